What follows belongs to an exercise in optimizing a design on an open flow for small area; a production flow would make more cautious choices. The RTL was checked by simulation tests, not by an equivalence proof against the original design. Runs are listed by start time; runs that overlapped did not see each other's results, and the first one shown may already differ from the original design. The series may have gaps, and a smaller design here may also do less where the tests do not look. Power and IR drop assume default switching activity.

==> flow/design.v <==
module regfile_sb #(
  parameter int unsigned XLEN     = 32,
  parameter int unsigned NREG     = 32,
  parameter int unsigned SP_IDX   = 2,
  parameter logic [31:0] SP_RESET = 32'h7FFFEFFC,
  parameter bit          BYPASS   = 1'b1,
  localparam int unsigned AW      = $clog2(NREG),
  localparam int unsigned CW      = AW + 1
) (
  input  logic            clk,
  input  logic            rst,
  input  logic [AW-1:0]   A1,
  input  logic [AW-1:0]   A2,
  output logic [XLEN-1:0] RD1,
  output logic [XLEN-1:0] RD2,
  input  logic            WE,
  input  logic [AW-1:0]   A3,
  input  logic [XLEN-1:0] WD3,
  input  logic            ISS_V,
  input  logic [AW-1:0]   ISS_RD,
  output logic            BUSY1,
  output logic            BUSY2,
  output logic            HAZARD,
  output logic [CW-1:0]   PEND_CNT
);
  localparam logic [XLEN-1:0] SP_RST = XLEN'(SP_RESET);
  logic [XLEN-1:0] mem [NREG];
  logic [NREG-1:0] busy;
  logic [NREG-1:0] busy_nxt;
  logic [CW-1:0]   pend_nxt;
  logic            wr_v;
  logic            set_v;
  logic            set_new;
  logic            clr_real;
  logic            fwd1;
  logic            fwd2;
  logic            fwd_i;
  assign wr_v  = WE && (A3 != '0);
  assign set_v = ISS_V && (ISS_RD != '0);
  always_ff @(posedge clk or negedge rst) begin
    if (!rst) begin
      for (int unsigned i = 0; i < NREG; i++) begin
        mem[i] <= (i == SP_IDX) ? SP_RST : '0;
      end
    end else if (wr_v) begin
      mem[A3] <= WD3;
    end
  end
  always_comb begin
    busy_nxt = busy;
    set_new  = set_v && !busy[ISS_RD];
    clr_real = wr_v && busy[A3] && !(set_v && (ISS_RD == A3));
    if (wr_v) begin
      busy_nxt[A3] = 1'b0;
    end
    if (set_v) begin
      busy_nxt[ISS_RD] = 1'b1;
    end
    busy_nxt[0] = 1'b0;
    pend_nxt = PEND_CNT + CW'(set_new) - CW'(clr_real);
  end
  always_ff @(posedge clk or negedge rst) begin
    if (!rst) begin
      busy     <= '0;
      PEND_CNT <= '0;
    end else begin
      busy     <= busy_nxt;
      PEND_CNT <= pend_nxt;
    end
  end
  always_comb begin
    fwd1  = BYPASS && wr_v && (A3 == A1);
    fwd2  = BYPASS && wr_v && (A3 == A2);
    fwd_i = BYPASS && wr_v && (A3 == ISS_RD);
  end
  always_comb begin
    RD1 = '0;
    RD2 = '0;
    if (A1 != '0) begin
      RD1 = fwd1 ? WD3 : mem[A1];
    end
    if (A2 != '0) begin
      RD2 = fwd2 ? WD3 : mem[A2];
    end
  end
  always_comb begin
    BUSY1  = busy[A1] && !fwd1;
    BUSY2  = busy[A2] && !fwd2;
    HAZARD = BUSY1 || BUSY2 || (ISS_V && busy[ISS_RD] && !fwd_i);
  end
endmodule
==> flow/run.sh <==
#!/bin/bash
# synth_recipe.tcl (not shown) runs the flow's synth.tcl, then flattens the netlist and writes it again
# the make line also repeats each setting of config.mk as NAME=value (left out here)
make -C /OpenROAD-flow-scripts/flow DESIGN_CONFIG=/design/flow/config.mk WORK_HOME=/design/flow/orfs CLKGATE_MAP_FILE= SYNTH_SCRIPT=/design/flow/synth_recipe.tcl finish
==> flow/config.mk <==
export PLATFORM = sky130hd
export DESIGN_NAME = regfile_sb
export DESIGN_NICKNAME = regfile_sb
export VERILOG_FILES = /design/flow/design.v
export SDC_FILE = /design/flow/constraint.sdc
export NUM_CORES = 4
export LEC_CHECK = 0
export CAP_MARGIN = 20
export CORE_MARGIN = 2
export CORE_UTILIZATION = 40
export SLEW_MARGIN = 20
==> flow/constraint.sdc <==
create_clock -name core_clock -period 10.0 [get_ports {clk}]
set_input_delay 2.0000 -clock core_clock [delete_from_list [all_inputs] [get_ports {clk}]]
set_output_delay 2.0000 -clock core_clock [all_outputs]
set_load 0.01 [all_outputs]
==> impl_metrics.csv, run 1 <==
group,metric,value,unit
run_status,status,"no timing/DRC/antenna violations",
detailed_routing,drtIter0Drc,9363,
cts,cts_hold_buf,0,
detailed_routing,via_per_inst,7.550,
detailed_routing,ant_nets,0,
cts,cts_tree,"built",
grt,grt_pass1_vias,45490,
power,vdd_drop_max,0.1346,mV
layout,fin_util,0.4590,
floorplanning,die_w,370.4,um
power,p_per_area,200.5,nW/um^2
layout,nets,4630,
synthesis,synth_edf_count,0,
critical_path,r2r_end,"PEND_CNT[4]",
synthesis,async_flop_share,1.000,
synthesis,seq_area_frac_synth,0.4802,
synthesis,synth-seq-cells,1029,
sta,rsz0062_at_grt,"no",
sta,max_freq,112.5,MHz
critical_path,path_max_fanout,16,
sta,setup_violations,0,
cts,htreeDepth,3,
floorplanning,fp-row-count,134,
cts,cts_made_buffers,111,
floorplanning,boundaryPins,129,
power,leakagePower,26.85,nW
sta,finClkSkew,10.63,ps
sta,hold_viol_final,0,
layout,drive_gt1_frac,0.3407,
layout,layout_common_cells,"1001 x dfrtp_1, 996 x mux2_2, 694 x a22oi_1, 243 x and3_1, 178 x buf_4",
hold_path,holdPathEnd,"PEND_CNT[0]",
placed_design,hpwl,152600,um
layout,seq_area,25780,sq um
floorplanning,die-area,137200,sq um
critical_path,cp-start-kind,"primary input",
synthesis,ys.flop_type,"dfrtp_1",
cts,cts-root-buf,"clkbuf_16",
hold_path,hold_depth,1,
layout,area_growth_syn_to_layout,13.95,%
floorplanning,die_h,370.4,um
sta,slew_viol_final,0,
placed_design,numPortBuffers,128,
synthesis,postSynthCellCount,4581,
critical_path,critPathKind,"primary input to primary output",
cts,cts.path.max_buffers,3,
critical_path,critPathRequiredTime,8000,ps
grt,grt_overflow,0,
synthesis,synth_warnings,2,
layout,layout_commonest_cell,"dfrtp_1",
sta,max_slew_margin,0.1005,
sta,tightest_slew,1346,ps
grt,antenna_found_initial,18,
detailed_routing,drt-total-wl,270700,um
synthesis,synth.cell_area,53690,sq um
flow_run,max_cap_viol_count,0,
grt,grt_max_degree,176,
detailed_routing,wire_per_inst,42.02,um
critical_path,crit_path_end_kind,"primary output",
sta,fin_hold_ws,519.0,ps
placed_design,gp_congestion,0.9932,
cts,cts_post_setup_buffers_inserted,0,
hold_path,min-delay-start,"PEND_CNT[0]",
floorplanning,coreArea,133300,sq um
detailed_routing,drt_first_pass_iters,10,
synthesis,avgSynthCellArea,11.72,sq um
cts,clkSlewWorstSetupHoldPaths,60,ps
critical_path,r2r_setup_slack,6670,ps
cts,clock-sinks,1029,
floorplanning,start_util,0.4028,
cts,cts_resized,0,
sta,totalNegativeSetupSlack,0,ps
grt,track_usage,0.3845,
synthesis,synth_nets,4654,
layout,multiInputGateArea,26310,sq um
critical_path,crit_start,"A1[3]",
sta,fin_crit_sh,0.8885,
sta,period_minus_slack,8885,ps
critical_path,r2r-start,"busy[23]",
critical_path,critical_path_arrival,6890,ps
grt,grt_pass1_wl,370300,um
detailed_routing,vias,48640,
critical_path,reg2reg_depth,11,
cts,clk_latency,710,ps
hold_path,min_path_type,"flop to flop",
synthesis,ys_types,72,
detailed_routing,drc,0,
layout,fill_cells,12140,
## through the flow
step	power [W]	area (sq um)	setup slack, ps	instances
finish	0.01226	61180	1115	6442
global route	0.01260	61130	1339	6421
CTS	0.01215	61030	1456	6412
detailed placement	0.007895	57280	1459	6207
global placement	0.007840	57280	1540	6207
floorplan	0.006863	53690	3680	4581
## final cells by class
| class | count | area share |
|---|---|---|
| multi-input combinational | 3063 | 0.4300 |
| sequential | 1029 | 0.4214 |
| clock buffer | 163 | 0.05284 |
| timing repair buffer | 326 | 0.04836 |
| tap | 1768 | 0.03616 |
| clock inverter | 42 | 0.008548 |
| inverter | 26 | 0.001595 |
| antenna | 25 | 0.001022 |
## worst max path at each step
stage / endpoint
final: RD1[10]
after global routing: RD1[10]
after CTS: RD2[6]
after detailed placement: RD2[6]
after global placement: RD1[10]
after floorplan: RD2[12]
## sequential cells by signal, indices dropped and copies added, names as in the netlist
| name | cells |
|---|---|
| busy | 31 |
| mem | 992 |
| PEND_CNT | 6 |
## power breakdown
part	internal, W	leakage, nW	switching, W
Sequential	0.00503	13.1	0.000854
Clock	0.00247	1.84	0.00185
Combinational	0.00105	11.9	0.00101
Total	0.00855	26.8	0.00371
## per-layer routing
layer  GRT usage  vias up  part of all wire
li1            -    17720                 -
met2      0.5176     5044              0.39
met5    0.004895        -           0.00082
met4      0.2671       14             0.093
met3      0.1725     1697              0.16
met1      0.4873    24160              0.35
## worst max-delay path: stages
cell             delay (ps)
clkdlybuf4s50_1        1060
nor3b_4                 980
and2_2                  920
buf_4                   400
a22oi_1                 170
nand3_1                 200
nor4_1                  100
a21oi_1                 400
clkdlybuf4s50_1         630
## cell families (layout without fill, tap and decap cells)
group,after synthesis,in the layout,share of synthesized area
AOI/OAI and AO/OA,1111,1111,0.1540
muxes,1040,1040,0.2234
DFF,1029,1029,0.4802
and+or+nand+nor,867,867,0.09270
buffers and inverters,489,557,0.04099
xor gates and xnor gates,28,28,0.004567
adders and majority gates,17,17,0.004101
other,0,25,0
## synthesized netlist by cell type, types with 16 or more instances
| library cell | instances | area, sq um |
|---|---|---|
| and3_1 | 243 | 1520 |
| nand3_1 | 173 | 865.8 |
| xnor2_1 | 18 | 157.7 |
| mux2_2 | 996 | 11220 |
| clkbuf_1 | 229 | 859.6 |
| nand2_1 | 95 | 356.6 |
| nor2_1 | 55 | 206.5 |
| a22oi_1 | 694 | 5210 |
| dfrtp_1 | 1001 | 25050 |
| and2_1 | 24 | 150.1 |
| buf_1 | 37 | 138.9 |
| mux2i_1 | 17 | 170.2 |
| o21ai_0 | 132 | 660.6 |
| nor4_1 | 59 | 369.1 |
| buf_2 | 167 | 835.8 |
| nand4_1 | 97 | 606.8 |
| dfstp_2 | 28 | 735.7 |
| nor2_2 | 17 | 106.4 |
| inv_1 | 26 | 97.59 |
| a22o_1 | 32 | 280.3 |
| nor3_1 | 29 | 145.1 |
| a21oi_1 | 84 | 420.4 |
| a222oi_1 | 42 | 420.4 |
| mux4_2 | 27 | 608.1 |
| a2111oi_0 | 57 | 499.2 |
| ha_1 | 16 | 200.2 |
==> run 2: changes to the inputs <==
--- a/flow/design.v
+++ b/flow/design.v
@@ -26,4 +26,6 @@
   localparam logic [XLEN-1:0] SP_RST = XLEN'(SP_RESET);
   logic [XLEN-1:0] mem [NREG];
+  logic [NREG-1:0] wsel;      
+  logic [NREG-1:0] vld;       
   logic [NREG-1:0] busy;
   logic [NREG-1:0] busy_nxt;
@@ -38,11 +40,27 @@
   assign wr_v  = WE && (A3 != '0);
   assign set_v = ISS_V && (ISS_RD != '0);
-  always_ff @(posedge clk or negedge rst) begin
-    if (!rst) begin
-      for (int unsigned i = 0; i < NREG; i++) begin
-        mem[i] <= (i == SP_IDX) ? SP_RST : '0;
+  always_comb begin
+    for (int unsigned i = 0; i < NREG; i++) begin
+      wsel[i] = wr_v && (A3 == AW'(i));
+    end
+  end
+  logic [NREG-1:0] wsel_n;
+  assign wsel_n = ~wsel;
+  assign mem[0] = '0;
+  assign vld[0] = 1'b0;
+  for (genvar i = 1; i < NREG; i++) begin : g_reg
+    logic [XLEN-1:0] mem_d;
+    for (genvar b = 0; b < XLEN; b++) begin : g_bit
+      rf_hold u_hold (.q(mem[i][b]), .w(WD3[b]), .e(wsel[i]), .ne(wsel_n[i]), .d(mem_d[b]));
+    end
+    always_ff @(posedge clk) begin
+      mem[i] <= mem_d;
+    end
+    always_ff @(posedge clk or negedge rst) begin
+      if (!rst) begin
+        vld[i] <= 1'b0;
+      end else if (wsel[i]) begin
+        vld[i] <= 1'b1;
       end
-    end else if (wr_v) begin
-      mem[A3] <= WD3;
     end
   end
@@ -74,12 +92,26 @@
     fwd_i = BYPASS && wr_v && (A3 == ISS_RD);
   end
+  logic [NREG-1:0] rs1, rs2;
+  logic            sp1, sp2;
   always_comb begin
-    RD1 = '0;
-    RD2 = '0;
-    if (A1 != '0) begin
-      RD1 = fwd1 ? WD3 : mem[A1];
+    for (int unsigned i = 0; i < NREG; i++) begin
+      rs1[i] = (A1 == AW'(i)) && vld[i] && !fwd1;
+      rs2[i] = (A2 == AW'(i)) && vld[i] && !fwd2;
     end
-    if (A2 != '0) begin
-      RD2 = fwd2 ? WD3 : mem[A2];
+    sp1 = (A1 == AW'(SP_IDX)) && !vld[SP_IDX] && !fwd1;
+    sp2 = (A2 == AW'(SP_IDX)) && !vld[SP_IDX] && !fwd2;
+  end
+  for (genvar b = 0; b < XLEN; b++) begin : g_rd
+    logic [NREG-1:0] col;
+    for (genvar i = 1; i < NREG; i++) begin : g_col
+      assign col[i] = mem[i][b];
+    end
+    assign col[0] = WD3[b];
+    if (SP_RST[b]) begin : g_sp
+      rf_orsel #(.N(NREG), .HAS_C(1)) u_rd1 (.d(col), .s({rs1[NREG-1:1], fwd1}), .c(sp1), .y(RD1[b]));
+      rf_orsel #(.N(NREG), .HAS_C(1)) u_rd2 (.d(col), .s({rs2[NREG-1:1], fwd2}), .c(sp2), .y(RD2[b]));
+    end else begin : g_nsp
+      rf_orsel #(.N(NREG), .HAS_C(0)) u_rd1 (.d(col), .s({rs1[NREG-1:1], fwd1}), .c(1'b0), .y(RD1[b]));
+      rf_orsel #(.N(NREG), .HAS_C(0)) u_rd2 (.d(col), .s({rs2[NREG-1:1], fwd2}), .c(1'b0), .y(RD2[b]));
     end
   end
@@ -90,2 +122,67 @@
   end
 endmodule
+module rf_orsel #(
+  parameter int unsigned N = 32,
+  parameter bit          HAS_C = 1'b0,
+  localparam int unsigned NG = (N + 2) / 3,
+  localparam int unsigned NH = (NG + 3) / 4
+) (
+  input  logic [N-1:0] d,
+  input  logic [N-1:0] s,
+  input  logic         c,
+  output logic         y
+);
+  logic [NG-1:0] g;
+  logic [NH-1:0] h;
+  localparam int unsigned NF = N / 3;            
+  localparam bit bool_tail = (N % 3 == 2);
+  for (genvar k = 0; k < NF; k++) begin : g_aoi
+    rf_aoi222 u (.a(d[3*k +: 3]), .b(s[3*k +: 3]), .y(g[k]));
+  end
+  for (genvar k = 0; k < NH; k++) begin : g_nand
+    if (4*k + 4 <= NF) begin : g4
+      rf_nand4 u (.a(g[4*k +: 4]), .y(h[k]));
+    end else if (4*k + 3 == NF && !bool_tail) begin : g3
+      rf_nand3 u (.a(g[4*k +: 3]), .y(h[k]));
+    end else if (4*k + 2 == NF && bool_tail) begin : g2t
+      rf_tail u (.g(g[4*k +: 2]), .a(d[N-2 +: 2]), .b(s[N-2 +: 2]), .y(h[k]));
+    end
+  end
+  assign y = (|h) | (HAS_C && c);
+endmodule
+module rf_aoi222 (
+  input  logic [2:0] a,
+  input  logic [2:0] b,
+  output logic       y
+);
+  assign y = !((a[0] && b[0]) || (a[1] && b[1]) || (a[2] && b[2]));
+endmodule
+module rf_hold (
+  input  logic q,
+  input  logic w,
+  input  logic e,
+  input  logic ne,
+  output logic d
+);
+  assign d = (q && ne) || (w && e);
+endmodule
+module rf_tail (
+  input  logic [1:0] g,
+  input  logic [1:0] a,
+  input  logic [1:0] b,
+  output logic       y
+);
+  assign y = !(g[0] && g[1] && !((a[0] && b[0]) || (a[1] && b[1])));
+endmodule
+module rf_nand4 (
+  input  logic [3:0] a,
+  output logic       y
+);
+  assign y = !(&a);
+endmodule
+module rf_nand3 (
+  input  logic [2:0] a,
+  output logic       y
+);
+  assign y = !(&a);
+endmodule
--- a/flow/config.mk
+++ b/flow/config.mk
@@ -10,2 +10,4 @@
 export CORE_UTILIZATION = 40
 export SLEW_MARGIN = 20
+export SYNTH_HIERARCHICAL = 1
+export SYNTH_MINIMUM_KEEP_SIZE = 0
==> impl_metrics.csv, run 2 <==
group,metric,value,unit
cts,cts_resized,0,
power,vdd_drop_max,0.1725,mV
power,leakagePower,19.34,nW
cts,clkSlewWorstSetupHoldPaths,60,ps
sta,hold_viol_final,0,
floorplanning,die_w,328.6,um
grt,grt_pass1_wl,289400,um
synthesis,avgSynthCellArea,12.03,sq um
grt,grt_overflow,0,
sta,tightest_slew,1367,ps
critical_path,critPathKind,"primary input to primary output",
critical_path,crit_path_end_kind,"primary output",
detailed_routing,wl_met2,81690,um
layout,top_regs,"mem x992, busy x31, vld x31",
synthesis,synth_warnings,9,
detailed_routing,top_layer,"met5",
critical_path,r2r_end,"PEND_CNT[5]",
critical_path,path_max_fanout,32,
sta,max_freq,106.8,MHz
critical_path,cp-start-kind,"primary input",
sta,totalNegativeSetupSlack,0,ps
cts,clk_latency,700,ps
hold_path,holdPathEnd,"vld[14]",
layout,area_growth_syn_to_layout,18.56,%
detailed_routing,drtIter0Drc,9653,
grt,antenna_found_initial,12,
layout,layout_common_cells,"993 x a22o_1, 992 x dfxtp_1, 640 x a222oi_1, 154 x buf_4, 130 x nand4_1",
placed_design,hpwl,116000,um
layout,fill_cells,9533,
layout,regMostFlops,"mem",
detailed_routing,ant_nets,0,
run_status,status,"no timing/DRC/antenna violations",
placed_design,numPortBuffers,128,
placed_design,gp_congestion,0.9280,
layout,largest_reg_flops,992,
layout,layout_commonest_cell,"a22o_1",
grt,grt_pass1_vias,39810,
floorplanning,coreArea,104800,sq um
critical_path,critPathRequiredTime,8000,ps
floorplanning,die-area,108000,sq um
cts,htreeDepth,3,
detailed_routing,vias,42430,
synthesis,synth.cell_area,42140,sq um
detailed_routing,drc,0,
sta,max_slew_margin,0.08833,
detailed_routing,drt_first_pass_iters,15,
placed_design,dpl.cell_count,5145,
sta,finClkSkew,16.13,ps
layout,nets,3938,
detailed_routing,wire_per_inst,38.70,um
floorplanning,boundaryPins,129,
hold_path,hold_depth,1,
grt,track_usage,0.3652,
detailed_routing,via_per_inst,7.928,
cts,cts_post_setup_buffers_inserted,0,
floorplanning,start_util,0.4020,
cts,clock-sinks,1060,
cts,cts-root-buf,"clkbuf_16",
grt,grt_max_degree,69,
detailed_routing,met1Wirelength,76240,um
floorplanning,fp-row-count,119,
floorplanning,die_h,328.6,um
layout,drive_gt1_frac,0.1067,
hold_path,min-delay-start,"vld[14]",
sta,fin_crit_sh,0.9366,
sta,rsz0062_at_grt,"no",
detailed_routing,drt-total-wl,207100,um
detailed_routing,dr_wl_met3,33150,um
sta,slew_viol_final,0,
synthesis,synth_nets,3575,
critical_path,reg2reg_depth,13,
synthesis,postSynthCellCount,3502,
power,p_per_area,236.3,nW/um^2
cts,cts_tree,"built",
cts,cts_made_buffers,109,
layout,fin_util,0.4766,
cts,cts_hold_buf,0,
layout,final_cells,5351,
cts,cts.path.max_buffers,3,
critical_path,r2r-start,"busy[3]",
sta,setup_violations,0,
critical_path,critical_path_arrival,7370,ps
sta,period_minus_slack,9366,ps
flow_run,max_cap_viol_count,0,
critical_path,r2r_setup_slack,6750,ps
hold_path,min_path_type,"flop to flop",
==> run 2: power by group <==
group	switching, W	total, W	leakage, nW	internal (W)
clock	0.00180	0.00420	1.81	0.00240
combinational	0.000755	0.00177	8.47	0.00102
sequential	0.000721	0.00583	9.06	0.00511
==> run 2: cell type report <==
cell class	instances	area (sq um)	share of cell area
sequential	1060	21560	0.4316
multi-input combinational	2365	20380	0.4079
clock buffer	167	3297	0.06599
timing repair buffer	282	2432	0.04869
tap	1391	1740	0.03484
clock inverter	33	359.1	0.007188
inverter	47	176.4	0.003531
antenna	6	15.01	0.0003005
==> run 2: critical path, stage by stage <==
cell and delay (ps):
clkdlybuf4s50_1 510, inv_1 90, ha_1 360, and2_1 230, ha_1 190, nor2b_1 110, buf_4 170, nand2_1 90
o21ai_0 570, nor3_1 200, and3_2 710, a222oi_1 640, nand4_1 200, or4_1 720, clkdlybuf4s50_1 560
==> run 2: how the worst max path moves through the flow <==
stage	slack, ps	start	end	cells after the start
after floorplan	2680	A3[0]	RD2[10]	15
after global placement	1040	A3[0]	RD1[21]	15
after detailed placement	950	A3[0]	RD1[21]	15
after CTS	940	A3[0]	RD1[21]	15
after global routing	580	A3[0]	RD1[21]	15
final	630	A3[0]	RD1[21]	15
==> run 2: through the flow <==
step	hold slack, ps	setup slack [ps]	power (W)	cell area [sq um]
floorplan	440.3	2684	0.006854	42140
global placement	458.0	1041	0.007546	46280
detailed placement	457.0	950.3	0.007605	46290
CTS	474.0	936.4	0.01173	49940
global route	488.7	577.5	0.01218	49950
finish	472.5	634.3	0.01180	49960
==> run 2: routing by layer <==
metal  track usage  up-vias
li1              -    16800
met1        0.4736    20780
met2        0.4948     3952
met3        0.1482      876
met4        0.2402       12
met5      0.007098        -
==> run 3: changes to the inputs <==
==> flow/flow/run.sh (new file) <==
#!/bin/bash
# Own layout flow: the standard ORFS flow (standard.sh) with a few extra
# ORFS settings from flow/extra.mk (port buffer cell, clock tree options).
# Each tool's output goes to the ORFS logs under orfs/logs; make's own output
# goes to flow_make.log in the work folder.
set -euo pipefail
W=$PWD
cp config.mk own_config.mk
cat flow/extra.mk >> own_config.mk
sed "s#DESIGN_CONFIG=[^ ]*#DESIGN_CONFIG=$W/own_config.mk#" standard.sh > own_standard.sh
grep -q "DESIGN_CONFIG=$W/own_config.mk" own_standard.sh
bash own_standard.sh > flow_make.log 2>&1
==> flow/flow/extra.mk (new file) <==
export BUFFER_PORTS_ARGS = -buffer_cell sky130_fd_sc_hd__buf_1
export CTS_ARGS = -sink_clustering_enable -repair_clock_nets -dont_use_dummy_load -buf_list {sky130_fd_sc_hd__clkbuf_4} -root_buf sky130_fd_sc_hd__clkbuf_8
==> flow/standard.sh (new file) <==
#!/bin/bash
# synth_recipe.tcl (not shown) runs the flow's synth.tcl, then flattens the netlist and writes it again
# the make line also repeats each setting of config.mk as NAME=value (left out here)
make -C /OpenROAD-flow-scripts/flow DESIGN_CONFIG=/design/flow/config.mk WORK_HOME=/design/flow/orfs CLKGATE_MAP_FILE= SYNTH_SCRIPT=/design/flow/synth_recipe.tcl "${@:-finish}"
removed: flow/run.sh
==> impl_metrics.csv, run 3 <==
group,metric,value,unit
run_status,status,"no timing/DRC/antenna violations",
cts,clk_latency,880,ps
sta,slew_viol_final,0,
critical_path,critical-path-max-stage-delay,770,ps
synthesis,postSynthCellCount,3502,
detailed_routing,met1Wirelength,76520,um
critical_path,critical_path_arrival,7040,ps
cts,cts_hold_buf,0,
critical_path,path_max_fanout,18,
sta,setup_violations,0,
sta,max_freq,110.6,MHz
critical_path,crit_slowest_cell,"or4_1",
power,leakagePower,18.59,nW
critical_path,r2r_end,"PEND_CNT[5]",
layout,layout_commonest_cell,"a22o_1",
cts,cts.path.max_buffers,4,
layout,fin_area,47780,sq um
floorplanning,die_w,328.6,um
detailed_routing,drtIter0Drc,10190,
hold_path,holdPathEnd,"vld[30]",
power,p_per_area,223.0,nW/um^2
sta,tightest_slew,1367,ps
placed_design,hpwl,111600,um
layout,seq_area,21560,sq um
critical_path,r2r-start,"busy[3]",
placed_design,dpl-instance-area,45310,sq um
detailed_routing,dr_wl_met3,34130,um
cts,cts_tree,"built",
synthesis,synth.cell_area,42140,sq um
cts,clock-sinks,1060,
layout,layout_common_cells,"993 x a22o_1, 992 x dfxtp_1, 640 x a222oi_1, 262 x clkbuf_4, 130 x nand4_1",
cts,clkSlewWorstSetupHoldPaths,50,ps
cts,cts-root-buf,"clkbuf_8",
placed_design,gp_congestion,0.9266,
layout,regMostFlops,"mem",
hold_path,min_path_type,"flop to flop",
flow_run,max_cap_viol_count,0,
layout,area_growth_syn_to_layout,13.40,%
sta,totalNegativeSetupSlack,0,ps
critical_path,crit_chain,"buf_1 -> buf_4 -> inv_1 -> ha_1 -> and2_1 -> ha_1 -> nand2b_1 -> nor2_1 -> a211oi_1 -> and3_1 -> buf_4 -> a222oi_1 -> nand4_1 -> or4_1 -> buf_1",
cts,cts_made_buffers,295,
critical_path,reg2reg_depth,13,
detailed_routing,drt_first_pass_iters,17,
floorplanning,coreArea,104800,sq um
layout,largest_reg_flops,992,
grt,track_usage,0.3609,
synthesis,synth_warnings,9,
critical_path,crit_path_end_kind,"primary output",
sta,finClkSkew,46.21,ps
detailed_routing,ant_nets,0,
critical_path,r2r_setup_slack,6620,ps
sta,rsz0062_at_grt,"no",
synthesis,avgSynthCellArea,12.03,sq um
detailed_routing,via_per_inst,7.927,
layout,top_regs,"mem x992, busy x31, vld x31",
layout,fill_cells,9929,
floorplanning,fp-row-count,119,
detailed_routing,vias,42960,
layout,multiInputGateArea,20390,sq um
sta,fin_crit_sh,0.9044,
layout,nets,4094,
detailed_routing,drt-total-wl,203800,um
grt,grt_pass1_vias,40520,
power,vdd_drop_max,0.1776,mV
detailed_routing,drc,0,
detailed_routing,top_layer,"met5",
cts,cts_resized,0,
grt,grt_max_degree,69,
floorplanning,boundaryPins,129,
sta,hold_viol_final,0,
placed_design,numPortBuffers,128,
placed_design,dpl.cell_count,5114,
cts,cts_post_setup_buffers_inserted,0,
layout,final_cells,5420,
grt,antenna_found_initial,13,
hold_path,hold_depth,1,
critical_path,cp-start-kind,"primary input",
detailed_routing,wl_met2,79470,um
sta,period_minus_slack,9044,ps
floorplanning,die_h,328.6,um
layout,drive_gt1_frac,0.1359,
cts,htreeDepth,5,
floorplanning,start_util,0.4020,
detailed_routing,wire_per_inst,37.59,um
critical_path,critPathKind,"primary input to primary output",
grt,grt_pass1_wl,286000,um
critical_path,critPathRequiredTime,8000,ps
floorplanning,die-area,108000,sq um
hold_path,min-delay-start,"vld[30]",
synthesis,synth_nets,3575,
grt,grt_overflow,0,
sta,max_slew_margin,0.08871,
-- run 3: cell types whose count changed in the layout (fill, tap and decap cells not counted), sizes merged --
cell           previous run  this run
clkinvlp                  2         0
bufinv                    5         0
clkdlybuf4s50           127         0
buf                     155       223
diode                     6        10
clkinv                   21         0
clkbuf                  167       324
inv                      52        47
-- run 3: final cells by class --
type	count	area share
Sequential cell	1060	0.4512
Multi-Input combinational cell	2365	0.4268
Clock buffer	295	0.05067
Tap cell	1391	0.03642
Timing Repair Buffer	252	0.03074
Inverter	47	0.003692
Antenna cell	10	0.0005237
-- run 3: per-layer routing --
layer / vias to the layer above / track usage
li1: 17110 / -
met1: 20880 / 0.4731
met2: 4137 / 0.4806
met3: 834 / 0.1550
met4: 8 / 0.2278
met5: - / 0.005324
-- run 3: power breakdown --
| group | internal (W) | switching (W) | total [W] |
|---|---|---|---|
| combinational | 0.000917 | 0.000734 | 0.00165 |
| sequential | 0.00511 | 0.000727 | 0.00584 |
| clock | 0.00150 | 0.00167 | 0.00317 |
| total | 0.00753 | 0.00313 | 0.0107 |
-- run 3: worst max path at each step --
stage	from	to	slack (ps)
floorplan	A3[0]	RD2[10]	2680
detailed placement	A3[0]	RD2[29]	1370
global route	A3[0]	RD2[16]	900
finish	A3[0]	RD2[16]	960
global placement	A3[0]	RD2[29]	1410
CTS	A3[0]	RD2[29]	1370
-- run 3: stage by stage --
| stage | hold WS, ps | setup slack, ps | total power (W) | util |
|---|---|---|---|---|
| after floorplan | 440.3 | 2684 | 0.006854 | - |
| after global routing | 499.5 | 900.3 | 0.01109 | 0.4558 |
| after global placement | 455.7 | 1412 | 0.007435 | 0.4323 |
| final | 479.3 | 956.4 | 0.01066 | 0.4559 |
| after CTS | 475.0 | 1372 | 0.01061 | 0.4554 |
| after detailed placement | 461.6 | 1372 | 0.007492 | 0.4323 |
-- run 3: worst max-delay path, delay by kind of cell --
family,cells,cell delay [ps]
simple gates,6,2750
compound gates,2,590
buf+inv,5,1110
fa+ha+maj,2,560
==> run 4: changes to the inputs <==
--- a/flow/design.v
+++ b/flow/design.v
@@ -37,5 +37,4 @@
   logic            fwd1;
   logic            fwd2;
-  logic            fwd_i;
   assign wr_v  = WE && (A3 != '0);
   assign set_v = ISS_V && (ISS_RD != '0);
@@ -65,15 +64,20 @@
     end
   end
+  logic [NREG-1:0] busy_w;
+  logic [NREG-1:0] set_sel;
+  logic            bw1, bw2, bwi, b3;
   always_comb begin
-    busy_nxt = busy;
-    set_new  = set_v && !busy[ISS_RD];
-    clr_real = wr_v && busy[A3] && !(set_v && (ISS_RD == A3));
-    if (wr_v) begin
-      busy_nxt[A3] = 1'b0;
+    for (int unsigned i = 0; i < NREG; i++) begin
+      set_sel[i] = set_v && (ISS_RD == AW'(i));
     end
-    if (set_v) begin
-      busy_nxt[ISS_RD] = 1'b1;
-    end
+    busy_w   = busy & ~wsel;
+    busy_nxt    = busy_w | set_sel;
     busy_nxt[0] = 1'b0;
+    bw1      = busy_w[A1];
+    bw2      = busy_w[A2];
+    bwi      = busy_w[ISS_RD];
+    b3       = busy[A3];
+    set_new  = set_v && !bwi;
+    clr_real = wr_v && b3;
     pend_nxt = PEND_CNT + CW'(set_new) - CW'(clr_real);
   end
@@ -88,17 +92,18 @@
   end
   always_comb begin
-    fwd1  = BYPASS && wr_v && (A3 == A1);
-    fwd2  = BYPASS && wr_v && (A3 == A2);
-    fwd_i = BYPASS && wr_v && (A3 == ISS_RD);
+    fwd1 = BYPASS && wr_v && (A3 == A1);
+    fwd2 = BYPASS && wr_v && (A3 == A2);
   end
-  logic [NREG-1:0] rs1, rs2;
-  logic            sp1, sp2;
+  logic [NREG-1:0] rs1, rs2, vld_w;
+  logic            sp1, sp2, sp_w;
   always_comb begin
+    vld_w = vld & ~wsel;
+    sp_w  = !vld[SP_IDX] && !wsel[SP_IDX];
     for (int unsigned i = 0; i < NREG; i++) begin
-      rs1[i] = (A1 == AW'(i)) && vld[i] && !fwd1;
-      rs2[i] = (A2 == AW'(i)) && vld[i] && !fwd2;
+      rs1[i] = (A1 == AW'(i)) && vld_w[i];
+      rs2[i] = (A2 == AW'(i)) && vld_w[i];
     end
-    sp1 = (A1 == AW'(SP_IDX)) && !vld[SP_IDX] && !fwd1;
-    sp2 = (A2 == AW'(SP_IDX)) && !vld[SP_IDX] && !fwd2;
+    sp1 = (A1 == AW'(SP_IDX)) && sp_w;
+    sp2 = (A2 == AW'(SP_IDX)) && sp_w;
   end
   for (genvar b = 0; b < XLEN; b++) begin : g_rd
@@ -117,7 +122,7 @@
   end
   always_comb begin
-    BUSY1  = busy[A1] && !fwd1;
-    BUSY2  = busy[A2] && !fwd2;
-    HAZARD = BUSY1 || BUSY2 || (ISS_V && busy[ISS_RD] && !fwd_i);
+    BUSY1  = bw1;
+    BUSY2  = bw2;
+    HAZARD = bw1 || bw2 || (ISS_V && bwi);
   end
 endmodule
==> flow/flow/extra.mk (replaced) <==
export BUFFER_PORTS_ARGS = -buffer_cell sky130_fd_sc_hd__buf_1
export CTS_ARGS = -sink_clustering_enable -repair_clock_nets -dont_use_dummy_load -buf_list {sky130_fd_sc_hd__clkbuf_4} -root_buf sky130_fd_sc_hd__clkbuf_16 -sink_clustering_size 10 -sink_clustering_max_diameter 50
==> impl_metrics.csv, run 4 <==
group,metric,value,unit
detailed_routing,drt-total-wl,198100,um
synthesis,synth_nets,3616,
placed_design,post-place-ws,1956,ps
power,leakagePower,17.61,nW
layout,layout_commonest_cell,"a22o_1",
sta,rsz0062_at_grt,"no",
grt,track_usage,0.3528,
critical_path,cpMostUsedCell,"buf_4",
placed_design,numPortBuffers,128,
layout,area_growth_syn_to_layout,11.30,%
critical_path,critical_path_arrival,6280,ps
hold_path,min_path_type,"flop to flop",
critical_path,crit_slowest_cell,"nor2b_1",
floorplanning,coreArea,103800,sq um
cts,clock-sinks,1060,
placed_design,gp_congestion,0.9503,
power,switching_share,0.3076,
run_status,status,"no timing/DRC/antenna violations",
grt,grt_overflow,0,
detailed_routing,via_per_inst,7.928,
detailed_routing,drtIter0Drc,9350,
critical_path,critPathBufInv,5,
floorplanning,die_w,328.1,um
critical_path,crit_path_end_kind,"primary output",
critical_path,cp_top_family,"simple AND/OR/NAND/NOR gates",
power,p_int,0.006586,W
sta,slew_viol_final,0,
detailed_routing,vias,42160,
sta,totalNegativeSetupSlack,0,ps
power,p_per_area,203.4,nW/um^2
cts,cts_resized,0,
sta,fin_crit_sh,0.8275,
cts,htreeDepth,4,
flow_run,max_cap_viol_count,0,
floorplanning,boundaryPins,129,
sta,period_minus_slack,8275,ps
layout,fill_cells,9688,
synthesis,avgSynthCellArea,11.83,sq um
grt,grt_max_degree,69,
power,p_comb_frac,0.174,
cts,cts_tree,"built",
layout,regMostFlops,"mem",
synthesis,synth_warnings,9,
sta,hold_viol_final,0,
floorplanning,die_h,328.1,um
detailed_routing,wire_per_inst,37.24,um
power,p_clk_frac,0.219,
critical_path,path_max_fanout,36,
synthesis,synth.cell_area,42020,sq um
cts,clk_latency,700,ps
critical_path,critPathKind,"primary input to primary output",
detailed_routing,drt_first_pass_iters,14,
power,vdd_drop_max,0.1431,mV
synthesis,postSynthCellCount,3553,
cts,cts_made_buffers,132,
critical_path,crit_chain,"buf_1 -> buf_4 -> nor2b_1 -> nand2_2 -> buf_4 -> nand2_1 -> nor3_2 -> buf_4 -> a222oi_1 -> nand4_1 -> or4_1 -> buf_1",
layout,nets,4001,
placed_design,hpwl,111800,um
detailed_routing,ant_nets,0,
grt,grt_pass1_wl,282800,um
sta,setup_ws,1725,ps
layout,layout_common_cells,"993 x a22o_1, 992 x dfxtp_1, 640 x a222oi_1, 165 x buf_4",
critical_path,critPathRequiredTime,8000,ps
detailed_routing,drc,0,
grt,antenna_found_initial,10,
floorplanning,fp-row-count,118,
cts,cts_hold_buf,0,
sta,max_slew_margin,0.3011,
grt,grt_pass1_vias,40120,
critical_path,critical-path-max-stage-delay,820,ps
critical_path,crit_start,"A3[0]",
cts,cts-root-buf,"clkbuf_16",
hold_path,min-delay-start,"vld[28]",
sta,setup_violations,0,
power,power_frac_seq,0.607,
layout,drive_gt1_frac,0.1141,
layout,top_regs,"mem x992, busy x31, vld x31",
floorplanning,die-area,107700,sq um
floorplanning,start_util,0.4048,
layout,largest_reg_flops,992,
cts,clkSlewWorstSetupHoldPaths,80,ps
critical_path,cp-start-kind,"primary input",
sta,finClkSkew,43.75,ps
cts,cts.path.max_buffers,3,
sta,max_freq,120.8,MHz
cts,cts_post_setup_buffers_inserted,0,
critical_path,r2r-start,"busy[26]",
sta,tightest_slew,1046,ps
power,power.switching,0.002926,W
## run 4: cell types whose count changed in the layout (fill, tap and decap cells not counted), moves of 13 or more
cell / delta
clkbuf_8: -33
o21ai_0: -19
clkbuf_4: -131
and3_1: -34
mux4_2: -16
and3_2: -31
nand2_1: +27
nor3_2: +54
buf_4: +42
o211ai_1: +13
## run 4: worst register-to-register path, cell delays in order (launching register included)
cell,delay [ps]
dfrtp_1,450
nand2_2,170
o22ai_1,130
a311o_1,350
or4_1,580
a21o_1,220
ha_1,280
inv_1,40
ha_1,190
fa_1,410
a21o_1,180
a21oi_1,170
xnor2_1,130
## run 4: worst paths after layout
kind	slack, ps	to	cells after the start
setup reg to reg	6680	PEND_CNT[4]	12
hold reg to reg	470	vld[28]	1
min in group asynchronous	1480	vld[7]	2
setup / recovery	1720	RD2[27]	12
max in group asynchronous	7800	vld[2]	2
hold / removal	470	vld[28]	1
## run 4: layout make-up
cell class	instances	area, sq um	area share
antenna	2	5.005	0.0001070
clock buffer	132	1008	0.02156
inverter	46	172.7	0.003692
multi-input combinational	2405	20550	0.4394
sequential	1060	21560	0.4610
tap	1380	1727	0.03692
timing repair buffer	293	1743	0.03727
## run 4: power by group through the flow
stage	Sequential, W	Combinational [W]	Clock (W)
finish	0.00577	0.00166	0.00208
global route	0.00587	0.00177	0.00225
CTS	0.00574	0.00162	0.00208
detailed placement	0.00582	0.00162	0
global placement	0.00581	0.00158	0
floorplan	0.00565	0.00113	0
## run 4: metal layers
metal | global-route usage | up-vias | share of wire
li1 | - | 16980 | -
met1 | 0.4529 | 20650 | 0.37
met2 | 0.5206 | 3679 | 0.43
met3 | 0.1197 | 843 | 0.15
met4 | 0.1913 | 10 | 0.055
met5 | 0 | - | 0.00065
## run 4: metrics by stage
step             util  instances  cell area, sq um  total power [W]  hold WS, ps
3_5_place_dp   0.4408       5184             45750         0.007444        452.2
5_1_grt        0.4506       5317             46760         0.009894        484.1
3_3_place_gp   0.4408       5184             45750         0.007387        448.6
4_1_cts        0.4505       5316             46760         0.009442        467.3
6_report       0.4506       5318             46770         0.009513        473.9
2_1_floorplan       -       3553             42020         0.006783        434.6
==> run 5: changes to the inputs <==
--- a/flow/config.mk
+++ b/flow/config.mk
@@ -8,5 +8,5 @@
 export CAP_MARGIN = 20
 export CORE_MARGIN = 2
-export CORE_UTILIZATION = 40
+export CORE_UTILIZATION = 55
 export SLEW_MARGIN = 20
 export SYNTH_HIERARCHICAL = 1
==> impl_metrics.csv, run 5 <==
group,metric,value,unit
run_status,status,"no timing/DRC/antenna violations",
floorplanning,boundaryPins,129,
cts,cts_made_buffers,130,
cts,cts_tree,"built",
cts,clock-sinks,1060,
placed_design,numPortBuffers,128,
cts,cts.path.max_buffers,3,
sta,period_minus_slack,8621,ps
power,total_power,0.009536,W
layout,largest_reg_flops,992,
detailed_routing,vias,44750,
sta,max_slew_margin,0.1929,
grt,grt_pass1_vias,43070,
cts,cts-root-buf,"clkbuf_16",
synthesis,avgSynthCellArea,11.83,sq um
power,power.switching,0.002959,W
layout,area_growth_syn_to_layout,9.865,%
synthesis,postSynthCellCount,3553,
sta,rsz0062_at_grt,"no",
power,switching_share,0.3103,
power,leakagePower,17.53,nW
placed_design,gp_congestion,0.9886,
power,p_int,0.006577,W
detailed_routing,via_per_inst,9.111,
critical_path,critPathKind,"primary input to primary output",
layout,layout_commonest_cell,"a22o_1",
layout,layout_common_cells,"993 x a22o_1, 992 x dfxtp_1, 640 x a222oi_1, 154 x buf_4, 131 x nand4_1",
cts,cts_resized,0,
detailed_routing,drt-total-wl,209200,um
detailed_routing,drt_first_pass_iters,17,
power,p_comb_frac,0.178,
sta,max_freq,116.0,MHz
layout,top_regs,"mem x992, busy x31, vld x31",
critical_path,critical_path_arrival,6620,ps
critical_path,cp-start-kind,"primary input",
sta,fin_crit_sh,0.8621,
floorplanning,start_util,0.5542,
power,p_per_area,206.6,nW/um^2
cts,cts_post_setup_buffers_inserted,0,
sta,tightest_slew,1211,ps
placed_design,hpwl,115000,um
cts,clk_latency,740,ps
synthesis,synth.cell_area,42020,sq um
grt,grt_overflow,0,
floorplanning,die_w,280.4,um
power,vdd_drop_max,0.1799,mV
cts,clkSlewWorstSetupHoldPaths,50,ps
synthesis,synth_warnings,9,
cts,cts_hold_buf,0,
hold_path,min_path_type,"flop to flop",
power,power_frac_seq,0.607,
cts,htreeDepth,4,
sta,totalNegativeSetupSlack,0,ps
detailed_routing,drtIter0Drc,10940,
floorplanning,fp-row-count,101,
grt,grt_max_degree,69,
layout,drive_gt1_frac,0.1104,
layout,regMostFlops,"mem",
detailed_routing,wire_per_inst,42.59,um
layout,nets,3988,
critical_path,path_max_fanout,37,
floorplanning,die-area,78620,sq um
power,p_clk_frac,0.215,
grt,grt_pass1_wl,295900,um
critical_path,critical-path-max-stage-delay,880,ps
flow_run,max_cap_viol_count,0,
sta,hold_viol_final,0,
grt,track_usage,0.5117,
sta,setup_violations,0,
sta,slew_viol_final,0,
detailed_routing,ant_nets,0,
critical_path,crit_chain,"buf_1 -> nor2b_1 -> nand2_2 -> buf_4 -> nand2_1 -> nor3_2 -> buf_4 -> a222oi_1 -> nand4_1 -> or4_1 -> buf_1",
critical_path,critPathRequiredTime,8000,ps
sta,finClkSkew,47.08,ps
synthesis,synth_nets,3616,
detailed_routing,drc,0,
critical_path,crit_path_end_kind,"primary output",
critical_path,crit_slowest_cell,"nor2b_1",
grt,antenna_found_initial,27,
floorplanning,die_h,280.4,um
floorplanning,coreArea,75820,sq um
-- run 5: cell types whose count changed in the layout (fill, tap and decap cells not counted), moves of 2 or more --
cell	change
buf_4	-11
inv_1	-9
clkbuf_4	-2
nor2_2	+2
buf_1	-3
diode_2	+9
clkbuf_2	+3
inv_2	+8
nand2_1	+14
nand2_2	-14
nor2_4	-2
-- run 5: worst paths after layout --
kind / startpoint / end / slack, ps / depth (start not counted)
setup / recovery: A3[1] / RD2[16] / 1380 / 11
hold / removal: vld[30] / vld[30] / 470 / 1
setup reg to reg: busy[21] / PEND_CNT[4] / 6610 / 12
hold reg to reg: vld[30] / vld[30] / 470 / 1
max in group asynchronous: rst / vld[26] / 7790 / 2
min in group asynchronous: rst / busy[21] / 1440 / 2
-- run 5: worst max-delay path, delay by kind of cell --
family	cells	cell delay, ps
simple gates	6	2390
buf+inv	4	1530
compound gates	1	640
-- run 5: power by group through the flow --
stage               Sequential [W]  Combinational (W)  Clock (W)
floorplan                  0.00565            0.00113          0
global placement           0.00577            0.00157          0
detailed placement         0.00583            0.00163          0
CTS                        0.00575            0.00163    0.00202
global route               0.00587            0.00178    0.00219
finish                     0.00579            0.00170    0.00205
-- run 5: through the flow --
step                      hold slack (ps)  std cells    util  cell area, sq um  worst slack [ps]
after CTS                           468.0       4901  0.6084             46130              1681
after global routing                490.1       4904  0.6086             46140              1326
after detailed placement            452.3       4771  0.5953             45140              1708
after floorplan                     434.6       3553       -             42020              1799
after global placement              450.0       4771  0.5953             45140              1725
final                               471.4       4912  0.6088             46160              1379
-- run 5: per-layer routing --
layer / track usage / part of all wire / vias to the layer above
li1: - / - / 16990
met1: 0.6186 / 0.34 / 21410
met2: 0.7087 / 0.39 / 4913
met3: 0.2566 / 0.19 / 1410
met4: 0.3416 / 0.084 / 28
met5: 0.01001 / 0.0011 / -
-- run 5: cell type report --
| type | instances | area [sq um] |
|---|---|---|
| diodes | 11 | 27.53 |
| clock buffers | 130 | 993.5 |
| fillers | 6353 | 29660 |
| inverters | 46 | 172.7 |
| multi-input cells | 2405 | 20520 |
| flip-flops and latches | 1060 | 21560 |
| well taps | 978 | 1224 |
| repair buffers | 282 | 1664 |
==> run 6: changes to the inputs <==
==> flow/flow/extra.mk (replaced) <==
export BUFFER_PORTS_ARGS = -buffer_cell sky130_fd_sc_hd__buf_1
export CTS_ARGS = -sink_clustering_enable -repair_clock_nets -dont_use_dummy_load -buf_list {sky130_fd_sc_hd__clkbuf_4} -root_buf sky130_fd_sc_hd__clkbuf_16 -sink_clustering_size 10 -sink_clustering_max_diameter 50
export RECOVER_POWER = 100
--- a/flow/config.mk
+++ b/flow/config.mk
@@ -8,5 +8,5 @@
 export CAP_MARGIN = 20
 export CORE_MARGIN = 2
-export CORE_UTILIZATION = 55
+export CORE_UTILIZATION = 40
 export SLEW_MARGIN = 20
 export SYNTH_HIERARCHICAL = 1
==> impl_metrics.csv, run 6 <==
group,metric,value,unit
run_status,status,"complete, but fails checks",
grt,antenna_found_initial,10,
floorplanning,coreArea,103800,sq um
floorplanning,start_util,0.4048,
synthesis,synth_nets,3616,
sta,rsz0062_at_grt,"no",
cts,cts_tree,"built",
sta,slew_viol_final,1431,
detailed_routing,wire_per_inst,37.25,um
floorplanning,die_h,328.1,um
power,p_per_area,204.4,nW/um^2
hold_path,min_path_type,"flop to flop",
run_status,so.violations,"max-capacitance violations, max-slew violations",
layout,fill_cells,9727,
floorplanning,die_w,328.1,um
detailed_routing,ant_nets,0,
critical_path,critPathRequiredTime,8000,ps
power,p_int,0.006585,W
layout,nets,4001,
layout,area_growth_syn_to_layout,10.74,%
critical_path,critical_path_arrival,7120,ps
critical_path,crit_path_end_kind,"primary output",
grt,grt_pass1_vias,40120,
placed_design,gp_congestion,0.9503,
cts,cts_resized,0,
grt,grt_max_degree,69,
sta,tightest_slew,4056,ps
synthesis,postSynthCellCount,3553,
floorplanning,fp-row-count,118,
layout,layout_commonest_cell,"a22o_1",
detailed_routing,drt-total-wl,198100,um
cts,cts-root-buf,"clkbuf_16",
cts,cts_made_buffers,132,
cts,clk_latency,720,ps
power,vdd_drop_max,0.1431,mV
grt,grt_overflow,0,
grt,track_usage,0.3528,
layout,final_cells,5319,
placed_design,numPortBuffers,128,
power,p_clk_frac,0.219,
power,switching_share,0.3077,
power,power_frac_seq,0.607,
placed_design,hpwl,111800,um
layout,layout_common_cells,"993 x a22o_1, 992 x dfxtp_1, 640 x a222oi_1, 131 x nand4_1, 131 x clkbuf_4",
critical_path,critPathKind,"primary input to primary output",
cts,htreeDepth,4,
floorplanning,die-area,107700,sq um
layout,drive_gt1_frac,0.09807,
detailed_routing,via_per_inst,7.918,
cts,cts_post_setup_buffers_inserted,0,
layout,top_regs,"mem x992, busy x31, vld x31",
power,power.switching,0.002927,W
critical_path,path_max_fanout,35,
layout,largest_reg_flops,992,
power,total_power,0.009512,W
detailed_routing,drt_first_pass_iters,14,
detailed_routing,vias,42120,
sta,period_minus_slack,9117,ps
flow_run,max_cap_viol_count,45,
cts,cts.path.max_buffers,3,
detailed_routing,drc,0,
grt,grt_pass1_wl,282800,um
layout,regMostFlops,"mem",
cts,clock-sinks,1060,
power,leakagePower,17.42,nW
sta,totalNegativeSetupSlack,0,ps
cts,clkSlewWorstSetupHoldPaths,100,ps
synthesis,avgSynthCellArea,11.83,sq um
synthesis,synth.cell_area,42020,sq um
sta,hold_viol_final,0,
cts,cts_hold_buf,0,
sta,max_freq,109.7,MHz
floorplanning,boundaryPins,129,
layout,fin_util,0.4483,
placed_design,dpl.cell_count,5184,
sta,fin_crit_sh,0.9117,
detailed_routing,drtIter0Drc,9413,
power,p_comb_frac,0.174,
sta,setup_violations,0,
sta,finClkSkew,42.40,ps
synthesis,synth_warnings,9,
critical_path,cp-start-kind,"primary input",
sta,max_slew_margin,-1.704,
run 6: power groups by stage:
stage / combinational, W / clock (W) / sequential (W)
finish: 0.00166 / 0.00208 / 0.00577
global route: 0.00176 / 0.00225 / 0.00587
CTS: 0.00162 / 0.00208 / 0.00574
detailed placement: 0.00162 / 0 / 0.00582
global placement: 0.00158 / 0 / 0.00581
floorplan: 0.00113 / 0 / 0.00565
run 6: per-stage QoR:
| stage | hold slack, ps | setup WS, ps | instance area, sq um |
|---|---|---|---|
| 2_1_floorplan | 434.6 | 1799 | 42020 |
| 3_3_place_gp | 448.6 | 2044 | 45750 |
| 3_5_place_dp | 452.2 | 1956 | 45750 |
| 4_1_cts | 467.3 | 1943 | 46760 |
| 5_1_grt | 484.1 | 811.5 | 46530 |
| 6_report | 474.7 | 883.2 | 46530 |
run 6: layout make-up:
type	instances	area [sq um]	share of cell area
repair buffers	293	1559	0.03350
clock buffers	132	1008	0.02167
well taps	1380	1727	0.03711
multi-input cells	2405	20500	0.4405
flip-flops and latches	1060	21560	0.4634
inverters	46	172.7	0.003711
diodes	3	7.507	0.0001613
run 6: worst paths after layout:
kind                       startpoint          end  slack (ps)  depth (start not counted)
setup reg to reg             busy[26]  PEND_CNT[4]        6600                         12
setup / recovery                A3[3]      RD2[22]         880                         12
min in group asynchronous         rst       vld[7]        2760                          2
max in group asynchronous         rst      vld[13]        4870                          2
hold reg to reg               vld[26]      vld[26]         470                          1
hold / removal                vld[26]      vld[26]         470                          1
run 6: critical path, cell delays in order:
cell and delay [ps]:
buf_1 60, clkbuf_1 830, and4bb_2 390, nand2_2 70, clkbuf_1 1810, nand2_1 300
nor3_1 280, buf_4 510, a222oi_1 170, nand4_1 240, or4_1 220, buf_1 170
run 6: metal layers:
layer | up-vias | wire (um) | GRT usage
li1 | 16990 | - | -
met1 | 20630 | 74090 | 0.4529
met2 | 3685 | 84010 | 0.5206
met3 | 815 | 28970 | 0.1197
met4 | 8 | 11010 | 0.1913
met5 | - | 44 | 0
==> run 7: changes to the inputs <==
==> flow/flow/extra.mk (replaced) <==
export BUFFER_PORTS_ARGS = -buffer_cell sky130_fd_sc_hd__buf_1
export CTS_ARGS = -sink_clustering_enable -repair_clock_nets -dont_use_dummy_load -buf_list {sky130_fd_sc_hd__clkbuf_4} -root_buf sky130_fd_sc_hd__clkbuf_16 -sink_clustering_size 9 -sink_clustering_max_diameter 50
==> impl_metrics.csv, run 7 <==
group,metric,value,unit
run_status,status,"no timing/DRC/antenna violations",
grt,track_usage,0.3536,
sta,rsz0062_at_grt,"no",
critical_path,path_max_fanout,36,
cts,cts.path.max_buffers,3,
sta,finClkSkew,43.50,ps
grt,grt_pass1_wl,283200,um
cts,htreeDepth,4,
hold_path,hold_depth,1,
layout,regMostFlops,"mem",
sta,period_minus_slack,8274,ps
floorplanning,die_w,328.1,um
critical_path,r2r_setup_slack,6680,ps
floorplanning,die_h,328.1,um
critical_path,reg2reg_depth,12,
synthesis,postSynthCellCount,3553,
cts,cts_resized,0,
critical_path,r2r_end,"PEND_CNT[4]",
detailed_routing,via_per_inst,7.919,
sta,max_slew_margin,0.3041,
critical_path,crit_chain,"buf_1 -> buf_4 -> nor2b_1 -> nand2_2 -> buf_4 -> nand2_1 -> nor3_2 -> buf_4 -> a222oi_1 -> nand4_1 -> or4_1 -> buf_1",
placed_design,gp_congestion,0.9503,
cts,clock-sinks,1060,
sta,max_freq,120.9,MHz
sta,setup_violations,0,
detailed_routing,vias,42180,
grt,grt_pass1_vias,40240,
sta,fin_crit_sh,0.8274,
hold_path,holdPathEnd,"vld[23]",
synthesis,synth.cell_area,42020,sq um
synthesis,avgSynthCellArea,11.83,sq um
power,total_power,0.009575,W
power,leakagePower,17.66,nW
synthesis,synth_warnings,9,
layout,nets,4011,
floorplanning,start_util,0.4048,
power,p_per_area,204.4,nW/um^2
hold_path,min-delay-start,"vld[23]",
critical_path,cp-start-kind,"primary input",
critical_path,crit_path_end_kind,"primary output",
sta,slew_viol_final,0,
cts,clkSlewWorstSetupHoldPaths,70,ps
grt,grt_max_degree,69,
layout,layout_commonest_cell,"a22o_1",
detailed_routing,drtIter0Drc,9641,
detailed_routing,drt_first_pass_iters,12,
placed_design,hpwl,111800,um
cts,cts_tree,"built",
cts,cts-root-buf,"clkbuf_16",
critical_path,cpMostUsedCell,"buf_4",
cts,cts_hold_buf,0,
synthesis,synth_nets,3616,
critical_path,critPathRequiredTime,8000,ps
cts,clk_latency,690,ps
floorplanning,fp-row-count,118,
grt,grt_overflow,0,
sta,totalNegativeSetupSlack,0,ps
detailed_routing,drc,0,
detailed_routing,wire_per_inst,37.29,um
sta,hold_viol_final,0,
floorplanning,coreArea,103800,sq um
floorplanning,boundaryPins,129,
critical_path,critical-path-max-stage-delay,810,ps
floorplanning,die-area,107700,sq um
critical_path,critical_path_arrival,6270,ps
placed_design,numPortBuffers,128,
layout,area_growth_syn_to_layout,11.47,%
critical_path,critPathBufInv,5,
layout,drive_gt1_frac,0.1163,
critical_path,cp_top_family,"simple AND/OR/NAND/NOR gates",
critical_path,r2r-start,"busy[26]",
critical_path,critPathKind,"primary input to primary output",
detailed_routing,ant_nets,0,
cts,cts_post_setup_buffers_inserted,0,
layout,layout_common_cells,"993 x a22o_1, 992 x dfxtp_1, 640 x a222oi_1, 165 x buf_4, 141 x clkbuf_4",
cts,cts_made_buffers,142,
layout,num_antenna_cells,0,
layout,largest_reg_flops,992,
layout,top_regs,"mem x992, busy x31, vld x31",
hold_path,min_path_type,"flop to flop",
critical_path,path_depth,12,
critical_path,crit_slowest_cell,"nor2b_1",
detailed_routing,drt-total-wl,198600,um
grt,antenna_found_initial,6,
flow_run,max_cap_viol_count,0,
sta,tightest_slew,1042,ps
power,vdd_drop_max,0.1421,mV
## run 7: changes by cell type in the layout (fill, tap and decap cells not counted), sizes merged
cell	before	now
buf	225	275
clkbuf	200	160
diode	3	0
## run 7: worst register-to-register path: cells and delay by family (launching register included)
family / cells / cell delay [ps]
AND/OR/NAND/NOR: 2 / 750
AO/OA/AOI/OAI: 5 / 1040
adder cells (fa/ha/maj): 3 / 870
buffers and inverters: 1 / 40
XOR/XNOR: 1 / 130
flip-flops: 1 / 460
## run 7: area by class of cell
type                            count  area (sq um)
Clock buffer                      142          1084
Sequential cell                  1060         21560
Tap cell                         1380          1727
Timing Repair Buffer              293          1743
Inverter                           46         172.7
Multi-Input combinational cell   2405         20550
Fill cell                        9681         56950
## run 7: how the worst max path moves through the flow
stage	endpoint	startpoint	slack [ps]
6_report	RD2[27]	A3[0]	1730
5_1_grt	RD1[15]	A3[0]	1560
4_1_cts	RD1[15]	A3[0]	1930
3_5_place_dp	RD1[15]	A3[0]	1960
3_3_place_gp	RD1[15]	A3[0]	2040
2_1_floorplan	RD1[10]	A3[2]	1800
## run 7: per-stage QoR
stage	hold slack, ps	cells	instance area, sq um	utilization	worst slack [ps]
final	472.0	5326	46840	0.4513	1726
after global routing	485.4	5326	46840	0.4513	1560
after CTS	467.5	5326	46840	0.4513	1933
after detailed placement	452.2	5184	45750	0.4408	1956
after global placement	448.6	5184	45750	0.4408	2044
after floorplan	434.6	3553	42020	-	1799
## run 7: power by group
group	total [W]	internal, W	switching (W)
Sequential	0.00577	0.00509	0.000686
Combinational	0.00166	0.000877	0.000782
Clock	0.00214	0.000669	0.00148
Total	0.00957	0.00663	0.00294
## run 7: layer usage
| layer | global-route usage | routed length, um | vias up |
|---|---|---|---|
| met5 | 0 | 37 | - |
| met4 | 0.1913 | 10830 | 6 |
| met3 | 0.1205 | 29010 | 814 |
| met2 | 0.5223 | 84550 | 3653 |
| met1 | 0.4533 | 74200 | 20700 |
| li1 | - | - | 17000 |
==> run 8: changes to the inputs <==
==> flow/flow/run.sh (replaced) <==
#!/bin/bash
# Own layout flow: the standard ORFS flow (standard.sh) with a few extra
# ORFS settings from flow/extra.mk (clock tree options, no ORFS port
# buffering) and two hooks around global placement:
#   flow/pre_gpl.tcl  buffers every port itself (buf_2 on inputs, buf_1 on
#                     outputs);
#   flow/post_gpl.tcl takes back upsizing that timing-driven placement did on
#                     cells that now drive a single buffer, and sizes its
#                     buf_4 buffers down to buf_2; repair_design runs next and
#                     fixes any slew or capacitance this causes.
# Each tool's output goes to the ORFS logs under orfs/logs; make's own output
# goes to flow_make.log in the work folder.
set -euo pipefail
W=$PWD
cp config.mk own_config.mk
cat flow/extra.mk >> own_config.mk
echo "export PRE_GLOBAL_PLACE_TCL = $W/flow/pre_gpl.tcl" >> own_config.mk
echo "export POST_GLOBAL_PLACE_TCL = $W/flow/post_gpl.tcl" >> own_config.mk
sed "s#DESIGN_CONFIG=[^ ]*#DESIGN_CONFIG=$W/own_config.mk#" standard.sh > own_standard.sh
grep -q "DESIGN_CONFIG=$W/own_config.mk" own_standard.sh
bash own_standard.sh > flow_make.log 2>&1
==> flow/flow/extra.mk (replaced) <==
export CTS_ARGS = -sink_clustering_enable -repair_clock_nets -dont_use_dummy_load -buf_list {sky130_fd_sc_hd__clkbuf_4} -root_buf sky130_fd_sc_hd__clkbuf_16 -sink_clustering_size 9 -sink_clustering_max_diameter 50
export DONT_BUFFER_PORTS = 1
==> flow/flow/post_gpl.tcl (new file) <==
# After timing-driven global placement: undo upsizing and use smaller buffers.
# Cells that timing-driven placement upsized and that now drive nothing but
# one buffer go back to their smallest size; repair_design runs after this.
set n 0
foreach inst [[ord::get_db_block] getInsts] {
  if {[$inst isDoNotTouch]} continue
  set m [[$inst getMaster] getName]
  if {![regexp {^(sky130_fd_sc_hd__[a-z0-9]+)_([0-9]+)$} $m -> base sz]} continue
  if {$sz < 2 || [regexp {buf|inv|df|dl|tap|fill|conb|diode} $base]} continue
  set small ""
  foreach s {1 0} { if {[get_lib_cells -quiet */${base}_$s] ne ""} { set small ${base}_$s; break } }
  if {$small eq ""} continue
  set loads {}
  foreach it [$inst getITerms] {
    if {![$it isOutputSignal]} continue
    set net [$it getNet]
    if {$net eq "NULL"} continue
    foreach l [$net getITerms] { if {[$l isInputSignal]} { lappend loads [[[$l getInst] getMaster] getName] } }
    if {[llength [$net getBTerms]] > 0} { lappend loads PORT }
  }
  if {[llength $loads] == 1 && [regexp {__buf_|__clkbuf_} [lindex $loads 0]]} {
    replace_cell [$inst getName] $small
    incr n
  }
}
puts "downsized $n cells that drive one buffer"
set nb 0
foreach inst [[ord::get_db_block] getInsts] {
  if {[$inst isDoNotTouch]} continue
  if {[[$inst getMaster] getName] eq "sky130_fd_sc_hd__buf_4"} { replace_cell [$inst getName] sky130_fd_sc_hd__buf_2; incr nb }
}
puts "downsized $nb buffers"

# The port buffers were kept from remove_buffers with dont_touch; release
# them now, and connect their supply pins (global_connect skips dont_touch
# instances).
set port_bufs {}
foreach bt [[ord::get_db_block] getBTerms] {
  set net [$bt getNet]
  if {$net eq "NULL"} continue
  foreach it [$net getITerms] {
    set inst [$it getInst]
    if {[$inst isDoNotTouch]} { lappend port_bufs [get_cells [$inst getName]] }
  }
}
puts "released [llength $port_bufs] port buffers"
unset_dont_touch $port_bufs
global_connect
==> flow/flow/pre_gpl.tcl (new file) <==
# Port buffers: buf_2 on inputs, buf_1 on outputs. They
# are made before ORFS's remove_buffers and kept from it with dont_touch.
remove_buffers
buffer_ports -inputs -buffer_cell sky130_fd_sc_hd__buf_2
buffer_ports -outputs -buffer_cell sky130_fd_sc_hd__buf_1
set port_bufs {}
foreach bt [[ord::get_db_block] getBTerms] {
  set net [$bt getNet]
  if {$net eq "NULL"} continue
  foreach it [$net getITerms] {
    set inst [$it getInst]
    if {[string match "*buf*" [[$inst getMaster] getName]]} { lappend port_bufs [get_cells [$inst getName]] }
  }
}
puts "port buffers kept: [llength $port_bufs]"
set_dont_touch $port_bufs
==> impl_metrics.csv, run 8 <==
group,metric,value,unit
sta,tightest_slew,1297,ps
cts,cts-root-buf,"clkbuf_16",
floorplanning,start_util,0.4048,
power,total_power,0.009523,W
critical_path,critical-path-max-stage-delay,750,ps
grt,grt_max_degree,42,
sta,period_minus_slack,8850,ps
critical_path,critPathKind,"primary input to primary output",
floorplanning,coreArea,103800,sq um
power,vdd_drop_max,0.1171,mV
grt,antenna_found_initial,23,
floorplanning,die_h,328.1,um
critical_path,cpMostUsedCell,"buf_2",
floorplanning,die-area,107700,sq um
sta,max_freq,113.0,MHz
layout,fill_cells,9774,
sta,setup_ws,1150,ps
layout,largest_reg_flops,992,
layout,fin_area,46030,sq um
cts,clk_latency,700,ps
cts,cts_hold_buf,0,
cts,htreeDepth,4,
placed_design,hpwl,111000,um
layout,top_regs,"mem x992, busy x31, vld x31",
critical_path,r2r_setup_slack,6700,ps
critical_path,crit_start,"A3[0]",
placed_design,numPortBuffers,128,
critical_path,crit_slowest_cell,"buf_2",
sta,hold_viol_final,0,
synthesis,synth.cell_area,42020,sq um
sta,fin_crit_sh,0.8850,
sta,totalNegativeSetupSlack,0,ps
floorplanning,die_w,328.1,um
detailed_routing,via_per_inst,7.966,
grt,grt_pass1_wl,283700,um
placed_design,post-place-ws,1319,ps
cts,clkSlewWorstSetupHoldPaths,60,ps
floorplanning,boundaryPins,129,
sta,max_slew_margin,0.1355,
critical_path,crit_chain,"buf_2 -> nand2_1 -> buf_2 -> nor2_1 -> buf_2 -> inv_1 -> buf_2 -> nand2_1 -> nor3_1 -> buf_2 -> a222oi_1 -> nand4_1 -> or4_1 -> buf_1",
detailed_routing,ant_nets,0,
layout,area_growth_syn_to_layout,9.550,%
synthesis,avgSynthCellArea,11.83,sq um
detailed_routing,drc,0,
sta,finClkSkew,54.25,ps
critical_path,cp-endpoint,"RD2[7]",
cts,cts_resized,0,
critical_path,path_max_fanout,34,
run_status,status,"no timing/DRC/antenna violations",
detailed_routing,drtIter0Drc,9806,
layout,final_cells,5318,
sta,slew_viol_final,0,
detailed_routing,drt-total-wl,199400,um
sta,rsz0062_at_grt,"no",
critical_path,critPathBufInv,7,
layout,drive_gt1_frac,0.09888,
critical_path,r2r_end,"PEND_CNT[4]",
critical_path,cp-start-kind,"primary input",
synthesis,synth_nets,3616,
sta,setup_violations,0,
layout,layout_commonest_cell,"a22o_1",
layout,regMostFlops,"mem",
cts,clock-sinks,1060,
critical_path,crit_path_end_kind,"primary output",
hold_path,min-delay-start,"vld[14]",
cts,cts.path.max_buffers,3,
critical_path,reg2reg_depth,13,
hold_path,min_path_type,"flop to flop",
cts,cts_tree,"built",
detailed_routing,vias,42360,
flow_run,max_cap_viol_count,0,
critical_path,r2r-start,"busy[25]",
critical_path,cp_top_family,"buffers and inverters",
layout,layout_common_cells,"993 x a22o_1, 992 x dfxtp_1, 640 x a222oi_1, 191 x buf_2, 141 x clkbuf_4",
synthesis,synth_warnings,9,
critical_path,path_depth,14,
floorplanning,fp-row-count,118,
detailed_routing,wire_per_inst,37.49,um
power,leakagePower,17.57,nW
critical_path,critPathRequiredTime,8000,ps
cts,cts_made_buffers,142,
power,p_per_area,206.9,nW/um^2
grt,grt_pass1_vias,39980,
grt,grt_overflow,0,
cts,cts_post_setup_buffers_inserted,0,
placed_design,dpl.cell_count,5161,
grt,track_usage,0.3559,
detailed_routing,drt_first_pass_iters,15,
synthesis,postSynthCellCount,3553,
placed_design,dpl-instance-area,44890,sq um
layout,nets,3989,
critical_path,critical_path_arrival,6850,ps
run 8: cell type report:
cell class | count | area (sq um) | area share
flip-flops and latches | 1060 | 21560 | 0.4684
well taps | 1380 | 1727 | 0.03751
repair buffers | 271 | 1315 | 0.02857
inverters | 46 | 172.7 | 0.003751
multi-input cells | 2405 | 20140 | 0.4375
diodes | 14 | 35.03 | 0.0007611
clock buffers | 142 | 1084 | 0.02354
run 8: routing by layer:
| metal | vias up | routed length, um | track usage |
|---|---|---|---|
| met5 | - | 215 | 0.009317 |
| met4 | 16 | 12540 | 0.2220 |
| met3 | 907 | 28770 | 0.1338 |
| met2 | 3812 | 82710 | 0.5086 |
| met1 | 20640 | 75130 | 0.4503 |
| li1 | 16990 | - | - |
run 8: worst register-to-register path: stages (launching register included):
cell and delay, ps:
dfrtp_1 390, o21ai_0 170, mux2i_1 250, nand3_1 140, o41ai_1 80, or4_1 550, a21o_1 210, ha_1 280
inv_1 40, ha_1 200, fa_1 400, a21o_1 170, a21oi_1 170, xnor2_1 150
run 8: how the worst min path moves through the flow:
stage / slack [ps] / cells past startpoint / end
6_report: 470 / 1 / vld[14]
5_1_grt: 480 / 1 / vld[13]
4_1_cts: 470 / 1 / vld[13]
3_5_place_dp: 450 / 1 / vld[14]
3_3_place_gp: 450 / 1 / vld[20]
2_1_floorplan: 430 / 1 / vld[10]
run 8: power breakdown:
| group | leakage [nW] | internal [W] | switching, W | total [W] |
|---|---|---|---|---|
| clock network | 0.661 | 0.000668 | 0.00148 | 0.00215 |
| logic | 7.84 | 0.000866 | 0.000749 | 0.00162 |
| registers | 9.06 | 0.00509 | 0.000676 | 0.00576 |
| total | 17.6 | 0.00662 | 0.00290 | 0.00952 |
run 8: metrics by stage:
| stage | hold slack [ps] | utilization |
|---|---|---|
| 6_report | 471.6 | 0.4435 |
| 5_1_grt | 483.5 | 0.4432 |
| 4_1_cts | 469.0 | 0.4429 |
| 3_5_place_dp | 452.2 | 0.4325 |
| 3_3_place_gp | 448.8 | 0.4395 |
| 2_1_floorplan | 434.6 | - |
==> run 9: changes to the inputs <==
--- a/flow/flow/run.sh
+++ b/flow/flow/run.sh
@@ -5,6 +5,6 @@
 #   flow/pre_gpl.tcl  buffers every port itself (buf_2 on inputs, buf_1 on
 #                     outputs);
-#   flow/post_gpl.tcl takes back upsizing that timing-driven placement did on
-#                     cells that now drive a single buffer, and sizes its
+#   flow/post_gpl.tcl takes back upsizing that timing-driven placement did
+#                     (all gates back to their smallest size), and sizes its
 #                     buf_4 buffers down to buf_2; repair_design runs next and
 #                     fixes any slew or capacitance this causes.
--- a/flow/flow/post_gpl.tcl
+++ b/flow/flow/post_gpl.tcl
@@ -47,2 +47,19 @@
 unset_dont_touch $port_bufs
 global_connect
+
+# Every other upsized gate goes back to its smallest size too.
+set na 0
+foreach inst [[ord::get_db_block] getInsts] {
+  if {[$inst isDoNotTouch]} continue
+  set m [[$inst getMaster] getName]
+  if {![regexp {^(sky130_fd_sc_hd__[a-z0-9]+)_([0-9]+)$} $m -> base sz]} continue
+  if {$sz < 2 || [regexp {buf|inv|df|dl|tap|fill|conb|diode} $base]} continue
+  set small ""
+  foreach s {1 0} { if {[get_lib_cells -quiet */${base}_$s] ne ""} { set small ${base}_$s; break } }
+  if {$small eq ""} continue
+  set mnew [[ord::get_db] findMaster $small]
+  if {[$mnew getWidth] >= [[$inst getMaster] getWidth]} continue
+  replace_cell [$inst getName] $small
+  incr na
+}
+puts "downsized $na other cells"
==> impl_metrics.csv, run 9 <==
group,metric,value,unit
run_status,status,"no timing/DRC/antenna violations",
detailed_routing,vias,42430,
synthesis,avgSynthCellArea,11.83,sq um
synthesis,synth_nets,3616,
power,p_int,0.006616,W
detailed_routing,drt_first_pass_iters,14,
sta,totalNegativeSetupSlack,0,ps
placed_design,numPortBuffers,128,
detailed_routing,drt-total-wl,200900,um
cts,cts_made_buffers,141,
detailed_routing,wire_per_inst,37.79,um
sta,slew_viol_final,0,
detailed_routing,ant_nets,0,
sta,max_slew_margin,0.1383,
grt,antenna_found_initial,19,
cts,cts.path.max_buffers,3,
layout,nets,3987,
critical_path,cp-start-kind,"primary input",
layout,layout_common_cells,"993 x a22o_1, 992 x dfxtp_1, 640 x a222oi_1, 189 x buf_2, 140 x clkbuf_4",
flow_run,max_cap_viol_count,0,
layout,top_regs,"mem x992, busy x31, vld x31",
layout,largest_reg_flops,992,
floorplanning,start_util,0.4048,
critical_path,critical_path_arrival,6970,ps
cts,clkSlewWorstSetupHoldPaths,40,ps
layout,area_growth_syn_to_layout,9.413,%
power,power_frac_seq,0.606,
sta,period_minus_slack,8966,ps
sta,fin_crit_sh,0.8966,
grt,use_met3,0.1288,
floorplanning,die_w,328.1,um
power,p_clk_frac,0.224,
layout,drive_gt1_frac,0.09510,
power,p_per_area,207.0,nW/um^2
sta,setup_violations,0,
floorplanning,die-area,107700,sq um
layout,layout_commonest_cell,"a22o_1",
grt,top_usage_layer,"met2",
grt,grt_max_degree,42,
cts,cts_tree,"built",
grt,gr-usage-met2,0.5188,
cts,cts_hold_buf,0,
power,vdd_drop_max,0.1263,mV
grt,track_usage,0.3577,
synthesis,synth.cell_area,42020,sq um
critical_path,path_max_fanout,34,
power,leakagePower,17.54,nW
synthesis,postSynthCellCount,3553,
sta,hold_viol_final,0,
sta,rsz0062_at_grt,"no",
cts,cts-root-buf,"clkbuf_16",
power,p_comb_frac,0.170,
floorplanning,coreArea,103800,sq um
detailed_routing,via_per_inst,7.981,
sta,max_freq,111.5,MHz
sta,finClkSkew,83.45,ps
floorplanning,fp-row-count,118,
layout,regMostFlops,"mem",
critical_path,crit_path_end_kind,"primary output",
cts,clk_latency,740,ps
grt,grtUsageMet1,0.4518,
placed_design,hpwl,111100,um
sta,tightest_slew,1293,ps
grt,grt_pass1_vias,40270,
cts,cts_resized,0,
cts,htreeDepth,4,
cts,clock-sinks,1060,
critical_path,critPathRequiredTime,8000,ps
synthesis,synth_warnings,9,
grt,grt_overflow,0,
detailed_routing,drtIter0Drc,9780,
floorplanning,die_h,328.1,um
power,total_power,0.009514,W
floorplanning,boundaryPins,129,
hold_path,min_path_type,"flop to flop",
cts,cts_post_setup_buffers_inserted,0,
grt,grt_pass1_wl,285200,um
power,switching_share,0.3047,
power,power.switching,0.002899,W
critical_path,critPathKind,"primary input to primary output",
detailed_routing,drc,0,
## run 9: worst paths after layout
check	from	to	slack (ps)	cells after the start
setup / recovery	A3[0]	RD2[7]	1030	14
hold / removal	vld[12]	vld[12]	460	1
setup reg to reg	busy[21]	PEND_CNT[4]	6690	12
hold reg to reg	vld[12]	vld[12]	460	1
max in group asynchronous	rst	vld[29]	8100	3
min in group asynchronous	rst	busy[19]	1260	2
## run 9: stage by stage
stage               instances  worst slack [ps]  cell area (sq um)  hold WS [ps]    util
floorplan                3553              1799              42020         434.6       -
detailed placement       5161              1364              44850         452.1  0.4322
CTS                      5302              1353              45930         466.4  0.4425
finish                   5316              1034              45970         458.8  0.4429
global placement         5160              2067              45620         448.8  0.4395
global route             5305             964.5              45950         484.5  0.4427
## run 9: worst max-delay path, cell delays in order
cell and delay [ps]:
buf_2 410, nand2_1 80, buf_2 250, nor2_1 170, buf_2 760, inv_1 70, buf_2 450, nand2_1 220
nor3_1 60, buf_2 490, a222oi_1 480, nand4_1 540, or4_1 740, buf_1 160
## run 9: area by class of cell
class	instances	area (sq um)
diodes	14	35.03
repair buffers	270	1300
inverters	46	172.7
flip-flops and latches	1060	21560
fillers	9826	57820
multi-input cells	2405	20100
clock buffers	141	1076
well taps	1380	1727
## run 9: routing by layer
layer,vias up,share of wire
met5,-,0.0011
met4,18,0.061
met3,861,0.14
met2,3792,0.42
met1,20750,0.37
li1,17000,-
## run 9: power by group through the flow
stage | registers, W | clock network [W] | logic [W]
after detailed placement | 0.00581 | 0 | 0.00158
after global placement | 0.00580 | 0 | 0.00156
after global routing | 0.00586 | 0.00231 | 0.00172
after floorplan | 0.00565 | 0 | 0.00113
after CTS | 0.00573 | 0.00214 | 0.00158
final | 0.00576 | 0.00214 | 0.00162
==> run 10: changes to the inputs <==
--- a/flow/design.v
+++ b/flow/design.v
@@ -27,7 +27,12 @@
   logic [XLEN-1:0] mem [NREG];
   logic [NREG-1:0] wsel;      
-  logic [NREG-1:0] vld;       
-  logic [NREG-1:0] busy;
-  logic [NREG-1:0] busy_nxt;
+  logic [NREG-1:0] vld_q;     
+  logic [NREG-1:0] busy_q;    
+  logic            run;       
+  logic [NREG-1:0] vld_w;     
+  logic [NREG-1:0] busy_w;    
+  logic [NREG-1:0] set_sel;   
+  logic [NREG-1:0] keep;      
+  logic            bw1, bw2, bwi, b3;
   logic [CW-1:0]   pend_nxt;
   logic            wr_v;
@@ -41,41 +46,42 @@
   always_comb begin
     for (int unsigned i = 0; i < NREG; i++) begin
-      wsel[i] = wr_v && (A3 == AW'(i));
-    end
-  end
-  logic [NREG-1:0] wsel_n;
-  assign wsel_n = ~wsel;
-  assign mem[0] = '0;
-  assign vld[0] = 1'b0;
+      wsel[i]    = wr_v && (A3 == AW'(i));
+      set_sel[i] = set_v && (ISS_RD == AW'(i));
+    end
+  end
+  assign vld_w  = vld_q & keep;
+  assign busy_w = busy_q & keep;
+  always_ff @(posedge clk or negedge rst) begin
+    if (!rst) begin
+      run <= 1'b0;
+    end else begin
+      run <= 1'b1;
+    end
+  end
+  assign keep[0] = 1'b0;
+  for (genvar i = 1; i < NREG; i++) begin : g_keep
+    rf_keep u_keep (.run(run), .w(wsel[i]), .k(keep[i]));
+  end
+  assign mem[0]    = '0;
+  assign vld_q[0]  = 1'b0;
+  assign busy_q[0] = 1'b0;
   for (genvar i = 1; i < NREG; i++) begin : g_reg
     logic [XLEN-1:0] mem_d;
     for (genvar b = 0; b < XLEN; b++) begin : g_bit
-      rf_hold u_hold (.q(mem[i][b]), .w(WD3[b]), .e(wsel[i]), .ne(wsel_n[i]), .d(mem_d[b]));
+      rf_hold u_hold (.q(mem[i][b]), .w(WD3[b]), .e(wsel[i]), .k(keep[i]), .d(mem_d[b]));
     end
     always_ff @(posedge clk) begin
       mem[i] <= mem_d;
     end
-    always_ff @(posedge clk or negedge rst) begin
-      if (!rst) begin
-        vld[i] <= 1'b0;
-      end else if (wsel[i]) begin
-        vld[i] <= 1'b1;
-      end
-    end
-  end
-  logic [NREG-1:0] busy_w;
-  logic [NREG-1:0] set_sel;
-  logic            bw1, bw2, bwi, b3;
-  always_comb begin
-    for (int unsigned i = 0; i < NREG; i++) begin
-      set_sel[i] = set_v && (ISS_RD == AW'(i));
-    end
-    busy_w   = busy & ~wsel;
-    busy_nxt    = busy_w | set_sel;
-    busy_nxt[0] = 1'b0;
+    always_ff @(posedge clk) begin
+      vld_q[i]  <= vld_w[i] || wsel[i];
+      busy_q[i] <= busy_w[i] || set_sel[i];
+    end
+  end
+  always_comb begin
     bw1      = busy_w[A1];
     bw2      = busy_w[A2];
     bwi      = busy_w[ISS_RD];
-    b3       = busy[A3];
+    b3       = run && busy_q[A3];
     set_new  = set_v && !bwi;
     clr_real = wr_v && b3;
@@ -84,8 +90,6 @@
   always_ff @(posedge clk or negedge rst) begin
     if (!rst) begin
-      busy     <= '0;
       PEND_CNT <= '0;
     end else begin
-      busy     <= busy_nxt;
       PEND_CNT <= pend_nxt;
     end
@@ -95,9 +99,8 @@
     fwd2 = BYPASS && wr_v && (A3 == A2);
   end
-  logic [NREG-1:0] rs1, rs2, vld_w;
+  logic [NREG-1:0] rs1, rs2;
   logic            sp1, sp2, sp_w;
   always_comb begin
-    vld_w = vld & ~wsel;
-    sp_w  = !vld[SP_IDX] && !wsel[SP_IDX];
+    sp_w  = !(vld_q[SP_IDX] && run) && !wsel[SP_IDX];
     for (int unsigned i = 0; i < NREG; i++) begin
       rs1[i] = (A1 == AW'(i)) && vld_w[i];
@@ -163,12 +166,19 @@
   assign y = !((a[0] && b[0]) || (a[1] && b[1]) || (a[2] && b[2]));
 endmodule
+module rf_keep (
+  input  logic run,
+  input  logic w,
+  output logic k
+);
+  assign k = run && !w;
+endmodule
 module rf_hold (
   input  logic q,
   input  logic w,
   input  logic e,
-  input  logic ne,
+  input  logic k,
   output logic d
 );
-  assign d = (q && ne) || (w && e);
+  assign d = (q && k) || (w && e);
 endmodule
 module rf_tail (
==> impl_metrics.csv, run 10 <==
group,metric,value,unit
layout,area_growth_syn_to_layout,9.675,%
grt,antenna_found_initial,9,
grt,track_usage,0.3532,
run_status,status,"no timing/DRC/antenna violations",
layout,drive_gt1_frac,0.1049,
grt,grt_pass1_wl,281200,um
synthesis,postSynthCellCount,3507,
sta,tightest_slew,1268,ps
floorplanning,start_util,0.4035,
detailed_routing,via_per_inst,7.915,
layout,seq_area,21280,sq um
placed_design,numPortBuffers,128,
sta,finClkSkew,115.9,ps
floorplanning,fp-row-count,118,
floorplanning,die-area,107000,sq um
hold_path,min_path_type,"flop to flop",
sta,max_slew_margin,0.1546,
placed_design,hpwl,114900,um
cts,htreeDepth,4,
cts,cts_post_setup_buffers_inserted,0,
sta,max_freq,110.3,MHz
floorplanning,coreArea,103500,sq um
layout,layout_common_cells,"1054 x dfxtp_1, 994 x a22o_1, 640 x a222oi_1, 208 x buf_2, 143 x clkbuf_4",
layout,nets,3975,
cts,cts_hold_buf,0,
cts,clock-sinks,1061,
sta,totalNegativeSetupSlack,0,ps
layout,layout_commonest_cell,"dfxtp_1",
cts,cts_tree,"built",
power,leakagePower,16.51,nW
grt,grt_max_degree,36,
sta,period_minus_slack,9065,ps
critical_path,critical_path_arrival,7070,ps
grt,grt_pass1_vias,39180,
critical_path,critPathKind,"primary input to primary output",
critical_path,critPathRequiredTime,8000,ps
synthesis,synth_warnings,9,
sta,slew_viol_final,0,
sta,hold_viol_final,0,
detailed_routing,ant_nets,0,
critical_path,crit_path_end_kind,"primary output",
grt,grt_overflow,0,
detailed_routing,drt_first_pass_iters,15,
floorplanning,die_w,327.1,um
sta,setup_violations,0,
cts,cts-root-buf,"clkbuf_16",
synthesis,synth_nets,3570,
detailed_routing,drtIter0Drc,9528,
power,vdd_drop_max,0.1828,mV
power,p_per_area,154.0,nW/um^2
floorplanning,boundaryPins,129,
layout,fill_cells,9785,
layout,top_regs,"mem x992, busy_q x31, vld_q x31",
layout,multiInputGateArea,20090,sq um
detailed_routing,drc,0,
synthesis,avgSynthCellArea,11.91,sq um
detailed_routing,drt-total-wl,198200,um
critical_path,path_max_fanout,32,
cts,cts.path.max_buffers,3,
cts,clk_latency,760,ps
critical_path,cp-start-kind,"primary input",
cts,cts_resized,0,
detailed_routing,vias,41940,
sta,rsz0062_at_grt,"no",
floorplanning,die_h,327.1,um
synthesis,synth.cell_area,41760,sq um
layout,largest_reg_flops,992,
sta,fin_crit_sh,0.9065,
flow_run,max_cap_viol_count,0,
cts,cts_made_buffers,144,
detailed_routing,wire_per_inst,37.40,um
layout,fin_util,0.4425,
layout,regMostFlops,"mem",
cts,clkSlewWorstSetupHoldPaths,100,ps
-- run 10: cell count changes in the layout (fill, tap and decap cells not counted), sizes merged, moves of 6 or more --
| cell | change |
|---|---|
| nand2b | -21 |
| dfxtp | +62 |
| a31oi | -7 |
| o211ai | -10 |
| mux4 | +11 |
| buf | +27 |
| o2111ai | -6 |
| inv | -32 |
| nor2 | +20 |
| dfrtp | -61 |
| nor2b | +29 |
| o21ai | +9 |
-- run 10: report_power, final --
part           leakage (nW)  internal (W)  switching (W)
sequential             8.59       0.00430      0.0000561
clock                 0.670      0.000678        0.00148
combinational          7.25      0.000147       0.000395
-- run 10: worst max-delay path, stage by stage --
cell and delay [ps]:
buf_2 330, nand2b_1 250, buf_2 310, nor2_1 90
nor2b_1 830, buf_2 820, nand2_1 160, nor3_1 200
buf_2 830, a222oi_1 310, nand4_1 390, or4_1 310
buf_1 210
-- run 10: layer usage --
layer,share of wire,vias to the layer above,track usage
li1,-,16870,-
met1,0.38,20400,0.4734
met2,0.40,3918,0.4825
met3,0.15,741,0.1244
met4,0.067,6,0.2157
met5,0.00032,-,0
-- run 10: layout make-up --
type	instances	area share
Tap cell	1380	0.03770
Clock buffer	144	0.02399
Timing Repair Buffer	297	0.03352
Antenna cell	9	0.0004918
Inverter	12	0.0009836
Multi-Input combinational cell	2396	0.4387
Sequential cell	1061	0.4646
-- run 10: stage by stage --
step	area, sq um	power (W)	hold slack, ps	instances	setup WS [ps]
6_report	45800	0.007053	496.4	5299	934.6
5_1_grt	45780	0.007252	516.4	5292	818.5
4_1_cts	45730	0.007033	481.3	5289	1269
3_5_place_dp	44640	0.004964	466.5	5145	1278
3_3_place_gp	45680	0.004977	487.1	5138	1903
2_1_floorplan	41760	0.004698	441.1	3507	1390
-- run 10: worst paths after layout --
| check | startpoint | endpoint | slack [ps] | cells past startpoint |
|---|---|---|---|---|
| max in group asynchronous | rst | PEND_CNT[0] | 8770 | 1 |
| setup reg to reg | run | PEND_CNT[4] | 4930 | 16 |
| hold / removal | vld_q[3] | vld_q[3] | 500 | 2 |
| min in group asynchronous | rst | PEND_CNT[5] | 1050 | 1 |
| setup / recovery | A3[1] | RD2[11] | 930 | 13 |
| hold reg to reg | vld_q[3] | vld_q[3] | 500 | 2 |
==> run 11: changes to the inputs <==
--- a/flow/config.mk
+++ b/flow/config.mk
@@ -9,4 +9,5 @@
 export CORE_MARGIN = 2
 export CORE_UTILIZATION = 40
+export PLACE_DENSITY = 0.75
 export SLEW_MARGIN = 20
 export SYNTH_HIERARCHICAL = 1
==> impl_metrics.csv, run 11 <==
group,metric,value,unit
layout,nets,3947,
critical_path,cp_top_family,"buffers and inverters",
synthesis,synth_nets,3570,
sta,setup_violations,0,
critical_path,r2r_setup_slack,4960,ps
synthesis,avgSynthCellArea,11.91,sq um
layout,fin_util,0.4412,
sta,setup_ws,1053,ps
critical_path,critPathRequiredTime,8000,ps
hold_path,min-delay-start,"vld_q[4]",
power,p_per_area,153.1,nW/um^2
layout,drive_gt1_frac,0.09815,
power,leakagePower,16.38,nW
power,total_power,0.006991,W
detailed_routing,drtIter0Drc,11510,
sta,finClkSkew,85.89,ps
floorplanning,start_util,0.4035,
floorplanning,boundaryPins,129,
critical_path,cp-start-kind,"primary input",
critical_path,crit_chain,"buf_2 -> nand2b_1 -> buf_2 -> nor2_1 -> buf_2 -> nor2b_1 -> buf_2 -> nand2_1 -> nor3_1 -> buf_2 -> a222oi_1 -> nand4_1 -> or4_1 -> buf_1",
layout,regMostFlops,"mem",
critical_path,crit_slowest_cell,"buf_2",
detailed_routing,vias,43180,
detailed_routing,wire_per_inst,36.58,um
placed_design,hpwl,107600,um
cts,cts-root-buf,"clkbuf_16",
critical_path,path_max_fanout,34,
grt,grt_pass1_wl,274600,um
synthesis,postSynthCellCount,3507,
power,vdd_drop_max,0.1631,mV
detailed_routing,drt_first_pass_iters,17,
layout,layout_common_cells,"1054 x dfxtp_1, 994 x a22o_1, 640 x a222oi_1, 179 x buf_2, 137 x clkbuf_4",
sta,tightest_slew,1393,ps
cts,cts_hold_buf,0,
cts,clock-sinks,1061,
sta,hold_viol_final,0,
flow_run,max_cap_viol_count,0,
critical_path,critical-path-max-stage-delay,820,ps
synthesis,synth_warnings,9,
cts,cts_post_setup_buffers_inserted,0,
sta,slew_viol_final,0,
layout,area_growth_syn_to_layout,9.352,%
grt,track_usage,0.3417,
detailed_routing,via_per_inst,8.195,
floorplanning,die-area,107000,sq um
floorplanning,die_w,327.1,um
critical_path,cpMostUsedCell,"buf_2",
hold_path,min_path_type,"flop to flop",
cts,clk_latency,720,ps
cts,cts.path.max_buffers,3,
cts,cts_made_buffers,138,
grt,grt_pass1_vias,40320,
grt,antenna_found_initial,13,
floorplanning,coreArea,103500,sq um
cts,htreeDepth,4,
sta,rsz0062_at_grt,"no",
cts,clkSlewWorstSetupHoldPaths,110,ps
critical_path,reg2reg_depth,16,
cts,cts_tree,"built",
layout,largest_reg_flops,992,
sta,totalNegativeSetupSlack,0,ps
layout,fill_cells,9718,
hold_path,hold_depth,2,
critical_path,crit_path_end_kind,"primary output",
critical_path,r2r_end,"PEND_CNT[4]",
sta,fin_crit_sh,0.8947,
critical_path,critical_path_arrival,6950,ps
placed_design,numPortBuffers,128,
run_status,status,"no timing/DRC/antenna violations",
floorplanning,fp-row-count,118,
sta,max_freq,111.8,MHz
grt,grt_overflow,0,
critical_path,critPathBufInv,6,
synthesis,synth.cell_area,41760,sq um
detailed_routing,ant_nets,0,
detailed_routing,drc,0,
floorplanning,die_h,327.1,um
sta,max_slew_margin,0.07160,
critical_path,critPathKind,"primary input to primary output",
grt,grt_max_degree,36,
sta,period_minus_slack,8947,ps
layout,layout_commonest_cell,"dfxtp_1",
hold_path,holdPathEnd,"vld_q[4]",
critical_path,r2r-start,"run",
cts,cts_resized,0,
placed_design,post-place-ws,1246,ps
detailed_routing,drt-total-wl,192800,um
layout,top_regs,"mem x992, busy_q x31, vld_q x31",
[run 11: cell types whose count changed in the layout (fill, tap and decap cells not counted), moves of 2 or more]
cell	before	now
clkbuf_4	143	137
buf_6	2	0
diode_2	9	7
a211oi_1	1	3
a211oi_4	2	0
buf_4	9	16
buf_2	208	179
[run 11: report_power, final]
group,leakage [nW],internal (W),switching [W],total (W)
registers,8.59,0.00430,0.0000557,0.00435
logic,7.15,0.000145,0.000392,0.000538
clock network,0.643,0.000651,0.00145,0.00210
total,16.4,0.00509,0.00190,0.00699
[run 11: worst max-delay path by stage]
stage / start / to / slack (ps) / cells past startpoint
finish: A3[0] / RD2[5] / 1050 / 14
global route: A3[0] / RD2[10] / 1000 / 14
CTS: A3[0] / RD2[5] / 1250 / 14
detailed placement: A3[0] / RD2[5] / 1250 / 14
global placement: A3[2] / RD2[10] / 1300 / 12
floorplan: A3[0] / RD1[10] / 1390 / 11
[run 11: per-layer routing]
metal / track usage / wire length, um
met1: 0.4265 / 66500
met2: 0.4561 / 74450
met3: 0.1643 / 35180
met4: 0.2402 / 16480
met5: 0.01020 / 132
[run 11: cell type report]
cell class              instances  area [sq um]  area share
inverters                      12         45.04   0.0009865
flip-flops and latches       1061         21280      0.4659
clock buffers                 138          1054     0.02307
well taps                    1380          1727     0.03781
multi-input cells            2396         20080      0.4397
repair buffers                275          1468     0.03214
diodes                          7         17.52   0.0003836
[run 11: worst register-to-register path: cells and delay by family, from the launching register on]
| kind | cells | cell delay (ps) |
|---|---|---|
| buffers and inverters | 3 | 1620 |
| AOI/OAI and AO/OA | 5 | 830 |
| adders and majority gates | 3 | 790 |
| muxes | 2 | 670 |
| and+or+nand+nor | 2 | 590 |
| DFF | 1 | 330 |
| xor gates and xnor gates | 1 | 140 |
[run 11: through the flow]
stage	instances	cell area [sq um]	hold slack (ps)
6_report	5269	45660	489.1
5_1_grt	5266	45650	511.2
4_1_cts	5260	45550	485.4
3_5_place_dp	5122	44500	461.8
3_3_place_gp	5116	45500	484.4
2_1_floorplan	3507	41760	441.1

## re-timing with driven ports
In the flow no input, the clock included, has a driving cell. The finished layouts below were timed again as built, in two steps. Step 1: set_driving_cell puts a clkbuf_16 on clk and a buf_2 on each other input, an assumption about the parent block. Step 2 adds t to the input delays and takes it off the output delays; t is the mean of the earliest and latest rising clock arrival at the registers after step 1. Input paths then give back, and output paths get back, about the clock's delay inside the block. Three values: ideal, step 1, step 2; two values: the first two.
run | t, ns | slack for setup (ns) | worst setup path at the end | clock arrival spread, ns | cell pins on the clock port's net
run 1 | 0.825 | 1.115 / 1.077 / 1.077 | input to output | 0.065 / 0.065 | 1
run 2 | 0.774 | 0.634 / 0.604 / 0.604 | input to output | 0.047 / 0.048 | 1
run 3 | 0.934 | 0.956 / 0.924 / 0.924 | input to output | 0.087 / 0.087 | 1
run 4 | 0.788 | 1.725 / 1.703 / 1.703 | input to output | 0.124 / 0.123 | 1
run 5 | 0.791 | 1.379 / 1.350 / 1.350 | input to output | 0.095 / 0.095 | 1
run 6 | 0.796 | 0.883 / 0.861 / 0.861 | input to output | 0.109 / 0.108 | 1
run 7 | 0.780 | 1.726 / 1.704 / 1.704 | input to output | 0.123 / 0.123 | 1
run 8 | 0.787 | 1.150 / 1.127 / 1.127 | input to output | 0.173 / 0.173 | 1
run 9 | 0.797 | 1.034 / 1.011 / 1.011 | input to output | 0.131 / 0.131 | 1
run 10 | 0.793 | 0.935 / 0.911 / 0.911 | input to output | 0.156 / 0.155 | 1
run 11 | 0.783 | 1.053 / 1.031 / 1.031 | input to output | 0.149 / 0.149 | 1
For run 1, which loses most, drivers alone change the setup slack by -0.038 ns; drivers and shift together by -0.038 ns.
